Background: an optimization exercise with open tools, aiming at small area. Do not read the settings as production practice.
Only simulation tests tie the RTL to the original design; equivalence was not proved.
Order is by start time. A run may have started before the one above it ended, and the first run may already hold edits.
Some runs may be left out. An edit can pass the tests and still lose a function that they never use.
No activity file was given, so power comes from the tool's default toggle rates.

==> config.mk <==
export PLATFORM = sky130hd
export DESIGN_NAME = inst_fetch_queue
export DESIGN_NICKNAME = inst_fetch_queue
export VERILOG_FILES = /design/flow/design.v
export SDC_FILE = /design/flow/constraint.sdc
export NUM_CORES = 4
export LEC_CHECK = 0
export CAP_MARGIN = 20
export CORE_MARGIN = 2
export CORE_UTILIZATION = 40
export SLEW_MARGIN = 20
==> constraint.sdc <==
create_clock -name core_clock -period 5.5 [get_ports {clk}]
set_input_delay 1.1000 -clock core_clock [delete_from_list [all_inputs] [get_ports {clk}]]
set_output_delay 1.1000 -clock core_clock [all_outputs]
set_load 0.01 [all_outputs]
==> design.v <==
package ppc_pkg;
  localparam int INST_W  = 32;
  localparam int FETCH_W = 64;
  localparam logic [1:0] POP_NONE = 2'd0;
  localparam logic [1:0] POP_ONE  = 2'd1;
  localparam logic [1:0] POP_TWO  = 2'd2;
  function automatic logic [1:0] clampPop(input logic [1:0] req);
    clampPop = (req == 2'd3) ? POP_TWO : req;
  endfunction
endpackage
module iq_storage #(
  parameter int DEPTH = 64,
  parameter int IW    = 32,
  parameter int PW    = 6
) (
  input  logic            clk,
  input  logic            wrEn,
  input  logic [PW-2:0]   wrPair,
  input  logic [0:IW-1]   wrEven,
  input  logic [0:IW-1]   wrOdd,
  input  logic [PW-1:0]   rdAddr0,
  input  logic [PW-1:0]   rdAddr1,
  output logic [0:IW-1]   rdData0,
  output logic [0:IW-1]   rdData1
);
  logic [0:IW-1] mem [DEPTH];
  always_ff @(posedge clk) begin
    if (wrEn) begin
      mem[{wrPair, 1'b0}] <= wrEven;
      mem[{wrPair, 1'b1}] <= wrOdd;
    end
  end
  assign rdData0 = mem[rdAddr0];
  assign rdData1 = mem[rdAddr1];
endmodule
module inst_fetch_queue
#(
  parameter int DEPTH = 64,
  parameter int IW    = ppc_pkg::INST_W,
  parameter int PW    = 6
) (
  input  logic            clk,
  input  logic            rst,
  input  logic            flush,
  input  logic            push_valid,
  input  logic [0:2*IW-1] push_data,
  output logic            push_ready,
  output logic            head0_valid,
  output logic [0:IW-1]   head0_inst,
  output logic            head1_valid,
  output logic [0:IW-1]   head1_inst,
  input  logic [0:1]      pop_count,
  output logic [0:PW]     count,
  output logic            overflow_err,
  output logic            pop_err
);
  localparam logic [PW:0] PUSH_LIMIT = (PW+1)'(DEPTH - 2);
  logic [PW:0]   head;
  logic [PW:0]   tail;
  logic [PW:0]   occupancy;
  logic [PW:0]   popReq;
  logic [PW:0]   popEff;
  logic          pushAcc;
  logic          pushRefused;
  logic          popBad;
  logic [0:IW-1] rdData0;
  logic [0:IW-1] rdData1;
  assign occupancy   = tail - head;
  assign push_ready  = (occupancy <= PUSH_LIMIT);
  assign pushAcc     = push_valid & push_ready & ~flush;
  assign pushRefused = push_valid & ~push_ready & ~flush;
  assign popReq = (PW+1)'(ppc_pkg::clampPop(pop_count));
  assign popEff = (popReq > occupancy) ? occupancy : popReq;
  assign popBad = ~flush & ((pop_count == 2'd3) | ((PW+1)'(pop_count) > occupancy));
  always_ff @(posedge clk or posedge rst) begin
    if (rst) begin
      head         <= '0;
      tail         <= '0;
      overflow_err <= 1'b0;
      pop_err      <= 1'b0;
    end else begin
      if (flush) begin
        head <= '0;
        tail <= '0;
      end else begin
        head <= head + popEff;
        if (pushAcc) tail <= tail + (PW+1)'(2);
      end
      if (pushRefused) overflow_err <= 1'b1;
      if (popBad)      pop_err      <= 1'b1;
    end
  end
  iq_storage #(
    .DEPTH (DEPTH),
    .IW    (IW),
    .PW    (PW)
  ) storage (
    .clk     (clk),
    .wrEn    (pushAcc),
    .wrPair  (tail[PW-1:1]),
    .wrEven  (push_data[0:IW-1]),
    .wrOdd   (push_data[IW:2*IW-1]),
    .rdAddr0 (head[PW-1:0]),
    .rdAddr1 (head[PW-1:0] + PW'(1)),
    .rdData0 (rdData0),
    .rdData1 (rdData1)
  );
  assign count       = occupancy;
  assign head0_valid = (occupancy >= (PW+1)'(1));
  assign head1_valid = (occupancy >= (PW+1)'(2));
  assign head0_inst  = head0_valid ? rdData0 : '0;
  assign head1_inst  = head1_valid ? rdData1 : '0;
endmodule
==> run.sh <==
#!/bin/bash
# synth_recipe.tcl (not shown) runs the flow's synth.tcl, then flattens the netlist and writes it again
# the make line also repeats each setting of config.mk as NAME=value (left out here)
make -C /OpenROAD-flow-scripts/flow DESIGN_CONFIG=/design/flow/config.mk WORK_HOME=/design/flow/orfs CLKGATE_MAP_FILE= SYNTH_SCRIPT=/design/flow/synth_recipe.tcl finish
==> results.txt, run 1 <==
status: complete, no violations
Critical Path AT: 4.34 ns
Hold WC Path Type: register to register
Worst Path Buf+Inv: 6
sequential area share after synthesis: 64.49%
placed cell count: 7528
P_int: 31.87 mW
num ports: 146
RSZ-0062 raised after global routing: yes
Netlist Area Pre-Place: 0.09595 mm2
routability cong.: 0.7761
H-tree depth: 4
pre-CTS WS: 0.2115 ns
final worst path period need: 5.439 ns
detailed placement HPWL: 156400 um
CTS Root Cell: clkbuf_16
WS Path Type: register to primary output
DRC violations left: 0
EDFF count, synth: 2048
Slew HR: 22.37%
Synth top cells by count: edfxtp_1 (2048), mux4_2 (1230), buf_2 (191)
CP Capture Type: primary output
# setup viols final: 0
CTS Buf Count: 216
post-synthesis xor/xnor area fraction: 0.1800%
vias per cell: 6.502
post-route cell area: 0.1111 mm2
Final Cycle Share: 98.88%
largest family of logic cells by synthesized area: multiplexers
MaxCap Viol Count: 0
layout cell share with drive strength beyond 1: 41.45%
WL final: 286900 um
Yosys top cell area share: 64.10%
core area: 0.2383 mm2
Skew-Pair Late Insertion Delay: 0.86 ns
Total Routing Usage GR: 23.23%
CTS Hold Bufs: 0
Synth-to-Final Area Change: 15.78%
Cell Chain, Critical Path: buf_12 > ha_4 > buf_12 > buf_16 > buf_4 > mux4_2 > mux4_2 > mux2i_1 > a211oi_1 > buf_4 > clkdlybuf4s50_1
site row count: 179
Hold Slack: 0.4547 ns
vias in the first global route: 52800
CTS clk-pin slew, worst paths: 0.07 ns
wire length per cell: 35.87 um
Leak: 33.90 nW
Die H: 493.8 um
Clock Skew: 0.03642 ns
f_max: 183.9 MHz
pwr dens: 408.7 mW/mm2
R2R setup slack: 0.90 ns
critical path's top delay family: buffers and inverters
CTS tree: built
Die W: 493.8 um
ANT nets after route: 0
Port Buffer Count: 145
slowest stage delay, CP: 0.50 ns
Slew Limit Fails: 0
largest net degree at the start of global routing: 107
DR pass1 iterations: 5
Mean Syn Cell Area: 22.17 um2
clk buf depth: 3
Yosys top cell by area: edfxtp_1
simple-gate share of the synthesized area: 1.612%
critical path startpoint category: register
crit path max fanout: 20
Synth Instances: 4327
Compound-Gate Fraction of Synth Area: 1.464%
PnR worst setup slack: 0.06150 ns
ys flop type: edfxtp_1
final hold violations: 0
YS warnings: 2
Die Area: 0.2438 mm2
Layout fillers: 19540
routed via count: 52020
async set-reset flop share out of synthesis: 0.7271%
worst slew pin tran: 1.165 ns
Synth cell types: 67
Slowest cell on crit path: dfrtp_4
Cell Area, Placed: 0.1025 mm2
most frequent cell after synthesis: edfxtp_1
initial antenna violation count: 27
sw frac: 29.81%
first-pass GRT wire length: 402700 um
initial DRC count: 6601
Final Non-Filler Cells: 8000
Adder-Cell Fraction of Synth Area: 0.3286%
Multi-input gate area: 0.03289 mm2
critical path required time: 4.40 ns
fin util: 46.62%
worst vdd ir: 0.0003458 V
Reg power frac: 38.6%
combinational share of power: 30.0%
switching power: 13.54 mW
clk sinks: 2063
final net count: 4742
clock power share: 31.5%
post-synthesis mux area share: 30.07%
Starting Density: 40.26%
total grt overflow: 0
Area contributors post-synth: edfxtp_1 (64%), mux4_2 (29%), mux2i_1 (1.1%)
Register Area: 0.06189 mm2
Yosys reg bits: 2063
==> layout make-up <==
class,instances,area share (%)
diodes,6,0.01352
clock buffers,261,5.152
clock inverters,136,0.9922
inverters,22,0.09010
multi-input cells,1907,29.60
flip-flops and latches,2063,55.71
well taps,3167,3.567
repair buffers,438,4.867
==> worst paths after layout <==
check                        startpoint             end  cells past startpoint
max in group asynchronous           rst         head[5]                      2
hold reg to reg            overflow_err    overflow_err                      1
min in group asynchronous           rst         head[1]                      2
setup / recovery                head[0]  head1_inst[15]                     11
hold / removal             overflow_err    overflow_err                      1
setup reg to reg                head[0]         head[6]                     16
==> timing repair <==
| item | 4_1_cts | 5_1_grt |
|---|---|---|
| setup buffers | 22 | 14 |
| gates resized for setup | 111 | 35 |
| cloned | 23 | 9 |
| pin swaps | 8 | 3 |
| setup endpoints to repair | 65 | 37 |
==> through the flow <==
| stage | power [mW] | TNS [ns] |
|---|---|---|
| final | 45.40 | 0 |
| after global routing | 46.86 | -0.05343 |
| after CTS | 45.53 | -0.3614 |
| after detailed placement | 30.65 | 0 |
| after global placement | 30.68 | -0.2142 |
| after floorplan | 25.29 | -1454.67 |
==> per-layer routing <==
layer	track usage [%]	up-vias	wire (um)
met3	4.481	423	25670
met1	33.34	28880	116900
li1	-	19950	-
met5	0	-	107
met2	36.66	2746	136800
met4	6.090	18	7510
==> power groups by stage <==
stage / clock (mW) / combinational, mW / sequential [mW]
after floorplan: 0 / 7.46 / 17.8
after global placement: 0 / 12.8 / 17.9
after detailed placement: 0 / 12.8 / 17.9
after CTS: 14.5 / 13.5 / 17.5
after global routing: 15.1 / 14.2 / 17.5
final: 14.3 / 13.6 / 17.5
==> sequential cells by signal, indices dropped and copies added, names as in the netlist <==
name / count
overflow_err: 1
head: 7
storage.mem: 2048
pop_err: 1
tail: 6
==> cells by family after synthesis <==
kind of cell    after synthesis
compound gates              180
xor+xnor                     18
fa+ha+maj                    24
buf+inv                     360
flops                      2063
mux                        1344
other cells                   1
simple gates                337
==> cell usage in the layout, fill, tap and decap left out, types with 6 or more instances in the layout <==
master / instances
clkinv_2: 40
clkdlybuf4s50_1: 62
a211oi_1: 19
clkinvlp_4: 7
bufbuf_16: 20
mux4_2: 1230
o22ai_1: 22
and3_1: 45
ha_1: 21
clkinv_1: 65
mux2_2: 8
nor2_4: 31
edfxtp_1: 2048
nand4_1: 11
clkdlybuf4s15_1: 6
a21oi_1: 35
diode_2: 6
dfrtp_1: 9
buf_16: 29
dlygate4sd2_1: 18
clkbuf_1: 38
clkbuf_16: 232
buf_4: 156
mux2i_1: 102
nand2_1: 181
a31oi_1: 9
nor2b_1: 7
buf_12: 56
a211oi_2: 33
o21ai_0: 10
inv_1: 17
nor2_1: 17
buf_6: 19
buf_2: 55
o31ai_1: 7
bufinv_16: 17
nor3_1: 14
==> run 2: changes to the inputs <==
==> design.v (replaced) <==
package ppc_pkg;
  localparam int INST_W  = 32;
  localparam int FETCH_W = 64;
  localparam logic [1:0] POP_NONE = 2'd0;
  localparam logic [1:0] POP_ONE  = 2'd1;
  localparam logic [1:0] POP_TWO  = 2'd2;
  function automatic logic [1:0] clampPop(input logic [1:0] req);
    clampPop = (req == 2'd3) ? POP_TWO : req;
  endfunction
endpackage
module iq_storage #(
  parameter int ROWS = 32,
  parameter int IW   = 32
) (
  input  logic            clk,
  input  logic [ROWS-1:0] wrSel,
  input  logic [ROWS-1:0] wrHold,
  input  logic [0:IW-1]   wrEven,
  input  logic [0:IW-1]   wrOdd,
  input  logic [ROWS-1:0] rdSelEven,
  input  logic [ROWS-1:0] rdSelOdd,
  output logic [0:IW-1]   rdEven,
  output logic [0:IW-1]   rdOdd
);
  logic [ROWS-1:0][0:IW-1] even;
  logic [ROWS-1:0][0:IW-1] odd;
  for (genvar i = 0; i < ROWS; i++) begin : g_row
    always_ff @(posedge clk) begin
      even[i] <= (wrEven & {IW{wrSel[i]}}) | (even[i] & {IW{wrHold[i]}});
      odd[i]  <= (wrOdd  & {IW{wrSel[i]}}) | (odd[i]  & {IW{wrHold[i]}});
    end
  end
  always_comb begin
    rdEven = '0;
    rdOdd  = '0;
    for (int i = 0; i < ROWS; i++) begin
      rdEven = rdEven | (even[i] & {IW{rdSelEven[i]}});
      rdOdd  = rdOdd  | (odd[i]  & {IW{rdSelOdd[i]}});
    end
  end
endmodule
module inst_fetch_queue
#(
  parameter int DEPTH = 64,
  parameter int IW    = ppc_pkg::INST_W,
  parameter int PW    = 6
) (
  input  logic            clk,
  input  logic            rst,
  input  logic            flush,
  input  logic            push_valid,
  input  logic [0:2*IW-1] push_data,
  output logic            push_ready,
  output logic            head0_valid,
  output logic [0:IW-1]   head0_inst,
  output logic            head1_valid,
  output logic [0:IW-1]   head1_inst,
  input  logic [0:1]      pop_count,
  output logic [0:PW]     count,
  output logic            overflow_err,
  output logic            pop_err
);
  localparam int ROWS = DEPTH / 2;
  localparam int RW   = PW - 1;
  logic [PW-1:0] head;
  logic [RW-1:0] tailRow;
  logic [PW:0]   occ;
  logic [1:0]    popReq;
  logic [1:0]    popEff;
  logic          pushAcc;
  logic          pushRefused;
  logic          popBad;
  logic          ge1, ge2;
  assign ge1         = (occ != '0);
  assign ge2         = (occ[PW:1] != '0);
  assign push_ready  = ~occ[PW] & ~(&occ[PW-1:0]);
  assign pushAcc     = push_valid & push_ready & ~flush;
  assign pushRefused = push_valid & ~push_ready & ~flush;
  assign popReq = ppc_pkg::clampPop(pop_count);
  assign popEff = ge2 ? popReq : {1'b0, ge1 & (popReq != 2'd0)};
  assign popBad = ~flush & ((pop_count == 2'd3) | (~ge2 & (pop_count > 2'(occ[0]))));
  always_ff @(posedge clk or posedge rst) begin
    if (rst) begin
      head         <= '0;
      tailRow      <= '0;
      occ          <= '0;
      overflow_err <= 1'b0;
      pop_err      <= 1'b0;
    end else begin
      if (flush) begin
        head     <= '0;
        tailRow  <= '0;
        occ      <= '0;
      end else begin
        head <= head + PW'(popEff);
        if (pushAcc) begin
          tailRow  <= tailRow + RW'(1);
        end
        occ <= occ - (PW+1)'(popEff) + (pushAcc ? (PW+1)'(2) : '0);
      end
      if (pushRefused) overflow_err <= 1'b1;
      if (popBad)      pop_err      <= 1'b1;
    end
  end
  logic [ROWS-1:0] wrSel, wrHold;
  always_comb begin
    for (int i = 0; i < ROWS; i++) wrSel[i] = pushAcc & (tailRow == RW'(i));
  end
  assign wrHold = ~wrSel;
  logic [RW-1:0]   rowOdd, rowEven;
  logic            useEven, useOdd;
  logic [ROWS-1:0] rdSelEven, rdSelOdd;
  logic [0:IW-1]   rdEven, rdOdd;
  assign rowOdd  = head[PW-1:1];
  assign rowEven = head[PW-1:1] + RW'(head[0]);
  assign useEven = head[0] ? ge2 : ge1;
  assign useOdd  = head[0] ? ge1 : ge2;
  always_comb begin
    for (int i = 0; i < ROWS; i++) begin
      rdSelEven[i] = useEven & (rowEven == RW'(i));
      rdSelOdd[i]  = useOdd  & (rowOdd  == RW'(i));
    end
  end
  iq_storage #(
    .ROWS (ROWS),
    .IW   (IW)
  ) storage (
    .clk       (clk),
    .wrSel     (wrSel),
    .wrHold    (wrHold),
    .wrEven    (push_data[0:IW-1]),
    .wrOdd     (push_data[IW:2*IW-1]),
    .rdSelEven (rdSelEven),
    .rdSelOdd  (rdSelOdd),
    .rdEven    (rdEven),
    .rdOdd     (rdOdd)
  );
  assign count       = occ;
  assign head0_valid = ge1;
  assign head1_valid = ge2;
  assign head0_inst  = head[0] ? rdOdd  : rdEven;
  assign head1_inst  = head[0] ? rdEven : rdOdd;
endmodule
--- a/config.mk
+++ b/config.mk
@@ -11 +11,2 @@
 export SLEW_MARGIN = 20
+export SYNTH_HIERARCHICAL = 1
==> results.txt, run 2 <==
EDFF count, synth: 0 (was 2048)
sequential area share after synthesis: 55.20% (was 64.49%)
routed via count: 65130 (was 52020)
Hold WC Path Type: register to register (unchanged)
worst vdd ir: 0.0002940 V (was 0.0003458 V)
Total Routing Usage GR: 32.36% (was 23.23%)
Yosys reg bits: 2068 (was 2063)
clk sinks: 2068 (was 2063)
Cell Chain, Critical Path: ha_4 > ha_4 > and2_4 > a21oi_4 > a2bb2oi_4 > buf_6 > buf_6 > nor3_4 > buf_12 > a22oi_2 > nand4_1 > or4_4 > mux2_4 > buf_6 (was buf_12 > ha_4 > buf_12 > buf_16 > buf_4 > mux4_2 > mux4_2 > mux2i_1 > a211oi_1 > buf_4 > clkdlybuf4s50_1)
final net count: 6754 (was 4742)
worst slew pin tran: 1.262 ns (was 1.165 ns)
slowest stage delay, CP: 0.71 ns (was 0.50 ns)
detailed placement HPWL: 179700 um (was 156400 um)
ys flop type: dfxtp_1 (was edfxtp_1)
num ports: 146 (unchanged)
critical path required time: 4.40 ns (about the same)
vias per cell: 6.981 (was 6.502)
metal1 wirelength: 122900 um (was 116900 um)
Netlist Area Pre-Place: 0.07519 mm2 (was 0.09595 mm2)
Cell Area, Placed: 0.07996 mm2 (was 0.1025 mm2)
CP Capture Type: primary output (unchanged)
site row count: 159 (was 179)
Yosys top cell area share: 54.53% (was 64.10%)
fin util: 48.30% (was 46.62%)
Die Area: 0.1915 mm2 (was 0.2438 mm2)
met3 WL: 42180 um (was 25670 um)
routability cong.: 0.8994 (was 0.7761)
initial antenna violation count: 16 (was 27)
Slowest cell on crit path: or4_4 (was dfrtp_4)
Mean Syn Cell Area: 11.24 um2 (was 22.17 um2)
Die H: 437.6 um (was 493.8 um)
commonest cells after routing, fill and taps aside: a22o_1 (2048), dfxtp_1 (2048), a22oi_1 (903) (was edfxtp_1 (2048), mux4_2 (1230), clkbuf_16 (232))
CTS tree: built (unchanged)
crit path max fanout: 8 (was 20)
Largest regs: storage.even (1024), storage.odd (1024), occ (7) (was storage.mem (2048), head (7), tail (6))
Hold Slack: 0.4728 ns (was 0.4547 ns)
largest net degree at the start of global routing: 65 (was 107)
Slew HR: 15.74% (was 22.37%)
Yosys top cell by area: dfxtp_1 (was edfxtp_1)
Starting Density: 40.16% (was 40.26%)
final worst path period need: 5.604 ns (was 5.439 ns)
Layout fillers: 16420 (was 19540)
first-pass GRT wire length: 457300 um (was 402700 um)
Area contributors post-synth: dfxtp_1 (55%), a22o_1 (24%), a22oi_1 (10%) (was edfxtp_1 (64%), mux4_2 (29%), mux2i_1 (1.1%))
PnR worst setup slack: -0.1040 ns (was 0.06150 ns)
WS Path Type: register to primary output (unchanged)
Leak: 34.56 nW (was 33.90 nW)
vias in the first global route: 61760 (was 52800)
R2R setup slack: 1.62 ns (was 0.90 ns)
final hold violations: 0 (unchanged)
Worst path most repeated cell: buf_6
Die W: 437.6 um (was 493.8 um)
critical path startpoint category: register (unchanged)
post-route cell area: 0.09043 mm2 (was 0.1111 mm2)
pwr dens: 462.7 mW/mm2 (was 408.7 mW/mm2)
status: finished with violations (was complete, no violations)
async set-reset flop share out of synthesis: 0.9671% (was 0.7271%)
DRC violations left: 0 (unchanged)
ANT nets after route: 0 (unchanged)
wire length per cell: 34.88 um (was 35.87 um)
Setup TNS Final: -0.7538 ns (was 0 ns)
layout cell share with drive strength beyond 1: 19.02% (was 41.45%)
Clock Skew: 0.03680 ns (was 0.03642 ns)
DR pass1 iterations: 6 (was 5)
f_max: 178.4 MHz (was 183.9 MHz)
MaxCap Viol Count: 0 (unchanged)
WL final: 325400 um (was 286900 um)
layout check failures: negative setup slack
DR top layer: met5 (unchanged)
routed wl met2: 135700 um (was 136800 um)
Slew Limit Fails: 0 (unchanged)
CTS Buf Count: 199 (was 216)
Synth-to-Final Area Change: 20.27% (was 15.78%)
Synth Instances: 6691 (was 4327)
reg2reg path depth: 9 (was 16)
CTS clk-pin slew, worst paths: 0.07 ns (about the same)
clk buf depth: 3 (unchanged)
Synth top cells by count: a22o_1 (2048), dfxtp_1 (2048), a22oi_1 (1025) (was edfxtp_1 (2048), mux4_2 (1230), buf_2 (191))
H-tree depth: 4 (unchanged)
YS warnings: 8 (was 2)
total grt overflow: 0 (unchanged)
Synth cell types: 46 (was 67)
worst hold stages: 1 (unchanged)
# setup viols final: 18 (was 0)
RSZ-0062 raised after global routing: yes (unchanged)
Port Buffer Count: 145 (unchanged)
initial DRC count: 9441 (was 6601)
core area: 0.1872 mm2 (was 0.2383 mm2)
Final Cycle Share: 101.9% (was 98.88%)
CTS Root Cell: clkbuf_16 (unchanged)
Skew-Pair Late Insertion Delay: 0.85 ns (was 0.86 ns)
Critical Path AT: 4.50 ns (was 4.34 ns)
## run 2: power breakdown
part / switching [mW] / leakage [nW] / internal, mW
Clock: 6.12 / 3.44 / 8.46
Combinational: 5.69 / 14.3 / 4.39
Sequential: 0.826 / 16.8 / 16.4
Total: 12.6 / 34.6 / 29.2
## run 2: path summary, 6_finish.rpt
kind / startpoint / to
max: head[0] / head0_inst[9]
min: storage.odd[1000] / storage.odd[1000]
max reg2reg: occ[2] / storage.odd[611]
min reg2reg: storage.odd[1000] / storage.odd[1000]
max in group asynchronous: rst / head[0]
min in group asynchronous: rst / pop_err
## run 2: layout make-up
type | instances | area (um2) | area share, %
antenna | 9 | 22.52 | 0.02491
sequential | 2068 | 41500 | 45.90
clock inverter | 77 | 994.7 | 1.100
tap | 2495 | 3122 | 3.452
clock buffer | 291 | 5964 | 6.596
timing repair buffer | 603 | 6289 | 6.954
inverter | 32 | 135.1 | 0.1494
multi-input combinational | 3754 | 32400 | 35.83
## run 2: stage by stage
stage          total power, mW  instances  setup slack, ns
2_1_floorplan            21.21       6691            1.351
3_3_place_gp             25.66       8763          -0.1491
3_5_place_dp             25.76       8766         -0.01083
4_1_cts                  41.06       9271          -0.1533
5_1_grt                  42.84       9322          -0.1626
6_report                 41.84       9329          -0.1040
## run 2: what timing repair did
action / 4_1_cts / 5_1_grt
resized for setup: 447 / 212
gates cloned: 43 / 2
setup endpoints to repair: 64 / 64
pin swaps: 143 / 126
setup buffers: 98 / 54
hold buffers: 0 / 0
## run 2: logic make-up after synthesis
family | Yosys count | share of synthesized area [%]
AO/OA/AOI/OAI | 3098 | 34.35
XOR/XNOR | 10 | 0.1165
adder cells (fa/ha/maj) | 26 | 0.4626
multiplexers | 64 | 0.9585
AND/OR/NAND/NOR | 533 | 4.129
buffers and inverters | 892 | 4.791
flip-flops | 2068 | 55.20
## run 2: per-layer routing
layer,global-route usage [%],up-vias
met3,10.15,1136
met5,0.2520,-
met4,21.40,18
met2,47.26,4967
met1,40.90,32460
li1,-,26550
## run 2: critical path: cells and delay by family (launching register included)
kind                     cells  cell delay [ns]
AND/OR/NAND/NOR              4             1.44
buffers and inverters        4             0.55
AO/OA/AOI/OAI                3             0.54
adder cells (fa/ha/maj)      2             0.35
multiplexers                 1             0.32
flip-flops                   1             0.43
==> run 3: changes to the inputs <==
--- a/config.mk
+++ b/config.mk
@@ -9,3 +9,4 @@
 export CORE_MARGIN = 2
-export CORE_UTILIZATION = 40
+export CORE_UTILIZATION = 55
+export CTS_BUF_LIST = sky130_fd_sc_hd__clkbuf_4 sky130_fd_sc_hd__clkbuf_8
 export SLEW_MARGIN = 20
==> results.txt, run 3 <==
worst slew pin tran: 1.285 ns (was 1.262 ns)
Yosys top cell area share: 54.53% (unchanged)
crit path max fanout: 7 (was 8)
pwr dens: 464.0 mW/mm2 (was 462.7 mW/mm2)
Total Routing Usage GR: 47.57% (was 32.36%)
Synth top cells by count: a22o_1 (2048), dfxtp_1 (2048), a22oi_1 (1025) (unchanged)
Die Area: 0.1397 mm2 (was 0.1915 mm2)
MaxCap Viol Count: 0 (unchanged)
post-route cell area: 0.09249 mm2 (was 0.09043 mm2)
Mean Syn Cell Area: 11.24 um2 (unchanged)
core area: 0.1356 mm2 (was 0.1872 mm2)
detailed placement HPWL: 176900 um (was 179700 um)
Worst path most repeated cell: buf_6 (unchanged)
Leak: 36.08 nW (was 34.56 nW)
DR pass1 iterations: 8 (was 6)
R2R setup slack: 1.10 ns (was 1.62 ns)
layout cell share with drive strength beyond 1: 25.46% (was 19.02%)
ys flop type: dfxtp_1 (unchanged)
CTS tree: built (unchanged)
slowest stage delay, CP: 0.77 ns (was 0.71 ns)
critical path required time: 4.40 ns (about the same)
Worst R2R Start: occ[4] (was occ[2])
H-tree depth: 5 (was 4)
async set-reset flop share out of synthesis: 0.9671% (unchanged)
final hold violations: 0 (unchanged)
met1 usage: 60.36% (was 40.90%)
initial antenna violation count: 31 (was 16)
worst vdd ir: 0.0006015 V (was 0.0002940 V)
Cell Chain, Critical Path: inv_2 > ha_1 > and4bb_4 > buf_4 > a22oi_2 > buf_6 > nand2b_4 > buf_12 > nor3_4 > buf_4 > buf_6 > a22oi_1 > nand4_1 > or4_4 > mux2_4 > buf_6 (was ha_4 > ha_4 > and2_4 > a21oi_4 > a2bb2oi_4 > buf_6 > buf_6 > nor3_4 > buf_12 > a22oi_2 > nand4_1 > or4_4 > mux2_4 > buf_6)
Layout fillers: 10020 (was 16420)
Synth cell types: 46 (unchanged)
pre-CTS WS: -0.03283 ns (was -0.01083 ns)
Slew HR: 14.33% (was 15.74%)
crit path from: occ[5] (was head[0])
Skew-Pair Late Insertion Delay: 1.06 ns (was 0.85 ns)
CTS clk-pin slew, worst paths: 0.06 ns (was 0.07 ns)
Cell Area, Placed: 0.07894 mm2 (was 0.07996 mm2)
Worst Path Buf+Inv: 7 (was 4)
clk buf depth: 4 (was 3)
Register Area: 0.04150 mm2 (about the same)
CTS Buf Count: 342 (was 199)
routed via count: 68550 (was 65130)
YS warnings: 8 (unchanged)
WS Path Type: register to primary output (unchanged)
initial DRC count: 11290 (was 9441)
site row count: 135 (was 159)
# setup viols final: 64 (was 18)
Largest regs: storage.even (1024), storage.odd (1024), occ (7) (unchanged)
Clock Skew: 0.04287 ns (was 0.03680 ns)
RSZ-0062 raised after global routing: yes (unchanged)
DRC violations left: 0 (unchanged)
vias per cell: 7.626 (was 6.981)
Port Buffer Count: 145 (unchanged)
ANT nets after route: 0 (unchanged)
Final Cycle Share: 105.6% (was 101.9%)
Synth Instances: 6691 (unchanged)
Synth-to-Final Area Change: 23.01% (was 20.27%)
num ports: 146 (unchanged)
Slew Limit Fails: 0 (unchanged)
commonest cells after routing, fill and taps aside: a22o_1 (2048), dfxtp_1 (2048), a22oi_1 (787) (was a22o_1 (2048), dfxtp_1 (2048), a22oi_1 (903))
Die W: 373.7 um (was 437.6 um)
CTS Root Cell: clkbuf_8 (was clkbuf_16)
critical path startpoint category: register (unchanged)
wire length per cell: 38.72 um (was 34.88 um)
routability cong.: 0.9075 (was 0.8994)
total grt overflow: 0 (unchanged)
PnR worst setup slack: -0.3068 ns (was -0.1040 ns)
Die H: 373.7 um (was 437.6 um)
Hold WC Path Type: register to register (unchanged)
GR Layer Usage met3: 18.23% (was 10.15%)
Yosys reg bits: 2068 (unchanged)
Yosys top cell by area: dfxtp_1 (unchanged)
GR Util met2: 65.54% (was 47.26%)
busiest layer in global routing: met2 (unchanged)
final worst path period need: 5.807 ns (was 5.604 ns)
Multi-input gate area: 0.03328 mm2 (was 0.03240 mm2)
Slowest cell on crit path: nor3_4 (was or4_4)
Overall Power: 42.92 mW (was 41.84 mW)
min-delay src: storage.odd[895] (was storage.odd[1000])
Critical Path AT: 4.71 ns (was 4.50 ns)
clk sinks: 2068 (unchanged)
Area contributors post-synth: dfxtp_1 (55%), a22o_1 (24%), a22oi_1 (10%) (unchanged)
Setup TNS Final: -10.21 ns (was -0.7538 ns)
final net count: 7054 (was 6754)
largest net degree at the start of global routing: 65 (unchanged)
WL final: 348100 um (was 325400 um)
Starting Density: 55.43% (was 40.16%)
critical path's top delay family: simple AND/OR/NAND/NOR gates (unchanged)
first-pass GRT wire length: 484600 um (was 457300 um)
layout check failures: negative setup slack (unchanged)
status: finished with violations (unchanged)
vias in the first global route: 64150 (was 61760)
CP Capture Type: primary output (unchanged)
sequential area share after synthesis: 55.20% (unchanged)
f_max: 172.2 MHz (was 178.4 MHz)
EDFF count, synth: 0 (unchanged)
Netlist Area Pre-Place: 0.07519 mm2 (unchanged)
==> run 3: cell count changes in the layout (fill, tap and decap cells not counted), moves of 64 or more <==
cell / change
a22oi_1: -116
a22oi_2: +116
buf_6: +64
clkbuf_16: -203
clkbuf_4: +101
clkbuf_8: +377
==> run 3: metal layers <==
metal,wire [um],up-vias
li1,-,27180
met1,126700,33730
met2,139100,6124
met3,52130,1483
met4,29720,34
met5,491,-
==> run 3: final timing paths <==
| check | to | cells past startpoint |
|---|---|---|
| setup / recovery | head1_inst[1] | 16 |
| max in group asynchronous | head[0] | 2 |
| hold / removal | storage.odd[895] | 1 |
| hold reg to reg | storage.odd[895] | 1 |
| min in group asynchronous | tailRow[1] | 2 |
| setup reg to reg | storage.odd[169] | 9 |
==> run 3: power by group <==
part | switching [mW] | total, mW | internal, mW
Sequential | 0.844 | 17.2 | 16.4
Clock | 6.26 | 14.2 | 7.90
Combinational | 6.36 | 11.6 | 5.19
Total | 13.5 | 42.9 | 29.5
==> run 3: cells by family after synthesis <==
group,Yosys count,synth area share (%)
compound gates,3098,34.35
xor+xnor,10,0.1165
fa+ha+maj,26,0.4626
buf+inv,892,4.791
flops,2068,55.20
mux,64,0.9585
simple gates,533,4.129
==> run 3: timing repair <==
| item | CTS | global route |
|---|---|---|
| setup buffers | 224 | 83 |
| setup endpoints to repair | 64 | 64 |
| gates cloned | 55 | 13 |
| pin swaps | 210 | 193 |
| hold buffers | 0 | 0 |
| resized for setup | 644 | 331 |
==> run 3: area by class of cell <==
type,instances,share of cell area (%)
clock buffer,527,7.159
antenna,17,0.04600
timing repair buffer,748,8.927
sequential,2068,44.87
clock inverter,50,0.4478
tap,1781,2.409
inverter,32,0.1556
multi-input combinational,3766,35.98
==> run 3: worst reg2reg max path: cells and delay by family, from the launching register on <==
kind                       cells  cell delay [ns]
and+or+nand+nor                3             1.59
AOI/OAI and AO/OA              2             1.29
buffers and inverters          3             0.81
DFF                            1             0.39
adders and majority gates      1             0.20
==> run 3: stage by stage <==
stage          hold slack [ns]  util, %  std cells
3_5_place_dp            0.4532    58.20       8048
5_1_grt                 0.4799    68.17       8981
3_3_place_gp            0.4528    58.16       8045
4_1_cts                 0.4725    66.82       8888
6_report                0.4698    68.19       8989
2_1_floorplan           0.4399        -       6691
==> run 4: changes to the inputs <==
--- a/design.v
+++ b/design.v
@@ -64,11 +64,17 @@
   localparam int RW   = PW - 1;
-  logic [PW-1:0] head;
-  logic [RW-1:0] tailRow;
-  logic [PW:0]   occ;
-  logic [1:0]    popReq;
-  logic [1:0]    popEff;
-  logic          pushAcc;
-  logic          pushRefused;
-  logic          popBad;
-  logic          ge1, ge2;
+  logic            headPar;
+  logic [ROWS-1:0] headRowOh;
+  logic [RW-1:0]   tailRow;
+  logic [PW:0]     occ;
+  logic            rdOddEn, rdEvenEnSame, rdEvenEnNext;
+  logic [1:0]      popReq;
+  logic [1:0]      popEff;
+  logic            pushAcc;
+  logic            pushRefused;
+  logic            popBad;
+  logic            ge1, ge2;
+  logic            headRowStep;
+  logic            headParNext;
+  logic [PW:0]     occNext;
+  logic            ge1Next, ge2Next;
   assign ge1         = (occ != '0);
@@ -81,7 +87,16 @@
   assign popBad = ~flush & ((pop_count == 2'd3) | (~ge2 & (pop_count > 2'(occ[0]))));
+  assign headRowStep = popEff[1] | (popEff[0] & headPar);
+  assign headParNext = headPar ^ popEff[0];
+  assign occNext     = occ - (PW+1)'(popEff) + (pushAcc ? (PW+1)'(2) : '0);
+  assign ge1Next     = (occNext != '0);
+  assign ge2Next     = (occNext[PW:1] != '0);
   always_ff @(posedge clk or posedge rst) begin
     if (rst) begin
-      head         <= '0;
+      headPar      <= 1'b0;
+      headRowOh    <= ROWS'(1);
       tailRow      <= '0;
       occ          <= '0;
+      rdOddEn      <= 1'b0;
+      rdEvenEnSame <= 1'b0;
+      rdEvenEnNext <= 1'b0;
       overflow_err <= 1'b0;
@@ -90,11 +105,17 @@
       if (flush) begin
-        head     <= '0;
-        tailRow  <= '0;
-        occ      <= '0;
+        headPar      <= 1'b0;
+        headRowOh    <= ROWS'(1);
+        tailRow      <= '0;
+        occ          <= '0;
+        rdOddEn      <= 1'b0;
+        rdEvenEnSame <= 1'b0;
+        rdEvenEnNext <= 1'b0;
       end else begin
-        head <= head + PW'(popEff);
-        if (pushAcc) begin
-          tailRow  <= tailRow + RW'(1);
-        end
-        occ <= occ - (PW+1)'(popEff) + (pushAcc ? (PW+1)'(2) : '0);
+        headPar <= headParNext;
+        if (headRowStep) headRowOh <= {headRowOh[ROWS-2:0], headRowOh[ROWS-1]};
+        if (pushAcc)     tailRow   <= tailRow + RW'(1);
+        occ          <= occNext;
+        rdOddEn      <= headParNext ? ge1Next : ge2Next;
+        rdEvenEnSame <= ~headParNext & ge1Next;
+        rdEvenEnNext <= headParNext & ge2Next;
       end
@@ -109,16 +130,7 @@
   assign wrHold = ~wrSel;
-  logic [RW-1:0]   rowOdd, rowEven;
-  logic            useEven, useOdd;
   logic [ROWS-1:0] rdSelEven, rdSelOdd;
   logic [0:IW-1]   rdEven, rdOdd;
-  assign rowOdd  = head[PW-1:1];
-  assign rowEven = head[PW-1:1] + RW'(head[0]);
-  assign useEven = head[0] ? ge2 : ge1;
-  assign useOdd  = head[0] ? ge1 : ge2;
-  always_comb begin
-    for (int i = 0; i < ROWS; i++) begin
-      rdSelEven[i] = useEven & (rowEven == RW'(i));
-      rdSelOdd[i]  = useOdd  & (rowOdd  == RW'(i));
-    end
-  end
+  assign rdSelOdd  = headRowOh & {ROWS{rdOddEn}};
+  assign rdSelEven = (headRowOh & {ROWS{rdEvenEnSame}})
+                   | ({headRowOh[ROWS-2:0], headRowOh[ROWS-1]} & {ROWS{rdEvenEnNext}});
   iq_storage #(
@@ -140,4 +152,4 @@
   assign head1_valid = ge2;
-  assign head0_inst  = head[0] ? rdOdd  : rdEven;
-  assign head1_inst  = head[0] ? rdEven : rdOdd;
+  assign head0_inst  = headPar ? rdOdd  : rdEven;
+  assign head1_inst  = headPar ? rdEven : rdOdd;
 endmodule
--- a/config.mk
+++ b/config.mk
@@ -9,4 +9,3 @@
 export CORE_MARGIN = 2
-export CORE_UTILIZATION = 55
-export CTS_BUF_LIST = sky130_fd_sc_hd__clkbuf_4 sky130_fd_sc_hd__clkbuf_8
+export CORE_UTILIZATION = 40
 export SLEW_MARGIN = 20
==> results.txt, run 4 <==
vias per cell: 7.071 (was 7.626)
critical path startpoint category: register (unchanged)
layout check failures: negative setup slack (unchanged)
Die W: 440.7 um (was 373.7 um)
WS Path Type: register to primary output (unchanged)
PnR worst setup slack: -0.01235 ns (was -0.3068 ns)
ys flop type: dfxtp_1 (unchanged)
CP Capture Type: primary output (unchanged)
switching power: 9.725 mW (was 13.46 mW)
Overall Power: 36.86 mW (was 42.92 mW)
Slowest cell on crit path: or4_4 (was nor3_4)
critical path endpoint: head1_inst[29] (was head1_inst[1])
WL final: 322900 um (was 348100 um)
Synth top cells by count: a22o_1 (2080), dfxtp_1 (2048), a22oi_1 (1024) (was a22o_1 (2048), dfxtp_1 (2048), a22oi_1 (1025))
Largest regs: storage.even (1024), storage.odd (1024), headRowOh (32) (was storage.even (1024), storage.odd (1024), occ (7))
Area contributors post-synth: dfxtp_1 (54%), a22o_1 (24%), a22oi_1 (10%) (was dfxtp_1 (55%), a22o_1 (24%), a22oi_1 (10%))
initial antenna violation count: 17 (was 31)
Layout fillers: 17090 (was 10020)
R2R setup slack: 1.91 ns (was 1.10 ns)
sequential area share after synthesis: 55.39% (was 55.20%)
Hold WC Path Type: register to register (unchanged)
first-pass GRT wire length: 450400 um (was 484600 um)
Die Area: 0.1942 mm2 (was 0.1397 mm2)
core area: 0.1898 mm2 (was 0.1356 mm2)
f_max: 181.4 MHz (was 172.2 MHz)
total grt overflow: 0 (unchanged)
MaxCap Viol Count: 0 (unchanged)
async set-reset flop share out of synthesis: 2.383% (was 0.9671%)
CTS Root Cell: clkbuf_16 (was clkbuf_8)
Crit path depth: 7 (was 16)
P_int: 27.14 mW (was 29.46 mW)
worst slew pin tran: 1.271 ns (was 1.285 ns)
Register Area: 0.04226 mm2 (was 0.04150 mm2)
Critical Path AT: 4.41 ns (was 4.71 ns)
# setup viols final: 1 (was 64)
Skew-Pair Late Insertion Delay: 0.87 ns (was 1.06 ns)
Total Routing Usage GR: 31.42% (was 47.57%)
clk buf depth: 3 (was 4)
Synth cell types: 45 (was 46)
RSZ-0062 raised after global routing: no (was yes)
reg2reg end: rdOddEn (was storage.odd[169])
crit path from: rdEvenEnNext (was occ[5])
wire length per cell: 35.15 um (was 38.72 um)
pre-CTS WS: 0.5843 ns (was -0.03283 ns)
Yosys reg bits: 2098 (was 2068)
Cell Area, Placed: 0.07983 mm2 (was 0.07894 mm2)
critical path required time: 4.40 ns (about the same)
layout cell share with drive strength beyond 1: 11.91% (was 25.46%)
Die H: 440.7 um (was 373.7 um)
Yosys top cell by area: dfxtp_1 (unchanged)
Slew HR: 15.27% (was 14.33%)
CTS Buf Count: 211 (was 342)
Yosys top cell area share: 53.75% (was 54.53%)
Port Buffer Count: 145 (unchanged)
sw frac: 26.38% (was 31.36%)
initial DRC count: 9785 (was 11290)
Netlist Area Pre-Place: 0.07628 mm2 (was 0.07519 mm2)
Worst R2R Start: occ[4] (unchanged)
Cell Chain, Critical Path: buf_12 > a22o_2 > a22oi_1 > nand4_1 > or4_4 > mux2_2 > clkdlybuf4s50_1 (was inv_2 > ha_1 > and4bb_4 > buf_4 > a22oi_2 > buf_6 > nand2b_4 > buf_12 > nor3_4 > buf_4 > buf_6 > a22oi_1 > nand4_1 > or4_4 > mux2_4 > buf_6)
num ports: 146 (unchanged)
Synth-to-Final Area Change: 14.56% (was 23.01%)
vias in the first global route: 60420 (was 64150)
routability cong.: 0.8960 (was 0.9075)
pwr dens: 421.8 mW/mm2 (was 464.0 mW/mm2)
final worst path period need: 5.512 ns (was 5.807 ns)
Mean Syn Cell Area: 11.27 um2 (was 11.24 um2)
Slew Limit Fails: 0 (unchanged)
Setup TNS Final: -0.01235 ns (was -10.21 ns)
CTS clk-pin slew, worst paths: 0.06 ns (about the same)
ANT nets after route: 0 (unchanged)
EDFF count, synth: 0 (unchanged)
Leak: 33.61 nW (was 36.08 nW)
most frequent cell after synthesis: a22o_1
YS warnings: 8 (unchanged)
Reg power frac: 47.4% (was 40.1%)
Final Non-Filler Cells: 9185 (was 8989)
crit path max fanout: 19 (was 7)
DR pass1 iterations: 6 (was 8)
final hold violations: 0 (unchanged)
Hold Slack: 0.4629 ns (was 0.4698 ns)
Multi-input gate area: 0.03121 mm2 (was 0.03328 mm2)
site row count: 160 (was 135)
clock power share: 39.9% (was 33.0%)
routed via count: 64950 (was 68550)
clk sinks: 2098 (was 2068)
post-route cell area: 0.08739 mm2 (was 0.09249 mm2)
CTS tree: built (unchanged)
placed cell count: 8774 (was 8048)
H-tree depth: 4 (was 5)
Synth Instances: 6771 (was 6691)
Final Cycle Share: 100.2% (was 105.6%)
combinational share of power: 12.7% (was 26.9%)
Clock Skew: 0.04527 ns (was 0.04287 ns)
DRC violations left: 0 (unchanged)
largest net degree at the start of global routing: 65 (unchanged)
Worst Path Buf+Inv: 2 (was 7)
critical path's top delay family: simple AND/OR/NAND/NOR gates (unchanged)
worst vdd ir: 0.0003489 V (was 0.0006015 V)
detailed placement HPWL: 181600 um (was 176900 um)
Starting Density: 40.19% (was 55.43%)
commonest cells after routing, fill and taps aside: a22o_1 (2048), dfxtp_1 (2048), a22oi_1 (1024) (was a22o_1 (2048), dfxtp_1 (2048), a22oi_1 (787))
status: finished with violations (unchanged)
reg2reg path depth: 14 (was 9)
fin util: 46.05% (was 68.19%)
CTS Hold Bufs: 0 (unchanged)
slowest stage delay, CP: 0.75 ns (was 0.77 ns)
final net count: 6582 (was 7054)
## run 4: final cells by class
class | instances | area share, %
clock inverters | 66 | 0.8805
diodes | 14 | 0.04009
clock buffers | 317 | 7.233
flip-flops and latches | 2098 | 48.36
multi-input cells | 3790 | 35.71
inverters | 21 | 0.09736
repair buffers | 368 | 4.083
well taps | 2511 | 3.595
## run 4: worst min path at each step
stage | startpoint | end | slack (ns) | cells after the start
5_1_grt | pop_err | pop_err | 0.48 | 1
4_1_cts | pop_err | pop_err | 0.47 | 1
3_3_place_gp | pop_err | pop_err | 0.45 | 1
2_1_floorplan | storage.even[1023] | storage.even[1023] | 0.44 | 1
6_report | pop_err | pop_err | 0.46 | 1
3_5_place_dp | storage.odd[511] | storage.odd[511] | 0.45 | 1
## run 4: logic make-up (layout without fill, tap and decap cells)
family	after synthesis	after routing	synth area share, %
compound gates	3152	3159	34.37
xor+xnor	5	5	0.05742
fa+ha+maj	22	22	0.3805
buf+inv	890	772	4.713
flops	2098	2098	55.39
mux	64	64	0.9448
other cells	0	14	0
simple gates	540	540	4.148
## run 4: power groups by stage
stage | Clock [mW] | Combinational, mW | Sequential, mW
3_3_place_gp | 0 | 4.30 | 17.7
4_1_cts | 14.8 | 4.43 | 17.5
3_5_place_dp | 0 | 4.38 | 17.7
2_1_floorplan | 0 | 2.63 | 17.5
5_1_grt | 15.4 | 4.87 | 17.6
6_report | 14.7 | 4.68 | 17.5
## run 4: routing by layer
metal	track usage (%)	up-vias	part of all wire, %	wire (um)
li1	-	26300	-	-
met1	41.63	32680	39	125900
met2	45.96	4900	42	135900
met3	8.318	1061	12	40320
met4	18.18	10	6.4	20650
met5	0.09926	-	0.021	69
## run 4: what timing repair did
item | in CTS | in global routing
endpoints found under the setup margin | 64 | 52
setup buffers | 0 | 7
pin swaps | 0 | 10
gates resized for setup | 48 | 14
gates cloned | 0 | 7
==> run 5: changes to the inputs <==
--- a/config.mk
+++ b/config.mk
@@ -10,2 +10,5 @@
 export CORE_UTILIZATION = 40
+export CTS_CLUSTER_DIAMETER = 100
+export CTS_CLUSTER_SIZE = 30
+export SETUP_SLACK_MARGIN = 0.2
 export SLEW_MARGIN = 20
==> results.txt, run 5 <==
core area: 0.1898 mm2 (unchanged)
status: complete, no violations (was finished with violations)
Port Buffer Count: 145 (unchanged)
pwr dens: 364.9 mW/mm2 (was 421.8 mW/mm2)
site row count: 160 (unchanged)
reg2reg path depth: 10 (was 14)
sequential area share after synthesis: 55.39% (unchanged)
post-synthesis mux area share: 0.9448% (unchanged)
CTS clk-pin slew, worst paths: 0.12 ns (was 0.06 ns)
slowest stage delay, CP: 0.66 ns (was 0.75 ns)
Overall Power: 30.31 mW (was 36.86 mW)
Area contributors post-synth: dfxtp_1 (54%), a22o_1 (24%), a22oi_1 (10%) (unchanged)
Largest regs: storage.even (1024), storage.odd (1024), headRowOh (32) (unchanged)
Critical Path AT: 4.32 ns (was 4.41 ns)
initial antenna violation count: 18 (was 17)
Setup TNS Final: 0 ns (was -0.01235 ns)
Synth cell types: 45 (unchanged)
initial DRC count: 10050 (was 9785)
Adder-Cell Fraction of Synth Area: 0.3805% (unchanged)
Synth top cells by count: a22o_1 (2080), dfxtp_1 (2048), a22oi_1 (1024) (unchanged)
Netlist Area Pre-Place: 0.07628 mm2 (unchanged)
commonest cells after routing, fill and taps aside: a22o_1 (2048), dfxtp_1 (2048), a22oi_1 (1023) (was a22o_1 (2048), dfxtp_1 (2048), a22oi_1 (1024))
EDFF count, synth: 0 (unchanged)
clk buf depth: 3 (unchanged)
worst slew pin tran: 1.278 ns (was 1.271 ns)
Die H: 440.7 um (unchanged)
CTS Hold Bufs: 0 (unchanged)
fin util: 43.77% (was 46.05%)
Yosys top cell by area: dfxtp_1 (unchanged)
detailed placement HPWL: 181600 um (unchanged)
critical path required time: 4.40 ns (about the same)
YS warnings: 8 (unchanged)
Synth-to-Final Area Change: 8.887% (was 14.56%)
clk sinks: 2098 (unchanged)
Hold WC Path Type: register to register (unchanged)
Mean Syn Cell Area: 11.27 um2 (unchanged)
largest family of logic cells by synthesized area: compound AO/OA/AOI/OAI gates (unchanged)
post-synthesis xor/xnor area fraction: 0.05741% (unchanged)
CP Capture Type: primary output (unchanged)
routed via count: 64210 (was 64950)
async set-reset flop share out of synthesis: 2.383% (unchanged)
RSZ-0062 raised after global routing: yes (was no)
Final Cycle Share: 98.50% (was 100.2%)
largest net degree at the start of global routing: 65 (unchanged)
Worst R2R Start: occ[2] (was occ[4])
Leak: 31.42 nW (was 33.61 nW)
critical path's top delay family: buffers and inverters (was simple AND/OR/NAND/NOR gates)
final hold violations: 0 (unchanged)
Total Routing Usage GR: 30.99% (was 31.42%)
CTS Root Cell: clkbuf_16 (unchanged)
first-pass GRT wire length: 444700 um (was 450400 um)
Starting Density: 40.19% (unchanged)
CTS tree: built (unchanged)
Clock Skew: 0.05150 ns (was 0.04527 ns)
most frequent cell after synthesis: a22o_1 (unchanged)
Die W: 440.7 um (unchanged)
vias in the first global route: 58730 (was 60420)
Hold Slack: 0.4771 ns (was 0.4629 ns)
H-tree depth: 3 (was 4)
Compound-Gate Fraction of Synth Area: 34.37% (unchanged)
worst vdd ir: 0.0002412 V (was 0.0003489 V)
final net count: 6474 (was 6582)
Skew-Pair Late Insertion Delay: 0.77 ns (was 0.87 ns)
Slew HR: 14.82% (was 15.27%)
simple-gate share of the synthesized area: 4.148% (unchanged)
Die Area: 0.1942 mm2 (unchanged)
# setup viols final: 0 (was 1)
crit path max fanout: 10 (was 19)
Yosys reg bits: 2098 (unchanged)
Worst Hold Endpoint: pop_err (unchanged)
WS Path Type: register to primary output (unchanged)
f_max: 184.6 MHz (was 181.4 MHz)
MaxCap Viol Count: 0 (unchanged)
min-delay src: pop_err (unchanged)
R2R setup slack: 1.88 ns (was 1.91 ns)
Slew Limit Fails: 0 (unchanged)
critical path startpoint category: register (unchanged)
total grt overflow: 0 (unchanged)
Slowest cell on crit path: or4_4 (unchanged)
Multi-input gate area: 0.03147 mm2 (was 0.03121 mm2)
Synth Instances: 6771 (unchanged)
ANT nets after route: 0 (unchanged)
WL final: 325000 um (was 322900 um)
DRC violations left: 0 (unchanged)
CTS Buf Count: 83 (was 211)
reg2reg end: rdOddEn (unchanged)
routability cong.: 0.8960 (unchanged)
num ports: 146 (unchanged)
PnR worst setup slack: 0.08261 ns (was -0.01235 ns)
final worst path period need: 5.417 ns (was 5.512 ns)
Yosys top cell area share: 53.75% (unchanged)
wire length per cell: 36.38 um (was 35.15 um)
worst hold stages: 1 (unchanged)
DR pass1 iterations: 9 (was 6)
Register Area: 0.04227 mm2 (was 0.04226 mm2)
pre-CTS WS: 0.5843 ns (unchanged)
layout cell share with drive strength beyond 1: 9.533% (was 11.91%)
Worst path most repeated cell: buf_4
Cell Chain, Critical Path: clkbuf_8 > buf_4 > a22o_4 > buf_4 > a22oi_1 > nand4_1 > or4_4 > mux2_2 > clkdlybuf4s50_1 (was buf_12 > a22o_2 > a22oi_1 > nand4_1 > or4_4 > mux2_2 > clkdlybuf4s50_1)
vias per cell: 7.189 (was 7.071)
ys flop type: dfxtp_1 (unchanged)
Worst Path Buf+Inv: 4 (was 2)
Layout fillers: 17430 (was 17090)
==> run 5: cell counts after synthesis <==
Identical to the previous run, type by type.
==> run 5: repair_timing <==
| item | in CTS | in global routing |
|---|---|---|
| endpoints found under the setup margin | 64 | 50 |
| gates cloned | 0 | 17 |
| resized for setup | 71 | 43 |
| setup buffers | 4 | 13 |
| pin swaps | 5 | 17 |
==> run 5: cell type report <==
type	instances	area share, %
tap	2511	3.783
antenna	12	0.03615
inverter	21	0.1024
multi-input combinational	3800	37.89
timing repair buffer	378	4.396
sequential	2098	50.89
clock buffer	93	2.583
clock inverter	19	0.3179
==> run 5: cells by family after synthesis <==
group	count (synthesis)
simple gates	540
fa+ha+maj	22
buf+inv	890
compound gates	3152
flops	2098
mux	64
xor+xnor	5
==> run 5: worst max path at each step <==
stage,startpoint,to,slack [ns],cells past startpoint
2_1_floorplan,flush,rdOddEn,1.98,11
3_3_place_gp,rdEvenEnSame,head1_inst[6],0.59,7
3_5_place_dp,rdEvenEnSame,head1_inst[6],0.58,7
4_1_cts,rdEvenEnSame,head1_inst[17],0.14,8
5_1_grt,rdEvenEnNext,head0_inst[21],0.12,8
6_report,rdEvenEnNext,head1_inst[28],0.08,9
==> run 5: power by group <==
| group | switching, mW | internal, mW |
|---|---|---|
| Sequential | 0.867 | 16.6 |
| Combinational | 2.66 | 2.22 |
| Clock | 5.00 | 2.99 |
| Total | 8.52 | 21.8 |
==> run 5: metrics by stage <==
stage	instance area (um2)	instances
floorplan	76280	6771
global placement	79850	8774
detailed placement	79830	8774
CTS	82620	8890
global route	83030	8920
finish	83060	8932
==> run 5: routing by layer <==
layer | part of all wire [%] | track usage, % | up-vias
li1 | - | - | 25930
met1 | 39 | 41.78 | 32440
met2 | 42 | 45.95 | 4822
met3 | 12 | 7.235 | 1007
met4 | 6.6 | 16.29 | 10
met5 | 0.030 | 0.1985 | -
==> run 5: worst reg2reg max path: stages (launching register included) <==
cell,delay [ns]
dfrtp_1,0.45
ha_1,0.25
a41oi_4,0.22
and3_1,0.22
fa_1,0.44
ha_1,0.24
fa_1,0.45
xor2_1,0.23
nand2_1,0.09
nor3_1,0.32
a41oi_1,0.45
==> run 6: changes to the inputs <==
--- a/design.v
+++ b/design.v
@@ -65,6 +65,6 @@
   logic            headPar;
-  logic [ROWS-1:0] headRowOh;
+  logic [ROWS-1:0] oddRowOh, evenRowOh;
   logic [RW-1:0]   tailRow;
   logic [PW:0]     occ;
-  logic            rdOddEn, rdEvenEnSame, rdEvenEnNext;
+  logic            head0Even, head0Odd, head1Even, head1Odd;
   logic [1:0]      popReq;
@@ -75,3 +75,3 @@
   logic            ge1, ge2;
-  logic            headRowStep;
+  logic            oddRowStep, evenRowStep;
   logic            headParNext;
@@ -87,3 +87,4 @@
   assign popBad = ~flush & ((pop_count == 2'd3) | (~ge2 & (pop_count > 2'(occ[0]))));
-  assign headRowStep = popEff[1] | (popEff[0] & headPar);
+  assign oddRowStep  = popEff[1] | (popEff[0] &  headPar);
+  assign evenRowStep = popEff[1] | (popEff[0] & ~headPar);
   assign headParNext = headPar ^ popEff[0];
@@ -95,8 +96,10 @@
       headPar      <= 1'b0;
-      headRowOh    <= ROWS'(1);
+      oddRowOh     <= ROWS'(1);
+      evenRowOh    <= ROWS'(1);
       tailRow      <= '0;
       occ          <= '0;
-      rdOddEn      <= 1'b0;
-      rdEvenEnSame <= 1'b0;
-      rdEvenEnNext <= 1'b0;
+      head0Even    <= 1'b0;
+      head0Odd     <= 1'b0;
+      head1Even    <= 1'b0;
+      head1Odd     <= 1'b0;
       overflow_err <= 1'b0;
@@ -105,17 +108,21 @@
       if (flush) begin
-        headPar      <= 1'b0;
-        headRowOh    <= ROWS'(1);
-        tailRow      <= '0;
-        occ          <= '0;
-        rdOddEn      <= 1'b0;
-        rdEvenEnSame <= 1'b0;
-        rdEvenEnNext <= 1'b0;
+        headPar   <= 1'b0;
+        oddRowOh  <= ROWS'(1);
+        evenRowOh <= ROWS'(1);
+        tailRow   <= '0;
+        occ       <= '0;
+        head0Even <= 1'b0;
+        head0Odd  <= 1'b0;
+        head1Even <= 1'b0;
+        head1Odd  <= 1'b0;
       end else begin
         headPar <= headParNext;
-        if (headRowStep) headRowOh <= {headRowOh[ROWS-2:0], headRowOh[ROWS-1]};
+        if (oddRowStep)  oddRowOh  <= {oddRowOh[ROWS-2:0],  oddRowOh[ROWS-1]};
+        if (evenRowStep) evenRowOh <= {evenRowOh[ROWS-2:0], evenRowOh[ROWS-1]};
         if (pushAcc)     tailRow   <= tailRow + RW'(1);
-        occ          <= occNext;
-        rdOddEn      <= headParNext ? ge1Next : ge2Next;
-        rdEvenEnSame <= ~headParNext & ge1Next;
-        rdEvenEnNext <= headParNext & ge2Next;
+        occ       <= occNext;
+        head0Even <= ~headParNext & ge1Next;
+        head0Odd  <=  headParNext & ge1Next;
+        head1Even <=  headParNext & ge2Next;
+        head1Odd  <= ~headParNext & ge2Next;
       end
@@ -130,7 +137,3 @@
   assign wrHold = ~wrSel;
-  logic [ROWS-1:0] rdSelEven, rdSelOdd;
-  logic [0:IW-1]   rdEven, rdOdd;
-  assign rdSelOdd  = headRowOh & {ROWS{rdOddEn}};
-  assign rdSelEven = (headRowOh & {ROWS{rdEvenEnSame}})
-                   | ({headRowOh[ROWS-2:0], headRowOh[ROWS-1]} & {ROWS{rdEvenEnNext}});
+  logic [0:IW-1] rdEven, rdOdd;
   iq_storage #(
@@ -144,4 +147,4 @@
     .wrOdd     (push_data[IW:2*IW-1]),
-    .rdSelEven (rdSelEven),
-    .rdSelOdd  (rdSelOdd),
+    .rdSelEven (evenRowOh),
+    .rdSelOdd  (oddRowOh),
     .rdEven    (rdEven),
@@ -152,4 +155,4 @@
   assign head1_valid = ge2;
-  assign head0_inst  = headPar ? rdOdd  : rdEven;
-  assign head1_inst  = headPar ? rdEven : rdOdd;
+  assign head0_inst  = (rdEven & {IW{head0Even}}) | (rdOdd & {IW{head0Odd}});
+  assign head1_inst  = (rdEven & {IW{head1Even}}) | (rdOdd & {IW{head1Odd}});
 endmodule
--- a/config.mk
+++ b/config.mk
@@ -12,3 +12,2 @@
 export CTS_CLUSTER_SIZE = 30
-export SETUP_SLACK_MARGIN = 0.2
 export SLEW_MARGIN = 20
==> results.txt, run 6 <==
status: complete, no violations (unchanged)
commonest cells after routing, fill and taps aside: a22o_1 (2112), dfxtp_1 (2048), a22oi_1 (1024) (was a22o_1 (2048), dfxtp_1 (2048), a22oi_1 (1023))
vias per cell: 6.885 (was 7.189)
site row count: 160 (unchanged)
YS warnings: 8 (unchanged)
worst slew pin tran: 1.256 ns (was 1.278 ns)
Netlist Area Pre-Place: 0.07689 mm2 (was 0.07628 mm2)
first-pass GRT wire length: 417800 um (was 444700 um)
WL final: 287500 um (was 325000 um)
CTS resizes: 0 (was 71)
Yosys top cell by area: dfxtp_1 (unchanged)
Final Non-Filler Cells: 8957 (was 8932)
clk buf depth: 3 (unchanged)
Yosys reg bits: 2131 (was 2098)
CTS Buf Count: 82 (was 83)
CTS Root Cell: clkbuf_16 (unchanged)
WS Path Type: register to primary output (unchanged)
layout cell share with drive strength beyond 1: 6.296% (was 9.533%)
Cell Area, Placed: 0.08009 mm2 (was 0.07983 mm2)
Setup TNS Final: 0 ns (unchanged)
MaxCap Viol Count: 0 (unchanged)
Hold Slack: 0.4833 ns (was 0.4771 ns)
Skew-Pair Late Insertion Delay: 0.76 ns (was 0.77 ns)
Total Routing Usage GR: 28.04% (was 30.99%)
Synth-to-Final Area Change: 7.224% (was 8.887%)
Starting Density: 40.34% (was 40.19%)
CTS clk-pin slew, worst paths: 0.12 ns (about the same)
Largest regs: storage.even (1024), storage.odd (1024) (was storage.even (1024), storage.odd (1024), headRowOh (32))
final hold violations: 0 (unchanged)
Slew Limit Fails: 0 (unchanged)
ANT nets after route: 0 (unchanged)
vias in the first global route: 59220 (was 58730)
pwr dens: 367.3 mW/mm2 (was 364.9 mW/mm2)
Worst Path Buf+Inv: 2 (was 4)
total grt overflow: 0 (unchanged)
EDFF count, synth: 0 (unchanged)
critical path required time: 4.40 ns (about the same)
Area contributors post-synth: dfxtp_1 (53%), a22o_1 (24%), a22oi_1 (10%) (was dfxtp_1 (54%), a22o_1 (24%), a22oi_1 (10%))
Synth top cells by count: a22o_1 (2112), dfxtp_1 (2048), a22oi_1 (1024) (was a22o_1 (2080), dfxtp_1 (2048), a22oi_1 (1024))
sequential area share after synthesis: 56.03% (was 55.39%)
Multi-input gate area: 0.03053 mm2 (was 0.03147 mm2)
placed cell count: 8829 (was 8774)
num ports: 146 (unchanged)
critical path startpoint category: register (unchanged)
largest net degree at the start of global routing: 65 (unchanged)
f_max: 196.2 MHz (was 184.6 MHz)
# setup viols final: 0 (unchanged)
setup repair bufs after CTS: 0 (was 4)
final worst path period need: 5.098 ns (was 5.417 ns)
pre-CTS WS: 1.107 ns (was 0.5843 ns)
CTS Hold Bufs: 0 (unchanged)
slowest stage delay, CP: 0.81 ns (was 0.66 ns)
detailed placement HPWL: 166700 um (was 181600 um)
Final Cycle Share: 92.69% (was 98.50%)
crit path max fanout: 22 (was 10)
routability cong.: 0.8532 (was 0.8960)
critical path's top delay family: simple AND/OR/NAND/NOR gates (was buffers and inverters)
wire length per cell: 32.09 um (was 36.38 um)
final net count: 6496 (was 6474)
CTS tree: built (unchanged)
core area: 0.1906 mm2 (was 0.1898 mm2)
clk sinks: 2131 (was 2098)
Slew HR: 16.29% (was 14.82%)
Clock Skew: 0.03313 ns (was 0.05150 ns)
DR pass1 iterations: 8 (was 9)
CP Capture Type: primary output (unchanged)
RSZ-0062 raised after global routing: no (was yes)
PnR worst setup slack: 0.4020 ns (was 0.08261 ns)
Layout fillers: 17510 (was 17430)
H-tree depth: 3 (unchanged)
Port Buffer Count: 145 (unchanged)
most frequent cell after synthesis: a22o_1 (unchanged)
async set-reset flop share out of synthesis: 3.895% (was 2.383%)
Die Area: 0.1957 mm2 (was 0.1942 mm2)
worst vdd ir: 0.0002966 V (was 0.0002412 V)
Hold WC Path Type: register to register (unchanged)
Yosys top cell area share: 53.32% (was 53.75%)
fin util: 43.26% (was 43.77%)
Die H: 442.4 um (was 440.7 um)
Register Area: 0.04311 mm2 (was 0.04227 mm2)
commonest non-fill, non-tap cell in the layout: a22o_1
Die W: 442.4 um (was 440.7 um)
Overall Power: 30.28 mW (was 30.31 mW)
post-route cell area: 0.08244 mm2 (was 0.08306 mm2)
ys flop type: dfxtp_1 (unchanged)
Cell Chain, Critical Path: buf_4 > a22oi_1 > nand4_1 > or4_1 > a22o_1 > clkdlybuf4s50_1 (was clkbuf_8 > buf_4 > a22o_4 > buf_4 > a22oi_1 > nand4_1 > or4_4 > mux2_2 > clkdlybuf4s50_1)
Synth Instances: 6845 (was 6771)
routed via count: 61670 (was 64210)
DRC violations left: 0 (unchanged)
Slowest cell on crit path: or4_1 (was or4_4)
Critical Path AT: 4.00 ns (was 4.32 ns)
Leak: 30.89 nW (was 31.42 nW)
Mean Syn Cell Area: 11.23 um2 (was 11.27 um2)
Synth cell types: 46 (was 45)
initial antenna violation count: 26 (was 18)
initial DRC count: 8144 (was 10050)
-- run 6: cell types whose count changed after synthesis, moves of 5 or more --
cell | previous run | this run
a22o_1 | 2080 | 2112
and2_1 | 45 | 2
buf_2 | 54 | 49
buf_4 | 1 | 7
dfrtp_1 | 49 | 81
inv_1 | 20 | 33
mux2_2 | 64 | 1
nand2_1 | 98 | 153
nand3_1 | 11 | 20
nor3_1 | 6 | 1
o21ai_0 | 34 | 61
o21ai_1 | 0 | 5
-- run 6: logic make-up (layout without fill, tap and decap cells) --
group / after synthesis / count (layout) / synth area share, %
buffers and inverters: 908 / 496 / 4.788
AOI/OAI and AO/OA: 3221 / 3221 / 34.71
and+or+nand+nor: 555 / 555 / 4.000
other: 0 / 13 / 0
xor gates and xnor gates: 6 / 6 / 0.06835
adders and majority gates: 23 / 23 / 0.3938
DFF: 2131 / 2131 / 56.03
muxes: 1 / 1 / 0.01464
-- run 6: report_power, final --
group          total (mW)  internal (mW)  switching, mW  leakage, nW
clock network        7.82           2.93           4.89         1.13
logic                4.75           2.07           2.68         12.1
registers            17.7           16.8          0.888         17.7
total                30.3           21.8           8.46         30.9
-- run 6: per-layer routing --
layer | vias up | share of wire, % | track usage [%]
met4 | 12 | 4.4 | 11.94
met1 | 31330 | 40 | 36.72
met5 | - | 0.025 | 0.04884
met2 | 3606 | 46 | 45.21
met3 | 698 | 9.2 | 5.225
li1 | 26030 | - | -
-- run 6: layout make-up --
class	count	share of cell area, %
sequential	2131	52.29
multi-input combinational	3806	37.03
timing repair buffer	349	3.841
tap	2511	3.811
clock buffer	106	2.714
inverter	33	0.1776
clock inverter	8	0.09713
antenna	13	0.03946
-- run 6: final timing paths --
path / startpoint / endpoint / slack (ns) / cells after the start
setup / recovery: evenRowOh[29] / head0_inst[8] / 0.40 / 6
hold / removal: storage.even[447] / storage.even[447] / 0.48 / 1
setup reg to reg: occ[3] / head0Odd / 1.88 / 14
hold reg to reg: storage.even[447] / storage.even[447] / 0.48 / 1
max in group asynchronous: rst / oddRowOh[25] / 3.56 / 3
min in group asynchronous: rst / occ[6] / 0.74 / 2
==> run 7: changes to the inputs <==
--- a/config.mk
+++ b/config.mk
@@ -9,3 +9,3 @@
 export CORE_MARGIN = 2
-export CORE_UTILIZATION = 40
+export CORE_UTILIZATION = 60
 export CTS_CLUSTER_DIAMETER = 100
==> results.txt, run 7 <==
YS warnings: 8 (unchanged)
CTS tree: built (unchanged)
worst slew pin tran: 1.279 ns (was 1.256 ns)
vias in the first global route: 59900 (was 59220)
critical path required time: 4.40 ns (about the same)
commonest non-fill, non-tap cell in the layout: a22o_1 (unchanged)
Final Non-Filler Cells: 8107 (was 8957)
site row count: 131 (was 160)
Slew Limit Fails: 0 (unchanged)
worst vdd ir: 0.0003498 V (was 0.0002966 V)
met1 usage: 57.86% (was 36.72%)
WL final: 304100 um (was 287500 um)
Slowest cell on crit path: or4_1 (unchanged)
sequential area share after synthesis: 56.03% (unchanged)
WS Path Type: register to primary output (unchanged)
ys flop type: dfxtp_1 (unchanged)
routed via count: 64080 (was 61670)
MaxCap Viol Count: 0 (unchanged)
placed cell count: 7994 (was 8829)
Synth top cells by count: a22o_1 (2112), dfxtp_1 (2048), a22oi_1 (1024) (unchanged)
Synth-to-Final Area Change: 6.094% (was 7.224%)
final worst path period need: 5.316 ns (was 5.098 ns)
CTS Root Cell: clkbuf_16 (unchanged)
busiest layer in global routing: met2 (unchanged)
Yosys top cell by area: dfxtp_1 (unchanged)
largest net degree at the start of global routing: 67 (was 65)
post-route cell area: 0.08157 mm2 (was 0.08244 mm2)
EDFF count, synth: 0 (unchanged)
sw frac: 28.35% (was 27.93%)
fin util: 64.05% (was 43.26%)
Die Area: 0.1310 mm2 (was 0.1957 mm2)
clk sinks: 2131 (unchanged)
CTS Buf Count: 81 (was 82)
final hold violations: 0 (unchanged)
Setup TNS Final: 0 ns (unchanged)
first-pass GRT wire length: 432100 um (was 417800 um)
Port Buffer Count: 145 (unchanged)
switching power: 8.625 mW (was 8.457 mW)
Skew-Pair Late Insertion Delay: 0.75 ns (was 0.76 ns)
Area contributors post-synth: dfxtp_1 (53%), a22o_1 (24%), a22oi_1 (10%) (unchanged)
CTS clk-pin slew, worst paths: 0.11 ns (was 0.12 ns)
detailed placement HPWL: 172000 um (was 166700 um)
most frequent cell after synthesis: a22o_1 (unchanged)
routability cong.: 0.9068 (was 0.8532)
RSZ-0062 raised after global routing: no (unchanged)
Critical Path AT: 4.22 ns (was 4.00 ns)
commonest cells after routing, fill and taps aside: a22o_1 (2112), dfxtp_1 (2048), a22oi_1 (1024) (unchanged)
Hold WC Path Type: register to register (unchanged)
ANT nets after route: 0 (unchanged)
critical path startpoint category: register (unchanged)
CP Capture Type: primary output (unchanged)
final net count: 6508 (was 6496)
async set-reset flop share out of synthesis: 3.895% (unchanged)
CTS Hold Bufs: 0 (unchanged)
wire length per cell: 37.50 um (was 32.09 um)
f_max: 188.1 MHz (was 196.2 MHz)
num ports: 146 (unchanged)
combinational share of power: 16.3% (was 15.7%)
Reg power frac: 58.4% (was 58.5%)
Starting Density: 60.37% (was 40.34%)
Largest regs: storage.even (1024), storage.odd (1024) (unchanged)
Slew HR: 14.74% (was 16.29%)
slowest stage delay, CP: 0.88 ns (was 0.81 ns)
H-tree depth: 3 (unchanged)
Synth Instances: 6845 (unchanged)
DRC violations left: 0 (unchanged)
pwr dens: 373.0 mW/mm2 (was 367.3 mW/mm2)
core area: 0.1274 mm2 (was 0.1906 mm2)
Clock Skew: 0.03480 ns (was 0.03313 ns)
Die H: 362.0 um (was 442.4 um)
layout cell share with drive strength beyond 1: 6.632% (was 6.296%)
total grt overflow: 0 (unchanged)
Cell Area, Placed: 0.07930 mm2 (was 0.08009 mm2)
GR Layer Usage met3: 14.08% (was 5.225%)
crit path max fanout: 19 (was 22)
GR Util met2: 65.77% (was 45.21%)
Yosys top cell area share: 53.32% (unchanged)
Worst R2R Start: occ[2] (was occ[3])
initial antenna violation count: 24 (was 26)
clock power share: 25.3% (was 25.8%)
critical path's top delay family: simple AND/OR/NAND/NOR gates (unchanged)
min-delay src: pop_err (was storage.even[447])
clk buf depth: 3 (unchanged)
Worst Path Buf+Inv: 1 (was 2)
Total Routing Usage GR: 44.74% (was 28.04%)
P_int: 21.80 mW (was 21.82 mW)
vias per cell: 7.904 (was 6.885)
Leak: 30.96 nW (was 30.89 nW)
crit path from: evenRowOh[1] (was evenRowOh[29])
# setup viols final: 0 (unchanged)
CTS resizes: 0 (unchanged)
setup repair bufs after CTS: 0 (unchanged)
Netlist Area Pre-Place: 0.07689 mm2 (unchanged)
initial DRC count: 10620 (was 8144)
Synth cell types: 46 (unchanged)
Cell Chain, Critical Path: a22oi_1 > nand4_1 > or4_1 > a22o_1 > clkdlybuf4s50_1 (was buf_4 > a22oi_1 > nand4_1 > or4_1 > a22o_1 > clkdlybuf4s50_1)
Final Cycle Share: 96.65% (was 92.69%)
status: complete, no violations (unchanged)
Die W: 362.0 um (was 442.4 um)
Mean Syn Cell Area: 11.23 um2 (unchanged)
DR pass1 iterations: 7 (was 8)
Yosys reg bits: 2131 (unchanged)
run 7: cell counts after synthesis:
No cell type changed its count.
run 7: layer usage:
layer / vias to the layer above / routed length, um
met3: 1201 / 41070
met1: 31740 / 113800
li1: 26020 / -
met4: 22 / 21040
met5: - / 247
met2: 5095 / 127900
run 7: area by class of cell:
cell class / instances / area (um2)
inverter: 33 / 146.4
clock buffer: 103 / 2226
tap: 1662 / 2079
multi-input combinational: 3806 / 30530
antenna: 7 / 17.52
sequential: 2131 / 43130
timing repair buffer: 362 / 3401
clock inverter: 3 / 51.30
fill: 10100 / 45780
run 7: power by group through the flow:
stage / logic (mW) / clock network (mW) / registers (mW)
3_3_place_gp: 4.63 / 0 / 18.0
3_5_place_dp: 4.73 / 0 / 18.0
5_1_grt: 5.15 / 8.21 / 17.9
4_1_cts: 4.74 / 7.71 / 17.7
2_1_floorplan: 2.78 / 0 / 17.7
6_report: 4.95 / 7.71 / 17.8
run 7: worst paths after layout:
kind                                     to  slack, ns  cells past startpoint
min                                 pop_err       0.47                      1
max                           head0_inst[2]       0.18                      5
max reg2reg                storage.even[63]       1.72                      7
max in group asynchronous      oddRowOh[16]       3.63                      3
min reg2reg                         pop_err       0.47                      1
min in group asynchronous        tailRow[2]       0.84                      2
run 7: cell families after synthesis:
group	synth area share (%)
multiplexers	0.01464
flip-flops	56.03
AND/OR/NAND/NOR	4.000
buffers and inverters	4.788
adder cells (fa/ha/maj)	0.3938
XOR/XNOR	0.06835
AO/OA/AOI/OAI	34.71
run 7: per-stage QoR:
step,setup WS (ns),hold WS [ns],power [mW]
floorplan,1.864,0.4399,20.51
global placement,1.102,0.4476,22.64
detailed placement,1.106,0.4532,22.75
CTS,0.3552,0.4764,30.15
global route,0.2154,0.4920,31.25
finish,0.1844,0.4731,30.43
==> run 8: changes to the inputs <==
==> flow/run.sh (new file) <==
#!/bin/bash
# The standard layout (standard.sh: the standard synthesis, then ORFS to finish), with one
# change: the buffers ORFS puts on the input and output ports are buf_2 cells instead of the
# resizer's default pick. Every port still gets its own buffer.
set -euo pipefail
export BUFFER_PORTS_ARGS="-buffer_cell sky130_fd_sc_hd__buf_2"
bash standard.sh finish > standard_finish.log 2>&1
==> standard.sh (new file) <==
#!/bin/bash
# synth_recipe.tcl (not shown) runs the flow's synth.tcl, then flattens the netlist and writes it again
# the make line also repeats each setting of config.mk as NAME=value (left out here)
make -C /OpenROAD-flow-scripts/flow DESIGN_CONFIG=/design/flow/config.mk WORK_HOME=/design/flow/orfs CLKGATE_MAP_FILE= SYNTH_SCRIPT=/design/flow/synth_recipe.tcl "${@:-finish}"
removed: run.sh
==> results.txt, run 8 <==
status: complete, no violations (unchanged)
ANT nets after route: 0 (unchanged)
total grt overflow: 0 (unchanged)
worst slew pin tran: 1.333 ns (was 1.279 ns)
Area contributors post-synth: dfxtp_1 (53%), a22o_1 (24%), a22oi_1 (10%) (unchanged)
routability cong.: 0.8929 (was 0.9068)
Synth-to-Final Area Change: 4.423% (was 6.094%)
Synth cell types: 46 (unchanged)
ys flop type: dfxtp_1 (unchanged)
Starting Density: 60.37% (unchanged)
CP Capture Type: primary output (unchanged)
Mean Syn Cell Area: 11.23 um2 (unchanged)
DR pass1 iterations: 9 (was 7)
Multi-input gate area: 0.03053 mm2 (unchanged)
CTS Hold Bufs: 0 (unchanged)
H-tree depth: 3 (unchanged)
clk buf depth: 3 (unchanged)
critical path required time: 4.40 ns (about the same)
async set-reset flop share out of synthesis: 3.895% (unchanged)
Total Routing Usage GR: 43.02% (was 44.74%)
final hold violations: 0 (unchanged)
vias per cell: 7.847 (was 7.904)
final net count: 6456 (was 6508)
CTS Root Cell: clkbuf_16 (unchanged)
Synth top cells by count: a22o_1 (2112), dfxtp_1 (2048), a22oi_1 (1024) (unchanged)
commonest cells after routing, fill and taps aside: a22o_1 (2112), dfxtp_1 (2048), a22oi_1 (1024) (unchanged)
CTS tree: built (unchanged)
Yosys top cell by area: dfxtp_1 (unchanged)
final worst path period need: 4.894 ns (was 5.316 ns)
Yosys reg bits: 2131 (unchanged)
Die Area: 0.1310 mm2 (unchanged)
Die W: 362.0 um (unchanged)
initial DRC count: 10110 (was 10620)
site row count: 131 (unchanged)
largest net degree at the start of global routing: 67 (unchanged)
layout cell share with drive strength beyond 1: 7.986% (was 6.632%)
CTS Buf Count: 81 (unchanged)
Critical Path AT: 3.79 ns (was 4.22 ns)
Leak: 30.74 nW (was 30.96 nW)
routed via count: 63240 (was 64080)
Register Area: 0.04313 mm2 (about the same)
num ports: 146 (unchanged)
Layout fillers: 10220 (was 10100)
Cell Area, Placed: 0.07800 mm2 (was 0.07930 mm2)
Slew Limit Fails: 0 (unchanged)
WL final: 293000 um (was 304100 um)
EDFF count, synth: 0 (unchanged)
vias in the first global route: 59000 (was 59900)
pwr dens: 375.7 mW/mm2 (was 373.0 mW/mm2)
Setup TNS Final: 0 ns (unchanged)
RSZ-0062 raised after global routing: no (unchanged)
worst vdd ir: 0.0003063 V (was 0.0003498 V)
Skew-Pair Late Insertion Delay: 0.74 ns (was 0.75 ns)
CTS resizes: 0 (unchanged)
clk sinks: 2131 (unchanged)
WS Path Type: register to primary output (unchanged)
Hold WC Path Type: register to register (unchanged)
critical path startpoint category: register (unchanged)
Port Buffer Count: 145 (unchanged)
sequential area share after synthesis: 56.03% (unchanged)
MaxCap Viol Count: 0 (unchanged)
post-route cell area: 0.08029 mm2 (was 0.08157 mm2)
core area: 0.1274 mm2 (unchanged)
Clock Skew: 0.03706 ns (was 0.03480 ns)
Yosys top cell area share: 53.32% (unchanged)
first-pass GRT wire length: 419400 um (was 432100 um)
Synth Instances: 6845 (unchanged)
CTS clk-pin slew, worst paths: 0.12 ns (was 0.11 ns)
Hold Slack: 0.4833 ns (was 0.4731 ns)
DRC violations left: 0 (unchanged)
commonest non-fill, non-tap cell in the layout: a22o_1 (unchanged)
initial antenna violation count: 18 (was 24)
Final Cycle Share: 88.98% (was 96.65%)
Slew HR: 11.13% (was 14.74%)
crit path max fanout: 20 (was 19)
YS warnings: 8 (unchanged)
most frequent cell after synthesis: a22o_1 (unchanged)
Largest regs: storage.even (1024), storage.odd (1024) (unchanged)
fin util: 63.04% (was 64.05%)
detailed placement HPWL: 166400 um (was 172000 um)
wire length per cell: 36.36 um (was 37.50 um)
# setup viols final: 0 (unchanged)
f_max: 204.3 MHz (was 188.1 MHz)
Die H: 362.0 um (unchanged)
Netlist Area Pre-Place: 0.07689 mm2 (unchanged)
setup repair bufs after CTS: 0 (unchanged)
## run 8: routing by layer
metal,part of all wire [%],routed length (um),track usage (%),up-vias
met2,42,122700,62.78,4961
met3,14,40080,13.37,992
met1,38,110900,56.28,31350
met5,0.10,293,1.110,-
met4,6.5,19050,24.66,16
li1,-,-,-,25920
## run 8: final cells by class
type | count | share of cell area [%]
Sequential cell | 2131 | 53.72
Clock buffer | 103 | 2.733
Multi-Input combinational cell | 3806 | 38.02
Antenna cell | 11 | 0.03428
Tap cell | 1662 | 2.590
Timing Repair Buffer | 310 | 2.659
Clock inverter | 3 | 0.05922
Inverter | 33 | 0.1854
## run 8: power breakdown
group          switching (mW)  total, mW  internal, mW  leakage [nW]
sequential              0.885       17.7          16.8          17.6
clock                    4.81       7.67          2.86          1.09
combinational            2.96       4.79          1.83          12.0
## run 8: logic make-up (layout without fill, tap and decap cells)
kind of cell | count (synthesis) | count (layout) | share of synthesized area, %
buffers and inverters | 908 | 449 | 4.788
other | 0 | 11 | 0
AOI/OAI and AO/OA | 3221 | 3221 | 34.71
xor gates and xnor gates | 6 | 6 | 0.06835
adders and majority gates | 23 | 23 | 0.3938
DFF | 2131 | 2131 | 56.03
muxes | 1 | 1 | 0.01464
and+or+nand+nor | 555 | 555 | 4.000
## run 8: worst paths after layout
check                                 start               end  slack (ns)  cells past startpoint
setup / recovery                oddRowOh[2]    head1_inst[31]        0.61                      6
hold / removal             storage.odd[795]  storage.odd[795]        0.48                      1
setup reg to reg                     occ[2]          head0Odd        1.51                     10
hold reg to reg            storage.odd[795]  storage.odd[795]        0.48                      1
max in group asynchronous               rst       oddRowOh[3]        3.98                      3
min in group asynchronous               rst           pop_err        0.49                      2
## run 8: through the flow
step / power, mW / setup WS, ns / instances
2_1_floorplan: 20.51 / 1.864 / 6845
3_3_place_gp: 22.43 / 1.289 / 7940
3_5_place_dp: 22.54 / 1.292 / 7941
4_1_cts: 29.90 / 0.7022 / 8047
5_1_grt: 30.97 / 0.6002 / 8051
6_report: 30.17 / 0.6061 / 8059
## run 8: critical path: stages, from the launching register on
cell and delay (ns):
dfrtp_1 0.73, buf_4 0.41, a22oi_1 0.29, nand4_1 0.24
or4_1 0.84, a22o_1 0.35, buf_2 0.15
==> run 9: changes to the inputs <==
--- a/design.v
+++ b/design.v
@@ -65,3 +65,3 @@
   logic            headPar;
-  logic [ROWS-1:0] oddRowOh, evenRowOh;
+  logic [RW-1:0]   oddRow, evenRow;
   logic [RW-1:0]   tailRow;
@@ -96,4 +96,4 @@
       headPar      <= 1'b0;
-      oddRowOh     <= ROWS'(1);
-      evenRowOh    <= ROWS'(1);
+      oddRow       <= '0;
+      evenRow      <= '0;
       tailRow      <= '0;
@@ -109,4 +109,4 @@
         headPar   <= 1'b0;
-        oddRowOh  <= ROWS'(1);
-        evenRowOh <= ROWS'(1);
+        oddRow    <= '0;
+        evenRow   <= '0;
         tailRow   <= '0;
@@ -119,4 +119,4 @@
         headPar <= headParNext;
-        if (oddRowStep)  oddRowOh  <= {oddRowOh[ROWS-2:0],  oddRowOh[ROWS-1]};
-        if (evenRowStep) evenRowOh <= {evenRowOh[ROWS-2:0], evenRowOh[ROWS-1]};
+        if (oddRowStep)  oddRow    <= oddRow + RW'(1);
+        if (evenRowStep) evenRow   <= evenRow + RW'(1);
         if (pushAcc)     tailRow   <= tailRow + RW'(1);
@@ -137,3 +137,10 @@
   assign wrHold = ~wrSel;
-  logic [0:IW-1] rdEven, rdOdd;
+  logic [ROWS-1:0] rdSelEven, rdSelOdd;
+  logic [0:IW-1]   rdEven, rdOdd;
+  always_comb begin
+    for (int i = 0; i < ROWS; i++) begin
+      rdSelEven[i] = (evenRow == RW'(i));
+      rdSelOdd[i]  = (oddRow  == RW'(i));
+    end
+  end
   iq_storage #(
@@ -147,4 +154,4 @@
     .wrOdd     (push_data[IW:2*IW-1]),
-    .rdSelEven (evenRowOh),
-    .rdSelOdd  (oddRowOh),
+    .rdSelEven (rdSelEven),
+    .rdSelOdd  (rdSelOdd),
     .rdEven    (rdEven),
--- a/config.mk
+++ b/config.mk
@@ -12,2 +12,3 @@
 export CTS_CLUSTER_SIZE = 30
+export SETUP_SLACK_MARGIN = 0.15
 export SLEW_MARGIN = 20
==> results.txt, run 9 <==
GR Layer Usage met3: 15.09% (was 13.37%)
WL final: 297700 um (was 293000 um)
Synth-to-Final Area Change: 5.196% (was 4.423%)
Synth Instances: 6712 (was 6845)
worst slew pin tran: 1.277 ns (was 1.333 ns)
switching power: 10.13 mW (was 8.648 mW)
RSZ-0062 raised after global routing: yes (was no)
slowest stage delay, CP: 0.92 ns (was 0.84 ns)
Critical Path AT: 4.27 ns (was 3.79 ns)
worst vdd ir: 0.0003024 V (was 0.0003063 V)
Largest regs: storage.even (1024), storage.odd (1024), occ (7) (was storage.even (1024), storage.odd (1024))
vias per cell: 7.917 (was 7.847)
Area contributors post-synth: dfxtp_1 (54%), a22o_1 (25%), a22oi_1 (10%) (was dfxtp_1 (53%), a22o_1 (24%), a22oi_1 (10%))
Mean Syn Cell Area: 11.23 um2 (about the same)
Leak: 30.26 nW (was 30.74 nW)
Die Area: 0.1285 mm2 (was 0.1310 mm2)
wire length per cell: 37.53 um (was 36.36 um)
final net count: 6367 (was 6456)
Reg power frac: 54.6% (was 58.7%)
Netlist Area Pre-Place: 0.07537 mm2 (was 0.07689 mm2)
busiest layer in global routing: met2 (unchanged)
GR Util met2: 64.90% (was 62.78%)
ANT nets after route: 0 (unchanged)
Layout fillers: 9986 (was 10220)
WS Path Type: register to primary output (unchanged)
site row count: 130 (was 131)
async set-reset flop share out of synthesis: 1.396% (was 3.895%)
CTS Root Cell: clkbuf_16 (unchanged)
first-pass GRT wire length: 421800 um (was 419400 um)
pwr dens: 400.3 mW/mm2 (was 375.7 mW/mm2)
CTS Buf Count: 79 (was 81)
Yosys top cell by area: dfxtp_1 (unchanged)
Slowest cell on crit path: or4_1 (unchanged)
Port Buffer Count: 145 (unchanged)
critical path startpoint category: register (unchanged)
f_max: 186.2 MHz (was 204.3 MHz)
Final Cycle Share: 97.62% (was 88.98%)
final worst path period need: 5.369 ns (was 4.894 ns)
critical path required time: 4.40 ns (about the same)
Die H: 358.4 um (was 362.0 um)
total grt overflow: 0 (unchanged)
Total Routing Usage GR: 44.72% (was 43.02%)
final hold violations: 0 (unchanged)
P_int: 21.61 mW (was 21.52 mW)
layout cell share with drive strength beyond 1: 8.933% (was 7.986%)
Cell Area, Placed: 0.07709 mm2 (was 0.07800 mm2)
CP Capture Type: primary output (unchanged)
crit path max fanout: 32 (was 20)
H-tree depth: 3 (unchanged)
DRC violations left: 0 (unchanged)
vias in the first global route: 58430 (was 59000)
Setup TNS Final: 0 ns (unchanged)
clk buf depth: 3 (unchanged)
routability cong.: 0.9292 (was 0.8929)
ys flop type: dfxtp_1 (unchanged)
Die W: 358.4 um (was 362.0 um)
detailed placement HPWL: 170400 um (was 166400 um)
setup repair bufs after CTS: 0 (unchanged)
# setup viols final: 0 (unchanged)
Synth cell types: 47 (was 46)
largest net degree at the start of global routing: 65 (was 67)
core area: 0.1251 mm2 (was 0.1274 mm2)
Yosys top cell area share: 54.40% (was 53.32%)
initial antenna violation count: 21 (was 18)
Skew-Pair Late Insertion Delay: 0.74 ns (about the same)
status: complete, no violations (unchanged)
CTS tree: built (unchanged)
post-route cell area: 0.07928 mm2 (was 0.08029 mm2)
Cell Chain, Critical Path: ha_1 > and3_1 > ha_2 > a22oi_1 > nand4_1 > or4_1 > a22o_1 > buf_2 (was buf_4 > a22oi_1 > nand4_1 > or4_1 > a22o_1 > buf_2)
sequential area share after synthesis: 55.36% (was 56.03%)
met1 usage: 57.60% (was 56.28%)
commonest non-fill, non-tap cell in the layout: a22o_1 (unchanged)
Slew Limit Fails: 0 (unchanged)
MaxCap Viol Count: 0 (unchanged)
clk sinks: 2077 (was 2131)
EDFF count, synth: 0 (unchanged)
sw frac: 31.92% (was 28.67%)
combinational share of power: 22.2% (was 15.9%)
DR pass1 iterations: 7 (was 9)
Hold WC Path Type: input pin to async pin (was register to register)
num ports: 146 (unchanged)
most frequent cell after synthesis: a22o_1 (unchanged)
clock power share: 23.2% (was 25.4%)
Slew HR: 14.70% (was 11.13%)
Clock Skew: 0.03229 ns (was 0.03706 ns)
commonest cells after routing, fill and taps aside: a22o_1 (2112), dfxtp_1 (2048), a22oi_1 (1024) (unchanged)
YS warnings: 8 (unchanged)
Synth top cells by count: a22o_1 (2112), dfxtp_1 (2048), a22oi_1 (1024) (unchanged)
Starting Density: 60.25% (was 60.37%)
Yosys reg bits: 2077 (was 2131)
routed via count: 62810 (was 63240)
initial DRC count: 10760 (was 10110)
CTS clk-pin slew, worst paths: 0.12 ns (about the same)
## run 9: through the flow
stage | worst slack [ns] | utilization (%) | total power, mW | hold WS, ns | std cells
2_1_floorplan | 2.101 | - | 21.08 | 0.4399 | 6712
6_report | 0.1307 | 63.39 | 31.74 | 0.4291 | 7933
3_3_place_gp | 0.9106 | 61.61 | 24.10 | 0.4526 | 7826
5_1_grt | 0.1333 | 63.36 | 32.55 | 0.4935 | 7921
3_5_place_dp | 0.8993 | 61.63 | 24.21 | 0.4535 | 7827
4_1_cts | 0.1459 | 63.30 | 31.28 | 0.4273 | 7916
## run 9: layer usage
layer  vias to the layer above  share of wire, %
met1                     31220                37
li1                      25520                 -
met5                         -             0.031
met3                      1170                14
met4                        16               7.3
met2                      4879                41
## run 9: final timing paths
path                                  startpoint           endpoint  slack, ns  depth (start not counted)
worst max-delay path                   oddRow[0]      head0_inst[3]       0.13                          8
worst min-delay path                         rst             occ[4]       0.43                          3
worst max register to register            occ[2]  storage.even[103]       1.44                          8
worst min register to register  storage.odd[799]   storage.odd[799]       0.48                          1
max in group asynchronous                    rst         tailRow[3]       4.73                          3
min in group core_clock         storage.odd[799]   storage.odd[799]       0.48                          1
## run 9: cells by family after synthesis
kind of cell             after synthesis  share of synthesized area (%)
buffers and inverters                917                          4.922
XOR/XNOR                              12                         0.1395
AND/OR/NAND/NOR                      508                          3.961
adder cells (fa/ha/maj)               35                         0.6010
flip-flops                          2077                          55.36
AO/OA/AOI/OAI                       3163                          35.01
## run 9: final cells by class
type | count | area, um2 | share of cell area, %
sequential | 2077 | 41730 | 52.63
multi-input combinational | 3720 | 30680 | 38.70
timing repair buffer | 329 | 2457 | 3.099
tap | 1650 | 2064 | 2.604
clock buffer | 86 | 2046 | 2.580
inverter | 55 | 246.5 | 0.3109
antenna | 14 | 35.03 | 0.04419
clock inverter | 2 | 25.02 | 0.03156
## run 9: critical path, delay by kind of cell, from the launching register on
family                     cells  cell delay, ns
AOI/OAI and AO/OA              2            0.63
buffers and inverters          1            0.14
and+or+nand+nor                3            1.48
adders and majority gates      2            0.83
DFF                            1            0.46
## run 9: power by group through the flow
stage | sequential, mW | clock, mW | combinational, mW
after floorplan | 17.4 | 0 | 3.67
after global placement | 17.6 | 0 | 6.53
after detailed placement | 17.6 | 0 | 6.62
after CTS | 17.3 | 7.36 | 6.65
after global routing | 17.5 | 7.84 | 7.26
final | 17.3 | 7.36 | 7.05
## run 9: timing repair
action,in CTS,in global routing
hold buffers,0,0
setup endpoints to repair,4,45
gates resized for setup,2,8
pin swaps,1,2
cloned,1,1
==> run 10: changes to the inputs <==
--- a/config.mk
+++ b/config.mk
@@ -9,3 +9,3 @@
 export CORE_MARGIN = 2
-export CORE_UTILIZATION = 60
+export CORE_UTILIZATION = 70
 export CTS_CLUSTER_DIAMETER = 100
==> results.txt, run 10 <==
PnR worst setup slack: 0.1525 ns (was 0.1307 ns)
Synth cell types: 47 (unchanged)
async set-reset flop share out of synthesis: 1.396% (unchanged)
pwr dens: 402.8 mW/mm2 (was 400.3 mW/mm2)
CTS tree: built (unchanged)
clk sinks: 2077 (unchanged)
vias in the first global route: 59280 (was 58430)
setup repair bufs after CTS: 0 (unchanged)
WL final: 271100 um (was 297700 um)
Slew Limit Fails: 0 (unchanged)
final hold violations: 0 (unchanged)
final worst path period need: 5.348 ns (was 5.369 ns)
vias per cell: 8.202 (was 7.917)
Yosys top cell by area: dfxtp_1 (unchanged)
f_max: 187.0 MHz (was 186.2 MHz)
Hold WC Path Type: input pin to async pin (unchanged)
Leak: 30.07 nW (was 30.26 nW)
Netlist Area Pre-Place: 0.07537 mm2 (unchanged)
critical path required time: 4.40 ns (about the same)
Setup TNS Final: 0 ns (unchanged)
detailed placement HPWL: 157100 um (was 170400 um)
H-tree depth: 3 (unchanged)
CTS Root Cell: clkbuf_16 (unchanged)
Port Buffer Count: 145 (unchanged)
Yosys reg bits: 2077 (unchanged)
EDFF count, synth: 0 (unchanged)
Mean Syn Cell Area: 11.23 um2 (unchanged)
WS Path Type: register to primary output (unchanged)
Largest regs: storage.even (1024), storage.odd (1024), occ (7) (unchanged)
sequential area share after synthesis: 55.36% (unchanged)
Slowest cell on crit path: nor2_4 (was or4_1)
layout cell share with drive strength beyond 1: 8.151% (was 8.933%)
# setup viols final: 0 (unchanged)
CP Capture Type: primary output (unchanged)
Synth top cells by count: a22o_1 (2112), dfxtp_1 (2048), a22oi_1 (1024) (unchanged)
initial DRC count: 10240 (was 10760)
commonest cells after routing, fill and taps aside: a22o_1 (2112), dfxtp_1 (2048), a22oi_1 (1024) (unchanged)
Multi-input gate area: 0.03062 mm2 (was 0.03068 mm2)
Layout fillers: 7546 (was 9986)
clk buf depth: 3 (unchanged)
num ports: 146 (unchanged)
DR pass1 iterations: 9 (was 7)
CTS clk-pin slew, worst paths: 0.11 ns (was 0.12 ns)
site row count: 120 (was 130)
DRC violations left: 0 (unchanged)
Synth Instances: 6712 (unchanged)
Register Area: 0.04173 mm2 (about the same)
slowest stage delay, CP: 0.86 ns (was 0.92 ns)
Slew HR: 15.87% (was 14.70%)
initial antenna violation count: 28 (was 21)
total grt overflow: 0 (unchanged)
reg2reg path depth: 8 (unchanged)
status: complete, no violations (unchanged)
most frequent cell after synthesis: a22o_1 (unchanged)
pre-CTS WS: 1.129 ns (was 0.8993 ns)
core area: 0.1069 mm2 (was 0.1251 mm2)
CTS Buf Count: 79 (unchanged)
RSZ-0062 raised after global routing: yes (unchanged)
final net count: 6321 (was 6367)
Die W: 332.1 um (was 358.4 um)
first-pass GRT wire length: 396300 um (was 421800 um)
Die Area: 0.1103 mm2 (was 0.1285 mm2)
Area contributors post-synth: dfxtp_1 (54%), a22o_1 (25%), a22oi_1 (10%) (unchanged)
Clock Skew: 0.02668 ns (was 0.03229 ns)
largest net degree at the start of global routing: 65 (unchanged)
commonest non-fill, non-tap cell in the layout: a22o_1 (unchanged)
routed via count: 62710 (was 62810)
wire length per cell: 35.46 um (was 37.53 um)
worst vdd ir: 0.0003294 V (was 0.0003024 V)
Total Routing Usage GR: 47.16% (was 44.72%)
YS warnings: 8 (unchanged)
MaxCap Viol Count: 0 (unchanged)
Synth-to-Final Area Change: 4.218% (was 5.196%)
Final Cycle Share: 97.23% (was 97.62%)
Die H: 332.1 um (was 358.4 um)
CTS Hold Bufs: 0 (unchanged)
routability cong.: 0.9347 (was 0.9292)
Starting Density: 70.50% (was 60.25%)
crit path max fanout: 32 (unchanged)
critical path startpoint category: register (unchanged)
Overall Power: 31.64 mW (was 31.74 mW)
worst slew pin tran: 1.262 ns (was 1.277 ns)
Critical Path AT: 4.25 ns (was 4.27 ns)
Skew-Pair Late Insertion Delay: 0.73 ns (was 0.74 ns)
ys flop type: dfxtp_1 (unchanged)
Yosys top cell area share: 54.40% (unchanged)
Cell Chain, Critical Path: nand2b_1 > buf_4 > nor2_4 > a22oi_1 > nand4_1 > or4_1 > a22o_1 > buf_2 (was ha_1 > and3_1 > ha_2 > a22oi_1 > nand4_1 > or4_1 > a22o_1 > buf_2)
CTS resizes: 0 (was 2)
ANT nets after route: 0 (unchanged)
-- run 10: final timing paths --
path | start | end | slack (ns)
max in group asynchronous | rst | head1Even | 4.70
max | oddRow[2] | head0_inst[14] | 0.15
min reg2reg | storage.even[992] | storage.even[992] | 0.48
max reg2reg | occ[2] | storage.even[293] | 1.54
min | rst | occ[2] | 0.45
min in group core_clock | storage.even[992] | storage.even[992] | 0.48
-- run 10: report_power, final --
group          total, mW  switching (mW)  leakage [nW]  internal, mW
sequential          17.5           0.964          16.9          16.5
clock               7.37            4.60          1.06          2.78
combinational       6.82            4.46          12.1          2.36
total               31.6            10.0          30.1          21.6
-- run 10: cells by family after synthesis --
logic type / share of synthesized area, %
fa+ha+maj: 0.6010
compound gates: 35.01
buf+inv: 4.922
simple gates: 3.961
xor+xnor: 0.1395
flops: 55.36
-- run 10: per-layer routing --
metal	GRT usage (%)	share of wire (%)	up-vias
li1	-	-	25440
met2	68.03	41	5098
met5	0	0.066	-
met3	18.40	15	1167
met4	28.36	6.9	26
met1	59.68	37	30970
-- run 10: area by class of cell --
cell class | instances | share of cell area, %
repair buffers | 285 | 2.574
clock buffers | 93 | 2.692
well taps | 1403 | 2.235
clock inverters | 4 | 0.07168
diodes | 10 | 0.03186
flip-flops and latches | 2077 | 53.13
inverters | 55 | 0.2883
multi-input cells | 3718 | 38.98
-- run 10: metrics by stage --
step / util, % / hold WS [ns] / cell area [um2] / std cells
3_3_place_gp: 71.38 / 0.4528 / 76310 / 7536
6_report: 73.48 / 0.4542 / 78550 / 7645
2_1_floorplan: - / 0.4399 / 75370 / 6712
5_1_grt: 73.46 / 0.4907 / 78530 / 7638
4_1_cts: 73.43 / 0.4524 / 78500 / 7634
3_5_place_dp: 71.40 / 0.4531 / 76330 / 7537
-- run 10: worst max-delay path, delay by kind of cell (launching register included) --
| kind | cells | cell delay, ns |
|---|---|---|
| AND/OR/NAND/NOR | 4 | 2.13 |
| AO/OA/AOI/OAI | 2 | 0.47 |
| flip-flops | 1 | 0.46 |
| buffers and inverters | 2 | 0.42 |
==> run 11: changes to the inputs <==
--- a/config.mk
+++ b/config.mk
@@ -9,3 +9,3 @@
 export CORE_MARGIN = 2
-export CORE_UTILIZATION = 70
+export CORE_UTILIZATION = 80
 export CTS_CLUSTER_DIAMETER = 100
==> results.txt, run 11 <==
status: complete, no violations (unchanged)
num ports: 146 (unchanged)
CTS clk-pin slew, worst paths: 0.12 ns (was 0.11 ns)
Hold WC Path Type: input pin to async pin (unchanged)
Layout fillers: 5196 (was 7546)
EDFF count, synth: 0 (unchanged)
Hold Slack: 0.4735 ns (was 0.4542 ns)
async set-reset flop share out of synthesis: 1.396% (unchanged)
layout cell share with drive strength beyond 1: 8.553% (was 8.151%)
CTS Hold Bufs: 0 (unchanged)
CP Capture Type: primary output (unchanged)
Yosys top cell by area: dfxtp_1 (unchanged)
largest net degree at the start of global routing: 65 (unchanged)
clk buf depth: 3 (unchanged)
commonest cells after routing, fill and taps aside: a22o_1 (2112), dfxtp_1 (2048), a22oi_1 (1024) (unchanged)
DRC violations left: 0 (unchanged)
Setup TNS Final: 0 ns (unchanged)
detailed placement HPWL: 155800 um (was 157100 um)
Mean Syn Cell Area: 11.23 um2 (unchanged)
RSZ-0062 raised after global routing: no (was yes)
final worst path period need: 5.319 ns (was 5.348 ns)
CTS Root Cell: clkbuf_16 (unchanged)
Leak: 30.23 nW (was 30.07 nW)
ANT nets after route: 0 (unchanged)
Area contributors post-synth: dfxtp_1 (54%), a22o_1 (25%), a22oi_1 (10%) (unchanged)
worst vdd ir: 0.0004051 V (was 0.0003294 V)
initial antenna violation count: 30 (was 28)
routability cong.: 0.9826 (was 0.9347)
critical path startpoint category: register (unchanged)
final hold violations: 0 (unchanged)
sequential area share after synthesis: 55.36% (unchanged)
Synth-to-Final Area Change: 4.174% (was 4.218%)
Starting Density: 80.75% (was 70.50%)
Die H: 310.9 um (was 332.1 um)
ys flop type: dfxtp_1 (unchanged)
Synth cell types: 47 (unchanged)
Port Buffer Count: 145 (unchanged)
worst slew pin tran: 1.298 ns (was 1.262 ns)
first-pass GRT wire length: 397600 um (was 396300 um)
site row count: 112 (was 120)
WL final: 271600 um (was 271100 um)
initial DRC count: 12690 (was 10240)
YS warnings: 8 (unchanged)
Multi-input gate area: 0.03052 mm2 (was 0.03062 mm2)
clk sinks: 2077 (unchanged)
slowest stage delay, CP: 1.10 ns (was 0.86 ns)
pre-CTS WS: 1.096 ns (was 1.129 ns)
CTS resizes: 0 (unchanged)
Yosys top cell area share: 54.40% (unchanged)
Slew Limit Fails: 0 (unchanged)
most frequent cell after synthesis: a22o_1 (unchanged)
Critical Path AT: 4.22 ns (was 4.25 ns)
Yosys reg bits: 2077 (unchanged)
Synth top cells by count: a22o_1 (2112), dfxtp_1 (2048), a22oi_1 (1024) (unchanged)
Synth Instances: 6712 (unchanged)
CTS Buf Count: 79 (unchanged)
core area: 0.09333 mm2 (was 0.1069 mm2)
routed via count: 65500 (was 62710)
Clock Skew: 0.02486 ns (was 0.02668 ns)
final net count: 6347 (was 6321)
MaxCap Viol Count: 0 (unchanged)
wire length per cell: 36.08 um (was 35.46 um)
Largest regs: storage.even (1024), storage.odd (1024), occ (7) (unchanged)
pwr dens: 403.1 mW/mm2 (was 402.8 mW/mm2)
Cell Area, Placed: 0.07613 mm2 (was 0.07633 mm2)
commonest non-fill, non-tap cell in the layout: a22o_1 (unchanged)
Final Cycle Share: 96.71% (was 97.23%)
CTS tree: built (unchanged)
Cell Chain, Critical Path: nand2b_1 > nor2_4 > a22oi_1 > nand4_1 > or4_1 > a22o_1 > buf_2 (was nand2b_1 > buf_4 > nor2_4 > a22oi_1 > nand4_1 > or4_1 > a22o_1 > buf_2)
H-tree depth: 3 (unchanged)
Slew HR: 13.29% (was 15.87%)
Register Area: 0.04173 mm2 (unchanged)
post-route cell area: 0.07851 mm2 (was 0.07855 mm2)
PnR worst setup slack: 0.1810 ns (was 0.1525 ns)
crit path max fanout: 32 (unchanged)
# setup viols final: 0 (unchanged)
Skew-Pair Late Insertion Delay: 0.72 ns (was 0.73 ns)
Die Area: 0.09668 mm2 (was 0.1103 mm2)
WS Path Type: register to primary output (unchanged)
Total Routing Usage GR: 53.40% (was 47.16%)
vias in the first global route: 62380 (was 59280)
total grt overflow: 0 (unchanged)
DR pass1 iterations: 12 (was 9)
critical path required time: 4.40 ns (about the same)
Slowest cell on crit path: nor2_4 (unchanged)
vias per cell: 8.699 (was 8.202)
setup repair bufs after CTS: 0 (unchanged)
f_max: 188.0 MHz (was 187.0 MHz)
Netlist Area Pre-Place: 0.07537 mm2 (unchanged)
Die W: 310.9 um (was 332.1 um)
[run 11: worst paths after layout]
path / from / to / slack (ns) / depth (start not counted)
worst max-delay path: oddRow[3] / head0_inst[10] / 0.18 / 7
worst min-delay path: rst / occ[5] / 0.47 / 2
worst max register to register: occ[2] / storage.even[332] / 1.49 / 8
worst min register to register: storage.even[1004] / storage.even[1004] / 0.49 / 1
max in group asynchronous: rst / head0Even / 4.53 / 2
min in group core_clock: storage.even[1004] / storage.even[1004] / 0.49 / 1
[run 11: cell families (layout without fill, tap and decap cells)]
kind of cell | count (synthesis) | in the layout | synth area share, %
flip-flops | 2077 | 2077 | 55.36
XOR/XNOR | 12 | 12 | 0.1395
AO/OA/AOI/OAI | 3163 | 3163 | 35.01
AND/OR/NAND/NOR | 508 | 508 | 3.961
adder cells (fa/ha/maj) | 35 | 35 | 0.6010
buffers and inverters | 917 | 460 | 4.922
other | 0 | 20 | 0
[run 11: report_power, final]
part | switching, mW | total (mW) | internal [mW]
combinational | 4.41 | 6.79 | 2.37
sequential | 1.04 | 17.5 | 16.5
clock | 4.56 | 7.33 | 2.77
total | 10.0 | 31.6 | 21.6
[run 11: cell type report]
type                    instances  area share, %
flip-flops and latches       2077          53.15
repair buffers                311          2.889
diodes                         20        0.06375
clock buffers                  90          2.679
well taps                    1254          1.998
multi-input cells            3718          38.87
inverters                      55         0.2773
clock inverters                 4        0.07171
[run 11: critical path, delay by kind of cell, from the launching register on]
kind | cells | cell delay (ns)
AO/OA/AOI/OAI | 2 | 0.43
AND/OR/NAND/NOR | 4 | 2.46
flip-flops | 1 | 0.46
buffers and inverters | 1 | 0.13
[run 11: routing by layer]
layer  up-vias  global-route usage [%]  wire, um
met5         -                       0       188
met4        28                   37.21     22270
met3      1832                   23.35     48510
met2      6916                   75.71    110600
met1     31210                   65.19     90040
li1      25510                       -         -
[run 11: metrics by stage]
step                std cells  total power, mW  utilization (%)
finish                   7529            31.65            84.12
detailed placement       7408            23.92            81.57
global route             7512            32.16            84.08
global placement         7408            23.71            81.57
floorplan                6712            21.08                -
CTS                      7502            30.86            83.89
==> run 12: changes to the inputs <==
--- a/config.mk
+++ b/config.mk
@@ -9,5 +9,6 @@
 export CORE_MARGIN = 2
-export CORE_UTILIZATION = 80
-export CTS_CLUSTER_DIAMETER = 100
-export CTS_CLUSTER_SIZE = 30
+export CORE_UTILIZATION = 70
+export CTS_BUF_LIST = sky130_fd_sc_hd__clkbuf_8
+export CTS_CLUSTER_DIAMETER = 60
+export CTS_CLUSTER_SIZE = 20
 export SETUP_SLACK_MARGIN = 0.15
==> results.txt, run 12 <==
final worst path period need: 5.399 ns (was 5.319 ns)
routed via count: 63480 (was 65500)
WL final: 274600 um (was 271600 um)
Compound-Gate Fraction of Synth Area: 35.01% (unchanged)
reg2reg end: storage.even[292] (was storage.even[332])
sw frac: 31.95% (was 31.65%)
Yosys top cell area share: 54.40% (unchanged)
Setup TNS Final: 0 ns (unchanged)
DR pass1 iterations: 7 (was 12)
crit path max fanout: 32 (unchanged)
Die H: 332.1 um (was 310.9 um)
Synth cell types: 47 (unchanged)
DRC violations left: 0 (unchanged)
Mean Syn Cell Area: 11.23 um2 (unchanged)
site row count: 120 (was 112)
CP Capture Type: primary output (unchanged)
Synth Instances: 6712 (unchanged)
post-synthesis xor/xnor area fraction: 0.1395% (unchanged)
most frequent cell after synthesis: a22o_1 (unchanged)
Layout fillers: 7403 (was 5196)
RSZ-0062 raised after global routing: yes (was no)
status: complete, no violations (unchanged)
Die W: 332.1 um (was 310.9 um)
f_max: 185.2 MHz (was 188.0 MHz)
Cell Chain, Critical Path: ha_1 > and3_1 > ha_2 > a22oi_1 > nand4_1 > or4_1 > a22o_1 > buf_2 (was nand2b_1 > nor2_4 > a22oi_1 > nand4_1 > or4_1 > a22o_1 > buf_2)
Hold Slack: 0.2835 ns (was 0.4735 ns)
commonest cells after routing, fill and taps aside: a22o_1 (2112), dfxtp_1 (2048), a22oi_1 (1024) (unchanged)
YS warnings: 8 (unchanged)
worst vdd ir: 0.0003372 V (was 0.0004051 V)
reg2reg path depth: 8 (unchanged)
Hold WC Path Type: input pin to async pin (unchanged)
Yosys reg bits: 2077 (unchanged)
sequential area share after synthesis: 55.36% (unchanged)
initial antenna violation count: 29 (was 30)
Crit path depth: 8 (was 7)
Area contributors post-synth: dfxtp_1 (54%), a22o_1 (25%), a22oi_1 (10%) (unchanged)
Skew-Pair Late Insertion Delay: 0.93 ns (was 0.72 ns)
Cell Area, Placed: 0.07633 mm2 (was 0.07613 mm2)
largest family of logic cells by synthesized area: compound AO/OA/AOI/OAI gates (unchanged)
ANT nets after route: 0 (unchanged)
Critical Path AT: 4.30 ns (was 4.22 ns)
fin util: 74.48% (was 84.12%)
WS Path Type: register to primary output (unchanged)
Netlist Area Pre-Place: 0.07537 mm2 (unchanged)
final net count: 6389 (was 6347)
Worst R2R Start: occ[2] (unchanged)
critical path endpoint: head1_inst[24] (was head0_inst[10])
clock power share: 25.7% (was 23.2%)
slowest stage delay, CP: 0.91 ns (was 1.10 ns)
Slowest cell on crit path: or4_1 (was nor2_4)
detailed placement HPWL: 157100 um (was 155800 um)
CTS tree: built (unchanged)
simple-gate share of the synthesized area: 3.961% (unchanged)
layout cell share with drive strength beyond 1: 10.69% (was 8.553%)
Adder-Cell Fraction of Synth Area: 0.6010% (unchanged)
Reg power frac: 52.9% (was 55.4%)
MaxCap Viol Count: 0 (unchanged)
initial DRC count: 10600 (was 12690)
Starting Density: 70.50% (was 80.75%)
EDFF count, synth: 0 (unchanged)
critical path startpoint category: register (unchanged)
R2R setup slack: 1.56 ns (was 1.49 ns)
critical path's top delay family: simple AND/OR/NAND/NOR gates (unchanged)
setup repair bufs after CTS: 0 (unchanged)
post-route cell area: 0.07963 mm2 (was 0.07851 mm2)
num ports: 146 (unchanged)
worst slew pin tran: 1.258 ns (was 1.298 ns)
routability cong.: 0.9347 (was 0.9826)
CTS Hold Bufs: 0 (unchanged)
ys flop type: dfxtp_1 (unchanged)
Port Buffer Count: 145 (unchanged)
Clock Skew: 0.03466 ns (was 0.02486 ns)
Largest regs: storage.even (1024), storage.odd (1024), occ (7) (unchanged)
combinational share of power: 21.4% (about the same)
Worst Path Buf+Inv: 1 (unchanged)
async set-reset flop share out of synthesis: 1.396% (unchanged)
largest net degree at the start of global routing: 65 (unchanged)
CTS Buf Count: 139 (was 79)
Synth top cells by count: a22o_1 (2112), dfxtp_1 (2048), a22oi_1 (1024) (unchanged)
Final Cycle Share: 98.17% (was 96.71%)
pwr dens: 414.2 mW/mm2 (was 403.1 mW/mm2)
Synth-to-Final Area Change: 5.649% (was 4.174%)
vias per cell: 8.147 (was 8.699)
H-tree depth: 4 (was 3)
wire length per cell: 35.24 um (was 36.08 um)
CTS Root Cell: clkbuf_8 (was clkbuf_16)
Total Routing Usage GR: 47.61% (was 53.40%)
Die Area: 0.1103 mm2 (was 0.09668 mm2)
Yosys top cell by area: dfxtp_1 (unchanged)
first-pass GRT wire length: 398900 um (was 397600 um)
CTS clk-pin slew, worst paths: 0.12 ns (about the same)
clk buf depth: 3 (unchanged)
post-synthesis mux area share: 0% (unchanged)
Slew HR: 16.02% (was 13.29%)
core area: 0.1069 mm2 (was 0.09333 mm2)
crit path from: oddRow[0] (was oddRow[3])
vias in the first global route: 59830 (was 62380)
critical path required time: 4.40 ns (about the same)
clk sinks: 2077 (unchanged)
Leak: 30.60 nW (was 30.23 nW)
Slew Limit Fails: 0 (unchanged)
commonest non-fill, non-tap cell in the layout: a22o_1 (unchanged)
P_int: 22.44 mW (was 21.63 mW)
switching power: 10.54 mW (was 10.02 mW)
# setup viols final: 0 (unchanged)
total grt overflow: 0 (unchanged)
final hold violations: 0 (unchanged)
-- run 12: layer usage --
layer / share of wire (%) / track usage (%) / wire length [um] / vias up
met1: 36 / 60.36 / 98790 / 30990
met4: 6.8 / 29.41 / 18640 / 22
met5: 0.062 / 0 / 169 / -
li1: - / - / - / 25650
met3: 16 / 18.20 / 43080 / 1213
met2: 41 / 68.48 / 113900 / 5605
-- run 12: repair_timing --
item / 4_1_cts / 5_1_grt
endpoints found under the setup margin: 4 / 64
resized for setup: 2 / 38
pin swaps: 1 / 6
gates cloned: 3 / 4
-- run 12: area by class of cell --
class,count,area (um2),share of cell area [%]
multi-input cells,3725,30810,38.69
repair buffers,286,2042,2.564
clock buffers,160,2202,2.766
clock inverters,69,819.5,1.029
inverters,55,226.5,0.2844
flip-flops and latches,2077,41730,52.41
well taps,1403,1755,2.205
diodes,17,42.54,0.05343
-- run 12: logic make-up after synthesis --
| group | count (synthesis) |
|---|---|
| AND/OR/NAND/NOR | 508 |
| AO/OA/AOI/OAI | 3163 |
| XOR/XNOR | 12 |
| buffers and inverters | 917 |
| adder cells (fa/ha/maj) | 35 |
| flip-flops | 2077 |
-- run 12: how the worst min path moves through the flow --
stage | start | to | cells after the start
2_1_floorplan | storage.even[1023] | storage.even[1023] | 1
3_3_place_gp | storage.even[1006] | storage.even[1006] | 1
3_5_place_dp | storage.even[543] | storage.even[543] | 1
4_1_cts | rst | occ[2] | 3
5_1_grt | rst | oddRow[3] | 3
6_report | rst | occ[2] | 3
-- run 12: worst register-to-register path: cells and delay by family (launching register included) --
kind                     cells  cell delay [ns]
AO/OA/AOI/OAI                2             0.53
buffers and inverters        2             1.14
flip-flops                   1             0.45
AND/OR/NAND/NOR              3             1.54
adder cells (fa/ha/maj)      1             0.23
-- run 12: power groups by stage --
stage | Clock, mW | Sequential, mW | Combinational [mW]
finish | 8.48 | 17.5 | 7.05
detailed placement | 0 | 17.7 | 6.37
CTS | 8.43 | 17.4 | 6.43
global route | 8.96 | 17.6 | 7.16
floorplan | 0 | 17.4 | 3.67
global placement | 0 | 17.7 | 6.23
-- run 12: per-stage QoR --
| stage | total power, mW | instances | setup WS [ns] |
|---|---|---|---|
| 2_1_floorplan | 21.08 | 6712 | 2.101 |
| 3_3_place_gp | 23.91 | 7536 | 1.128 |
| 3_5_place_dp | 24.07 | 7537 | 1.129 |
| 4_1_cts | 32.24 | 7769 | 0.1439 |
| 5_1_grt | 33.70 | 7784 | 0.08366 |
| 6_report | 32.98 | 7792 | 0.1006 |
==> run 13: changes to the inputs <==
--- a/config.mk
+++ b/config.mk
@@ -10,6 +10,5 @@
 export CORE_UTILIZATION = 70
-export CTS_BUF_LIST = sky130_fd_sc_hd__clkbuf_8
-export CTS_CLUSTER_DIAMETER = 60
-export CTS_CLUSTER_SIZE = 20
-export SETUP_SLACK_MARGIN = 0.15
+export CTS_CLUSTER_DIAMETER = 100
+export CTS_CLUSTER_SIZE = 30
+export SETUP_SLACK_MARGIN = 0.05
 export SLEW_MARGIN = 20
==> results.txt, run 13 <==
status: complete, no violations (unchanged)
Mean Syn Cell Area: 11.23 um2 (unchanged)
worst vdd ir: 0.0003357 V (was 0.0003372 V)
EDFF count, synth: 0 (unchanged)
Synth top cells by count: a22o_1 (2112), dfxtp_1 (2048), a22oi_1 (1024) (unchanged)
Yosys top cell area share: 54.40% (unchanged)
CTS Buf Count: 79 (was 139)
critical path startpoint category: register (unchanged)
Skew-Pair Late Insertion Delay: 0.73 ns (was 0.93 ns)
Final Cycle Share: 97.66% (was 98.17%)
routability cong.: 0.9347 (unchanged)
most frequent cell after synthesis: a22o_1 (unchanged)
core area: 0.1069 mm2 (unchanged)
H-tree depth: 3 (was 4)
CP Capture Type: primary output (unchanged)
placed cell count: 7537 (unchanged)
crit path from: oddRow[2] (was oddRow[0])
CTS Hold Bufs: 0 (unchanged)
commonest cells after routing, fill and taps aside: a22o_1 (2112), dfxtp_1 (2048), a22oi_1 (1024) (unchanged)
final worst path period need: 5.371 ns (was 5.399 ns)
final hold violations: 0 (unchanged)
site row count: 120 (unchanged)
Port Buffer Count: 145 (unchanged)
critical path required time: 4.40 ns (about the same)
Starting Density: 70.50% (unchanged)
async set-reset flop share out of synthesis: 1.396% (unchanged)
YS warnings: 8 (unchanged)
CTS tree: built (unchanged)
worst slew pin tran: 1.255 ns (was 1.258 ns)
Synth-to-Final Area Change: 4.215% (was 5.649%)
Area contributors post-synth: dfxtp_1 (54%), a22o_1 (25%), a22oi_1 (10%) (unchanged)
WL final: 270900 um (was 274600 um)
Total Routing Usage GR: 47.16% (was 47.61%)
Yosys reg bits: 2077 (unchanged)
Slew HR: 16.34% (was 16.02%)
sequential area share after synthesis: 55.36% (unchanged)
RSZ-0062 raised after global routing: no (was yes)
ys flop type: dfxtp_1 (unchanged)
Slew Limit Fails: 0 (unchanged)
total grt overflow: 0 (unchanged)
Critical Path AT: 4.27 ns (was 4.30 ns)
setup repair bufs after CTS: 0 (unchanged)
Leak: 30.07 nW (was 30.60 nW)
Worst R2R Start: occ[2] (unchanged)
Synth cell types: 47 (unchanged)
CTS Root Cell: clkbuf_16 (was clkbuf_8)
pwr dens: 403.1 mW/mm2 (was 414.2 mW/mm2)
vias per cell: 8.198 (was 8.147)
reg2reg path depth: 8 (unchanged)
num ports: 146 (unchanged)
first-pass GRT wire length: 396300 um (was 398900 um)
detailed placement HPWL: 157100 um (unchanged)
final net count: 6321 (was 6389)
wire length per cell: 35.45 um (was 35.24 um)
# setup viols final: 0 (unchanged)
Yosys top cell by area: dfxtp_1 (unchanged)
ANT nets after route: 0 (unchanged)
WS Path Type: register to primary output (unchanged)
vias in the first global route: 59280 (was 59830)
routed via count: 62670 (was 63480)
clk sinks: 2077 (unchanged)
Final Non-Filler Cells: 7644 (was 7792)
largest net degree at the start of global routing: 65 (unchanged)
layout cell share with drive strength beyond 1: 8.151% (was 10.69%)
Synth Instances: 6712 (unchanged)
Largest regs: storage.even (1024), storage.odd (1024), occ (7) (unchanged)
crit path max fanout: 32 (unchanged)
Die Area: 0.1103 mm2 (unchanged)
Die W: 332.1 um (unchanged)
Netlist Area Pre-Place: 0.07537 mm2 (unchanged)
commonest non-fill, non-tap cell in the layout: a22o_1 (unchanged)
Overall Power: 31.66 mW (was 32.98 mW)
Clock Skew: 0.02704 ns (was 0.03466 ns)
f_max: 186.2 MHz (was 185.2 MHz)
MaxCap Viol Count: 0 (unchanged)
Setup TNS Final: 0 ns (unchanged)
DR pass1 iterations: 7 (unchanged)
DRC violations left: 0 (unchanged)
initial antenna violation count: 28 (was 29)
CTS resizes: 0 (was 2)
CTS clk-pin slew, worst paths: 0.11 ns (was 0.12 ns)
Die H: 332.1 um (unchanged)
Hold WC Path Type: input pin to async pin (unchanged)
clk buf depth: 3 (unchanged)
initial DRC count: 10040 (was 10600)
## run 13: worst paths after layout
kind / endpoint / slack, ns
max: head0_inst[14] / 0.13
min: occ[0] / 0.46
max reg2reg: storage.even[293] / 1.56
min reg2reg: storage.odd[1022] / 0.48
max in group asynchronous: head1Even / 4.68
min in group core_clock: storage.odd[1022] / 0.48
## run 13: cell families after synthesis
| logic type | count (synthesis) | synth area share, % |
|---|---|---|
| compound gates | 3163 | 35.01 |
| xor+xnor | 12 | 0.1395 |
| fa+ha+maj | 35 | 0.6010 |
| buf+inv | 917 | 4.922 |
| flops | 2077 | 55.36 |
| simple gates | 508 | 3.961 |
## run 13: routing by layer
layer	track usage, %	vias to the layer above	routed length [um]
li1	-	25450	-
met1	59.68	30820	97970
met2	68.03	5207	112100
met3	18.40	1179	41900
met4	28.36	20	18820
met5	0	-	126
## run 13: area by class of cell
cell class,count,area [um2]
sequential,2077,41730
multi-input combinational,3718,30620
fill,7546,28360
clock buffer,93,2115
timing repair buffer,285,2022
tap,1403,1755
inverter,55,226.5
clock inverter,4,56.30
antenna,9,22.52
## run 13: metrics by stage
step / hold slack [ns] / area, um2 / setup WS, ns / util [%]
after CTS: 0.4524 / 78500 / 0.3213 / 73.43
after detailed placement: 0.4531 / 76330 / 1.129 / 71.40
after floorplan: 0.4399 / 75370 / 2.101 / -
final: 0.4643 / 78540 / 0.1289 / 73.47
after global routing: 0.4907 / 78530 / 0.1360 / 73.46
after global placement: 0.4528 / 76310 / 1.128 / 71.38
## run 13: worst max-delay path, cell delays in order (launching register included)
cell and delay [ns]:
dfrtp_1 0.46, nand2b_1 0.39, buf_4 0.29, nor2_4 0.86, a22oi_1 0.26, nand4_1 0.37, or4_1 0.52, a22o_1 0.22
buf_2 0.13
## run 13: where the power goes
part | internal, mW | total, mW | switching, mW | leakage [nW]
Clock | 2.78 | 7.38 | 4.61 | 1.06
Sequential | 16.5 | 17.5 | 0.965 | 16.9
Combinational | 2.36 | 6.83 | 4.47 | 12.1
==> run 14: changes to the inputs <==
--- a/config.mk
+++ b/config.mk
@@ -12,3 +12,4 @@
 export CTS_CLUSTER_SIZE = 30
-export SETUP_SLACK_MARGIN = 0.05
+export PLACE_DENSITY = 0.85
+export SETUP_SLACK_MARGIN = 0.15
 export SLEW_MARGIN = 20
==> results.txt, run 14 <==
initial DRC count: 12090 (was 10040)
detailed placement HPWL: 156000 um (was 157100 um)
final worst path period need: 5.350 ns (was 5.371 ns)
wire length per cell: 35.86 um (was 35.45 um)
Synth-to-Final Area Change: 4.373% (was 4.215%)
CTS Root Cell: clkbuf_16 (unchanged)
commonest non-fill, non-tap cell in the layout: a22o_1 (unchanged)
critical path startpoint category: register (unchanged)
P_int: 21.63 mW (was 21.62 mW)
MaxCap Viol Count: 0 (unchanged)
Register Area: 0.04173 mm2 (unchanged)
Port Buffer Count: 145 (unchanged)
status: complete, no violations (unchanged)
Synth Instances: 6712 (unchanged)
clk buf depth: 3 (unchanged)
Starting Density: 70.50% (unchanged)
Netlist Area Pre-Place: 0.07537 mm2 (unchanged)
Synth cell types: 47 (unchanged)
Leak: 30.19 nW (was 30.07 nW)
site row count: 120 (unchanged)
combinational share of power: 21.6% (about the same)
WS Path Type: register to primary output (unchanged)
Critical Path AT: 4.25 ns (was 4.27 ns)
async set-reset flop share out of synthesis: 1.396% (unchanged)
RSZ-0062 raised after global routing: no (unchanged)
CTS clk-pin slew, worst paths: 0.12 ns (was 0.11 ns)
DRC violations left: 0 (unchanged)
Multi-input gate area: 0.03059 mm2 (was 0.03062 mm2)
Worst R2R Start: occ[2] (unchanged)
most frequent cell after synthesis: a22o_1 (unchanged)
Layout fillers: 7247 (was 7546)
CTS tree: built (unchanged)
CP Capture Type: primary output (unchanged)
H-tree depth: 3 (unchanged)
# setup viols final: 0 (unchanged)
worst vdd ir: 0.0004318 V (was 0.0003357 V)
layout cell share with drive strength beyond 1: 8.448% (was 8.151%)
clock power share: 23.2% (was 23.3%)
EDFF count, synth: 0 (unchanged)
YS warnings: 8 (unchanged)
ANT nets after route: 0 (unchanged)
Yosys reg bits: 2077 (unchanged)
CTS Buf Count: 79 (unchanged)
first-pass GRT wire length: 399700 um (was 396300 um)
Cell Area, Placed: 0.07643 mm2 (was 0.07633 mm2)
ys flop type: dfxtp_1 (unchanged)
largest net degree at the start of global routing: 65 (unchanged)
Slew HR: 8.819% (was 16.34%)
final net count: 6339 (was 6321)
post-route cell area: 0.07866 mm2 (was 0.07854 mm2)
Largest regs: storage.even (1024), storage.odd (1024), occ (7) (unchanged)
critical path required time: 4.40 ns (about the same)
final hold violations: 0 (unchanged)
clk sinks: 2077 (unchanged)
Die Area: 0.1103 mm2 (unchanged)
initial antenna violation count: 16 (was 28)
sequential area share after synthesis: 55.36% (unchanged)
vias in the first global route: 61470 (was 59280)
Die W: 332.1 um (unchanged)
Clock Skew: 0.05212 ns (was 0.02704 ns)
commonest cells after routing, fill and taps aside: a22o_1 (2112), dfxtp_1 (2048), a22oi_1 (1024) (unchanged)
crit path from: oddRow[2] (unchanged)
Mean Syn Cell Area: 11.23 um2 (unchanged)
total grt overflow: 0 (unchanged)
Total Routing Usage GR: 47.53% (was 47.16%)
Final Cycle Share: 97.27% (was 97.66%)
vias per cell: 8.442 (was 8.198)
core area: 0.1069 mm2 (unchanged)
pwr dens: 403.5 mW/mm2 (was 403.1 mW/mm2)
routability cong.: 0.9560 (was 0.9347)
num ports: 146 (unchanged)
WL final: 274800 um (was 270900 um)
Slew Limit Fails: 0 (unchanged)
worst slew pin tran: 1.364 ns (was 1.255 ns)
Setup TNS Final: 0 ns (unchanged)
Synth top cells by count: a22o_1 (2112), dfxtp_1 (2048), a22oi_1 (1024) (unchanged)
f_max: 186.9 MHz (was 186.2 MHz)
DR pass1 iterations: 9 (was 7)
Die H: 332.1 um (unchanged)
Yosys top cell area share: 54.40% (unchanged)
Reg power frac: 55.2% (was 55.1%)
Yosys top cell by area: dfxtp_1 (unchanged)
crit path max fanout: 17 (was 32)
CTS Hold Bufs: 0 (unchanged)
Area contributors post-synth: dfxtp_1 (54%), a22o_1 (25%), a22oi_1 (10%) (unchanged)
Skew-Pair Late Insertion Delay: 0.74 ns (was 0.73 ns)
switching power: 10.11 mW (was 10.04 mW)
sw frac: 31.85% (was 31.71%)
routed via count: 64700 (was 62670)
Hold WC Path Type: input pin to async pin (unchanged)
-- run 14: cell counts after synthesis --
No cell type changed its count.
-- run 14: final timing paths --
path / cells past startpoint / end / slack, ns
max in group asynchronous: 3 / oddRow[3] / 4.71
worst max-delay path: 8 / head0_inst[19] / 0.15
worst min register to register: 1 / storage.even[1012] / 0.48
min in group core_clock: 1 / storage.even[1012] / 0.48
worst min-delay path: 3 / occ[4] / 0.44
worst max register to register: 9 / storage.odd[173] / 1.56
-- run 14: logic make-up after synthesis --
| logic type | share of synthesized area (%) |
|---|---|
| buffers and inverters | 4.922 |
| DFF | 55.36 |
| and+or+nand+nor | 3.961 |
| adders and majority gates | 0.6010 |
| AOI/OAI and AO/OA | 35.01 |
| xor gates and xnor gates | 0.1395 |
-- run 14: metrics by stage --
step                utilization, %  power, mW  cells  hold slack [ns]  setup slack, ns
finish                       73.58      31.74   7664           0.4433           0.1500
global route                 73.56      32.26   7655           0.4820           0.1817
CTS                          73.52      31.00   7651           0.4504           0.2591
detailed placement           71.49      24.01   7554           0.4532            1.036
global placement             71.40      23.80   7550           0.4523            1.121
floorplan                        -      21.08   6712           0.4399            2.101
-- run 14: what timing repair did --
item | CTS | global route
resized for setup | 0 | 2
setup buffers | 0 | 0
setup endpoints to repair | 0 | 13
-- run 14: per-layer routing --
layer | up-vias | global-route usage (%) | share of wire [%]
met4 | 16 | 31.72 | 8.1
met5 | - | 0 | 0.057
met1 | 31220 | 59.27 | 35
met3 | 1627 | 20.28 | 17
met2 | 6378 | 66.83 | 40
li1 | 25460 | - | -
-- run 14: area by class of cell --
| class | count | area share, % |
|---|---|---|
| Sequential cell | 2077 | 53.05 |
| Multi-Input combinational cell | 3718 | 38.88 |
| Timing Repair Buffer | 303 | 2.787 |
| Clock buffer | 92 | 2.683 |
| Tap cell | 1403 | 2.232 |
| Inverter | 55 | 0.2688 |
| Clock inverter | 5 | 0.06521 |
| Antenna cell | 11 | 0.03499 |
-- run 14: critical path: stages, from the launching register on --
cell and delay, ns:
dfrtp_1 0.48, or2_2 0.51, nor2_4 0.78, buf_4 0.41, a22oi_1 0.17, nand4_1 0.26
or4_1 0.54, a22o_1 0.24, buf_2 0.13
-- run 14: power groups by stage --
| stage | logic, mW | registers, mW | clock network, mW |
|---|---|---|---|
| final | 6.86 | 17.5 | 7.37 |
| after global routing | 6.89 | 17.6 | 7.75 |
| after CTS | 6.30 | 17.4 | 7.27 |
| after detailed placement | 6.27 | 17.7 | 0 |
| after global placement | 6.09 | 17.7 | 0 |
| after floorplan | 3.67 | 17.4 | 0 |

re-timing with driven ports:
Ports are ideal in the flow. The routed layouts listed here were re-timed in OpenROAD.
Step 1 assumes that a clkbuf_16 drives the clock port and a buf_2 every other input.
Step 2 adds t to the input delays and takes it off the output delays; t is the mean of the earliest and latest rising clock arrival at the registers after step 1. Input paths then give back, and output paths get back, about the clock's delay inside the block.
a / b / c = no drivers / after step 1 / after step 2; a / b = the first two.
run	t (ns)	setup WS [ns]	slew at the worst register clock pin (ns)	worst data-port slew with drivers (ns)	cell pins on the clock port's net
run 1	0.953	0.061 / -0.041 / 0.649	0.07 / 0.07	0.16	1
run 2	0.926	-0.104 / -0.194 / 0.672	0.07 / 0.07	0.10	1
run 3	1.111	-0.307 / -0.393 / 0.717	0.07 / 0.07	0.23	1
run 4	0.928	-0.012 / -0.097 / 0.831	0.07 / 0.07	0.08	1
run 5	0.836	0.083 / -0.002 / 0.834	0.12 / 0.12	0.09	1
run 6	0.833	0.402 / 0.315 / 1.087	0.12 / 0.12	0.22	1
run 7	0.811	0.184 / 0.107 / 0.918	0.12 / 0.12	0.14	1
run 8	0.799	0.606 / 0.529 / 1.194	0.12 / 0.12	0.17	1
run 9	0.800	0.131 / 0.053 / 0.721	0.12 / 0.12	0.23	1
run 10	0.804	0.152 / 0.068 / 0.872	0.12 / 0.12	0.15	1
run 11	0.799	0.181 / 0.097 / 0.869	0.12 / 0.12	0.16	1
run 12	0.978	0.101 / 0.025 / 0.976	0.12 / 0.12	0.16	1
run 13	0.802	0.129 / 0.045 / 0.847	0.12 / 0.12	0.14	1
run 14	0.790	0.150 / 0.074 / 0.865	0.12 / 0.12	0.15	1
